What follows belongs to an exercise in optimizing a design on an open flow for small area and few clock cycles per item; a production flow would make more cautious choices. Where RTL was checked, it was by simulation tests only, not by an equivalence proof against the original. The runs stand in the order in which they began. Some may have run side by side, so a run need not build on the results above it, and the first need not be the original design. The series may have gaps, and a smaller design here may also do less where the tests do not look. The RTL of run 1 was laid out without a check of its function.

==> flow/design.v <==
`timescale 1ns / 1ps
package csd_pkg;
    localparam int unsigned FRAC_BITS_DEF   = 16;
    localparam int unsigned ANGLE_ITERS_DEF = 16;
    localparam int unsigned ATAN_LEN        = 24;
    localparam int unsigned COORD_W = 17;    
    localparam int unsigned CW      = 34;    
    localparam int unsigned ZW      = 32;    
    localparam int unsigned OUT_W   = 17;
    localparam logic [29:0] GAIN_INV = 30'd652032874;
    typedef enum logic [1:0] {
        SEC_E = 2'd0,
        SEC_N = 2'd1,
        SEC_W = 2'd2,
        SEC_S = 2'd3
    } t_sector;
    typedef struct packed {
        logic [COORD_W-1:0] radius;
        t_sector            sector;
        logic               q_neg;
    } t_side;
    function automatic logic [ZW-1:0] atan_val(input int unsigned idx);
        logic [ZW-1:0] v;
        case (idx)
            0:  v = 32'd536870912;
            1:  v = 32'd316933406;
            2:  v = 32'd167458907;
            3:  v = 32'd85004756;
            4:  v = 32'd42667331;
            5:  v = 32'd21354465;
            6:  v = 32'd10679838;
            7:  v = 32'd5340245;
            8:  v = 32'd2670163;
            9:  v = 32'd1335087;
            10: v = 32'd667544;
            11: v = 32'd333772;
            12: v = 32'd166886;
            13: v = 32'd83443;
            14: v = 32'd41722;
            15: v = 32'd20861;
            16: v = 32'd10430;
            17: v = 32'd5215;
            18: v = 32'd2608;
            19: v = 32'd1304;
            20: v = 32'd652;
            21: v = 32'd326;
            22: v = 32'd163;
            23: v = 32'd81;
            default: v = '0;
        endcase
        atan_val = v;
    endfunction
endpackage
`timescale 1ns / 1ps
module csd_divider #(
    parameter int unsigned FRAC_BITS = csd_pkg::FRAC_BITS_DEF
) (
    input  logic                         i_clk,
    input  logic                         i_rst_n,
    input  logic                         i_valid,
    input  logic [csd_pkg::COORD_W-1:0]  i_num,
    input  logic [csd_pkg::COORD_W-1:0]  i_den,
    input  csd_pkg::t_side               i_side,
    output logic                         o_valid,
    output logic [FRAC_BITS:0]           o_quot,
    output csd_pkg::t_side               o_side
);
    localparam int unsigned NS = FRAC_BITS + 1;
    localparam int unsigned RW = csd_pkg::COORD_W + 1;
    localparam int unsigned SW = csd_pkg::COORD_W + 3;    
    logic                        r_vld  [0:NS-1];
    logic [RW-1:0]               r_rem  [0:NS-1];
    logic [csd_pkg::COORD_W-1:0] r_den  [0:NS-1];
    logic [FRAC_BITS:0]          r_quot [0:NS-1];
    logic [SW-1:0]               r_side [0:NS-1];
    genvar s;
    generate
        for (s = 0; s < NS; s++) begin : g_stage
            logic                        vld_in;
            logic [RW-1:0]               rem_in;
            logic [csd_pkg::COORD_W-1:0] den_in;
            logic [FRAC_BITS:0]          quot_in;
            logic [FRAC_BITS:0]          quot_out;
            csd_pkg::t_side              side_in;
            logic [RW-1:0]               trial;
            logic                        take;
            if (s == 0) begin : g_first
                assign vld_in  = i_valid;
                assign rem_in  = {1'b0, i_num};
                assign den_in  = i_den;
                assign quot_in = '0;
                assign side_in = i_side;
                assign trial   = rem_in;
            end else begin : g_next
                assign vld_in  = r_vld[s-1];
                assign rem_in  = r_rem[s-1];
                assign den_in  = r_den[s-1];
                assign quot_in = r_quot[s-1];
                assign side_in = r_side[s-1];
                assign trial   = {rem_in[RW-2:0], 1'b0};
            end
            assign take = (trial >= {1'b0, den_in});
            always_comb begin
                quot_out                = quot_in;
                quot_out[FRAC_BITS-s]   = take;
            end
            always_ff @(posedge i_clk) begin
                if (!i_rst_n) begin
                    r_vld[s] <= 1'b0;
                end else begin
                    r_vld[s] <= vld_in;
                end
            end
            always_ff @(posedge i_clk) begin
                r_rem[s]  <= take ? (trial - {1'b0, den_in}) : trial;
                r_den[s]  <= den_in;
                r_side[s] <= side_in;
                r_quot[s] <= quot_out;
            end
        end
    endgenerate
    assign o_valid = r_vld[NS-1];
    assign o_quot  = r_quot[NS-1];
    assign o_side  = r_side[NS-1];
endmodule
`timescale 1ns / 1ps
module csd_cordic #(
    parameter int unsigned ANGLE_ITERATIONS = csd_pkg::ANGLE_ITERS_DEF
) (
    input  logic                           i_clk,
    input  logic                           i_rst_n,
    input  logic                           i_valid,
    input  logic signed [csd_pkg::CW-1:0]  i_x,
    input  logic signed [csd_pkg::ZW-1:0]  i_z,
    input  logic [1:0]                     i_quad,
    output logic                           o_valid,
    output logic signed [csd_pkg::CW-1:0]  o_x,
    output logic signed [csd_pkg::CW-1:0]  o_y,
    output logic [1:0]                     o_quad
);
    localparam int unsigned NIT = (ANGLE_ITERATIONS < csd_pkg::ATAN_LEN) ?
                                  ANGLE_ITERATIONS : csd_pkg::ATAN_LEN;
    logic                          r_vld  [0:NIT-1];
    logic signed [csd_pkg::CW-1:0] r_x    [0:NIT-1];
    logic signed [csd_pkg::CW-1:0] r_y    [0:NIT-1];
    logic signed [csd_pkg::ZW-1:0] r_z    [0:NIT-1];
    logic [1:0]                    r_quad [0:NIT-1];
    genvar i;
    generate
        for (i = 0; i < NIT; i++) begin : g_rot
            logic                          vld_in;
            logic signed [csd_pkg::CW-1:0] x_in;
            logic signed [csd_pkg::CW-1:0] y_in;
            logic signed [csd_pkg::ZW-1:0] z_in;
            logic [1:0]                    quad_in;
            logic signed [csd_pkg::CW-1:0] xs;
            logic signed [csd_pkg::CW-1:0] ys;
            logic signed [csd_pkg::ZW-1:0] at;
            if (i == 0) begin : g_first
                assign vld_in  = i_valid;
                assign x_in    = i_x;
                assign y_in    = '0;
                assign z_in    = i_z;
                assign quad_in = i_quad;
            end else begin : g_next
                assign vld_in  = r_vld[i-1];
                assign x_in    = r_x[i-1];
                assign y_in    = r_y[i-1];
                assign z_in    = r_z[i-1];
                assign quad_in = r_quad[i-1];
            end
            assign xs = x_in >>> i;
            assign ys = y_in >>> i;
            assign at = $signed(csd_pkg::atan_val(i));
            always_ff @(posedge i_clk) begin
                if (!i_rst_n) begin
                    r_vld[i] <= 1'b0;
                end else begin
                    r_vld[i] <= vld_in;
                end
            end
            always_ff @(posedge i_clk) begin
                r_quad[i] <= quad_in;
                if (!z_in[csd_pkg::ZW-1]) begin
                    r_x[i] <= x_in - ys;
                    r_y[i] <= y_in + xs;
                    r_z[i] <= z_in - at;
                end else begin
                    r_x[i] <= x_in + ys;
                    r_y[i] <= y_in - xs;
                    r_z[i] <= z_in + at;
                end
            end
        end
    endgenerate
    assign o_valid = r_vld[NIT-1];
    assign o_x     = r_x[NIT-1];
    assign o_y     = r_y[NIT-1];
    assign o_quad  = r_quad[NIT-1];
endmodule
`timescale 1ns / 1ps
module concentric_square_to_disk_map #(
    parameter int unsigned FRAC_BITS        = csd_pkg::FRAC_BITS_DEF,
    parameter int unsigned ANGLE_ITERATIONS = csd_pkg::ANGLE_ITERS_DEF
) (
    input  logic                             i_clk,
    input  logic                             i_rst_n,
    input  logic                             start,
    output logic                             busy,
    input  logic [15:0]                      i_sample_u,
    input  logic [15:0]                      i_sample_v,
    output logic                             o_valid,
    output logic signed [csd_pkg::OUT_W-1:0] o_disk_x,
    output logic signed [csd_pkg::OUT_W-1:0] o_disk_y
);
    localparam int unsigned NIT = (ANGLE_ITERATIONS < csd_pkg::ATAN_LEN) ?
                                  ANGLE_ITERATIONS : csd_pkg::ATAN_LEN;
    localparam int unsigned LAT = 4 + FRAC_BITS + NIT;
    localparam int unsigned CWD = csd_pkg::COORD_W;
    assign busy = 1'b0;
    logic signed [17:0] sx, sy;
    logic signed [17:0] num_s, den_s, rad_s;
    logic signed [17:0] num_abs, den_abs;
    logic               extra_neg;
    csd_pkg::t_sector   sec;
    assign sx = $signed({1'b0, i_sample_u, 1'b0}) - 18'sd65536;
    assign sy = $signed({1'b0, i_sample_v, 1'b0}) - 18'sd65536;
    always_comb begin
        num_s     = sy;
        den_s     = sx;
        rad_s     = sx;
        extra_neg = 1'b0;
        sec       = csd_pkg::SEC_E;
        if (sx > -sy) begin
            if (sx > sy) begin
                num_s = sy;  den_s = sx;  rad_s = sx;
                sec   = csd_pkg::SEC_E;
            end else begin
                num_s = sx;  den_s = sy;  rad_s = sy;
                sec   = csd_pkg::SEC_N;  extra_neg = 1'b1;
            end
        end else begin
            if (sx < sy) begin
                num_s = sy;  den_s = sx;  rad_s = -sx;
                sec   = csd_pkg::SEC_W;
            end else if (sy != 18'sd0) begin
                num_s = sx;  den_s = sy;  rad_s = -sy;
                sec   = csd_pkg::SEC_S;  extra_neg = 1'b1;
            end else begin
                num_s = 18'sd0;  den_s = 18'sd1;  rad_s = 18'sd0;
                sec   = csd_pkg::SEC_E;
            end
        end
    end
    assign num_abs = num_s[17] ? -num_s : num_s;
    assign den_abs = den_s[17] ? -den_s : den_s;
    logic               r_a_vld;
    logic [CWD-1:0]     r_a_num, r_a_den;
    csd_pkg::t_side     r_a_side;
    always_ff @(posedge i_clk) begin
        if (!i_rst_n) begin
            r_a_vld <= 1'b0;
        end else begin
            r_a_vld <= start && !busy;
        end
    end
    always_ff @(posedge i_clk) begin
        r_a_num         <= num_abs[CWD-1:0];
        r_a_den         <= den_abs[CWD-1:0];
        r_a_side.radius <= rad_s[CWD-1:0];
        r_a_side.sector <= sec;
        r_a_side.q_neg  <= num_s[17] ^ den_s[17] ^ extra_neg;
    end
    logic               d_vld;
    logic [FRAC_BITS:0] d_quot;
    csd_pkg::t_side     d_side;
    csd_divider #(
        .FRAC_BITS (FRAC_BITS)
    ) u_div (
        .i_clk   (i_clk),
        .i_rst_n (i_rst_n),
        .i_valid (r_a_vld),
        .i_num   (r_a_num),
        .i_den   (r_a_den),
        .i_side  (r_a_side),
        .o_valid (d_vld),
        .o_quot  (d_quot),
        .o_side  (d_side)
    );
    logic [csd_pkg::ZW-1:0] q_ext, q_sgn, ang, ang_sh;
    logic [46:0]            prod;
    assign q_ext  = {{(csd_pkg::ZW-FRAC_BITS-1){1'b0}}, d_quot};
    assign q_sgn  = d_side.q_neg ? (~q_ext + 32'd1) : q_ext;
    assign ang    = {d_side.sector, 30'd0} + (q_sgn << (29 - FRAC_BITS));
    assign ang_sh = ang + 32'h2000_0000;
    assign prod   = {13'd0, d_side.radius} * {17'd0, csd_pkg::GAIN_INV};
    logic                          r_b_vld;
    logic signed [csd_pkg::CW-1:0] r_b_x;
    logic signed [csd_pkg::ZW-1:0] r_b_z;
    logic [1:0]                    r_b_quad;
    always_ff @(posedge i_clk) begin
        if (!i_rst_n) begin
            r_b_vld <= 1'b0;
        end else begin
            r_b_vld <= d_vld;
        end
    end
    always_ff @(posedge i_clk) begin
        r_b_x    <= $signed({3'd0, prod[46:16]});
        r_b_quad <= ang_sh[31:30];
        r_b_z    <= $signed({2'b00, ang_sh[29:0]}) - 32'sh2000_0000;
    end
    logic                          c_vld;
    logic signed [csd_pkg::CW-1:0] c_x, c_y;
    logic [1:0]                    c_quad;
    csd_cordic #(
        .ANGLE_ITERATIONS (ANGLE_ITERATIONS)
    ) u_cordic (
        .i_clk   (i_clk),
        .i_rst_n (i_rst_n),
        .i_valid (r_b_vld),
        .i_x     (r_b_x),
        .i_z     (r_b_z),
        .i_quad  (r_b_quad),
        .o_valid (c_vld),
        .o_x     (c_x),
        .o_y     (c_y),
        .o_quad  (c_quad)
    );
    logic signed [csd_pkg::CW-1:0] fx, fy;
    always_comb begin
        case (c_quad)
            2'd1:    begin fx = -c_y; fy =  c_x; end
            2'd2:    begin fx = -c_x; fy = -c_y; end
            2'd3:    begin fx =  c_y; fy = -c_x; end
            default: begin fx =  c_x; fy =  c_y; end
        endcase
    end
    function automatic logic signed [csd_pkg::OUT_W-1:0] to_q115(
        input logic signed [csd_pkg::CW-1:0] v
    );
        logic signed [csd_pkg::CW-1:0] t;
        t = (v + 34'sd16384) >>> 15;
        if (t > 34'sd32768)       to_q115 = 17'sd32768;
        else if (t < -34'sd32768) to_q115 = -17'sd32768;
        else                      to_q115 = t[csd_pkg::OUT_W-1:0];
    endfunction
    logic                             r_o_vld;
    logic signed [csd_pkg::OUT_W-1:0] r_o_x, r_o_y;
    always_ff @(posedge i_clk) begin
        if (!i_rst_n) begin
            r_o_vld <= 1'b0;
        end else begin
            r_o_vld <= c_vld;
        end
    end
    always_ff @(posedge i_clk) begin
        r_o_x <= to_q115(fx);
        r_o_y <= to_q115(fy);
    end
    assign o_valid  = r_o_vld;
    assign o_disk_x = r_o_x;
    assign o_disk_y = r_o_y;
endmodule
==> flow/run.sh <==
#!/bin/bash
# synth_recipe.tcl (not shown) runs the flow's synth.tcl, then flattens the netlist and writes it again
# the make line also repeats each setting of config.mk as NAME=value (left out here)
make -C /OpenROAD-flow-scripts/flow DESIGN_CONFIG=/design/flow/config.mk WORK_HOME=/design/flow/orfs CLKGATE_MAP_FILE= SYNTH_SCRIPT=/design/flow/synth_recipe.tcl finish
==> flow/config.mk <==
export PLATFORM = sky130hd
export DESIGN_NAME = concentric_square_to_disk_map
export DESIGN_NICKNAME = concentric_square_to_disk_map
export VERILOG_FILES = /design/flow/design.v
export SDC_FILE = /design/flow/constraint.sdc
export NUM_CORES = 4
export LEC_CHECK = 0
export CAP_MARGIN = 20
export CORE_MARGIN = 2
export CORE_UTILIZATION = 40
export PLACE_DENSITY = 0.6
export SLEW_MARGIN = 20
==> flow/constraint.sdc <==
create_clock -name core_clock -period 7.0 [get_ports {i_clk}]
set_input_delay 1.4000 -clock core_clock [delete_from_list [all_inputs] [get_ports {i_clk}]]
set_output_delay 1.4000 -clock core_clock [all_outputs]
set_load 0.01 [all_outputs]
==> flow_metrics.py, run 1 <==
metrics = {
    "synthesis": {
        "synth-async-reset-ratio_pct": 0,
        "synth_edf_count": 0,
        "syn-num-nets": 20607,
        "synth_seq_cells": 2715,
        "yosysWarnings": 13,
        "synthCells": 18440,
        "avgSynthCellArea_um2": 8.89,
        "netlist_area_um2": 164000,
        "synth-seq-area-share_pct": 33.2,
        "ys.flop_type": "dfxtp_1",
        "ys_types": 99,
    },
    "critical_path": {
        "crit_fanout": 5,
        "r2r-start": "u_div.r_side[16][15]",
        "r2r-end": "r_b_x[29]",
        "reg2reg_slack_ps": 410,
        "critPathKind": "reg2reg",
        "critPathLaunchType": "register",
        "crit_required_ps": 7830,
        "reg2reg_depth": 25,
        "cp_data_arrival_time_ps": 7430,
        "endpoint_kind": "register",
    },
    "clocking": {
        "cts_buffers": 307,
        "cts_buffer_depth": 4,
        "post_cts_buffers": 0,
        "cts_tree": "done",
        "htree_levels": 5,
        "ctsRootBufferMaster": "clkbuf_16",
        "clk_latency_ps": 950,
        "cts_sinks": 2715,
        "clkTransAtPathRegs_ps": 60,
    },
    "outcome": {
        "status": "timing/DRC/antenna clean",
    },
    "layout": {
        "fin_area_um2": 182000,
        "mostFrequentLayoutCells": "dfxtp_1 (2694), ha_1 (1892), nor2_1 (1660)",
        "syn_to_final_growth_pct": 11.2,
        "final_nets": 20847,
        "fin_cells": 24384,
        "final_common_cell": "dfxtp_1",
        "drive_above_1_share_pct": 5.35,
    },
    "timing": {
        "setup-violations-final": 0,
        "fmax_mhz": 152,
        "fin_crit_sh_pct": 94.2,
        "worst_pin_slew_ps": 1160,
        "fin_skew_ps": 71.5,
        "setup_slack_ps": 406,
        "setup-tns-final_ps": 0,
        "period_minus_slack_ps": 6590,
        "relSlewSlack_pct": 22.6,
        "hold_viol": 0,
        "maxSlewViolCount": 0,
        "rsz0062_at_grt": "false",
    },
    "job": {
        "drv_cap": 0,
    },
    "die": {
        "design.die.area_um2": 415000,
        "die_h_um": 644,
        "rows": 235,
        "core_um2": 409000,
        "io_pins": 71,
        "start_util_pct": 40.1,
        "dieWidth_um": 644,
    },
    "placement": {
        "place.gp.congestion": 0.898,
        "portBuffers": 69,
        "placedCellCount": 23822,
        "dp_hpwl_mm": 328,
        "place_area_um2": 172000,
        "dp_slack_ps": 40.6,
    },
    "route": {
        "ant_nets": 0,
        "drtPass1Iterations": 6,
        "drc": 0,
        "wire_per_inst_um": 16.7,
        "drt_wl_total_mm": 408,
        "vias": 127402,
        "first_iter_violations": 6857,
        "viasPerCell": 5.22,
    },
    "worst_hold_path": {
        "hold_end": "u_div.r_quot[4][16]",
        "hold_depth": 0,
        "worstHoldStart": "u_div.r_quot[3][16]",
        "worstHoldPathType": "reg2reg",
    },
    "global_routing": {
        "grt_pass1_wl_mm": 652,
        "antenna_found_initial": 4,
        "grtUsageTotal_pct": 19.0,
        "overflow": 0,
        "grt_max_degree": 74,
        "grt_pass1_vias": 122653,
    },
}
kinds of logic (layout without fill, tap and decap cells):
kind of cell | after synthesis | in the layout | share of synthesized area, %
AO/OA/AOI/OAI | 4518 | 4518 | 17.6
XOR/XNOR | 2202 | 2202 | 11.8
adder cells (fa/ha/maj) | 2132 | 2132 | 17.4
buffers and inverters | 1628 | 2114 | 3.75
flip-flops | 2715 | 2715 | 33.2
multiplexers | 236 | 236 | 1.56
other | 1 | 8 | 0.00229
AND/OR/NAND/NOR | 5008 | 5008 | 14.8
worst max-delay path, cell delays in order (launching register included):
cell and delay, ps:
dfxtp_1 470, ha_2 340, inv_1 120, fa_1 560, inv_1 50, fa_1 520, fa_1 560, fa_1 560
inv_1 60, fa_1 550, inv_1 50, ha_1 310, nand2_1 80, nor2_1 60, a221o_1 330, a31oi_4 200
a21boi_2 110, a31o_2 300, o31ai_1 250, buf_4 190, a211oi_2 70, o31ai_1 210, buf_4 160, a211oi_1 80
buf_4 140, xor2_1 130
stage by stage:
stage,hold WS [ps],util [%]
floorplan,310,-
global placement,310,41.9
detailed placement,312,41.9
CTS,299,44.6
global route,283,44.6
finish,304,44.6
cells in the mapped netlist (all sizes together), types with 37 or more instances:
cell type  instances  area [um2]
o21ai            804        4020
a31o              41         359
fa               237        4740
nand2b           234        1460
or3              175        1090
o211ai            80         601
nand4            112         701
buf               71         307
o31ai            112         841
ha              1895       23700
nor3             547        2740
a31oi            179        1120
a21o             482        3620
or4               61         465
inv             1340        5030
o21a             262        1970
and3             188        1180
nor2            1660        6230
nand3            339        1700
a21boi           121         908
xnor2           1500       13100
dfxtp           2715       54400
a21oi           1509        7550
mux2i             86         873
xor2             702        6150
clkbuf           214         803
mux2             150        1690
or2               72         450
o41ai             66         578
a211o             49         429
nand2            890        3340
nor4             142         895
a211oi           202        1570
nor2b            247        1550
a2111oi           46         403
and2             178        1110
o31a              37         324
o21bai           157        1180
nor3b             43         323
registers in the layout, indices dropped and copies added (netlist names), 2 cells and up:
name / count
r_o_y: 17
r_b_x: 31
u_div.r_den: 272
r_b_z: 17
u_cordic.r_x: 540
u_div.r_vld: 17
u_div.r_rem: 272
u_cordic.r_quad: 32
r_a_den: 17
r_o_x: 17
u_cordic.r_z: 411
r_a_side: 19
u_cordic.r_vld: 16
u_div.r_quot: 153
u_cordic.r_y: 540
u_div.r_side: 323
r_a_num: 16
r_b_quad: 2
routing by layer:
| metal | GRT usage (%) | wire [um] | share of wire [%] | vias up |
|---|---|---|---|---|
| met4 | 6.99 | 15600 | 3.8 | 0 |
| met3 | 1.89 | 13800 | 3.4 | 755 |
| met2 | 34.0 | 196000 | 48 | 2184 |
| met1 | 23.6 | 182000 | 45 | 59039 |
| li1 | - | - | - | 65424 |
| met5 | 0 | 0 | 0 | - |
layout make-up:
class | instances | area [um2]
Inverter | 1343 | 5040
Clock inverter | 153 | 2140
Sequential cell | 2715 | 54400
Clock buffer | 402 | 8640
Timing Repair Buffer | 216 | 1810
Multi-Input combinational cell | 14097 | 104000
Antenna cell | 7 | 17.5
Tap cell | 5451 | 6820
Fill cell | 39713 | 227000
how the worst max path moves through the flow:
stage | startpoint | to | slack, ps | cells past startpoint
after floorplan | u_div.r_side[16][9] | r_b_x[30] | 470 | 23
after global placement | u_div.r_side[16][12] | r_b_x[29] | 110 | 25
after detailed placement | u_div.r_side[16][12] | r_b_x[30] | 40 | 25
after CTS | u_div.r_side[16][12] | r_b_x[29] | 3 | 25
after global routing | u_div.r_side[16][9] | r_b_x[30] | 20 | 26
final | u_div.r_side[16][15] | r_b_x[29] | 410 | 25
repair_timing:
item,CTS,global route
gates resized for setup,0,13
hold buffers,0,0
endpoints found under the setup margin,0,12
Power of run 1 is not shown: default switching activity piles up to over one toggle a cycle in this logic, so the estimate is an artifact.
==> inputs of run 2 (changes only) <==
==> flow/design.v (replaced) <==
`timescale 1ns / 1ps
package csd_pkg;
    localparam int unsigned OUT_W = 17;
    localparam int unsigned XW    = 31;    
    localparam int unsigned YW    = 31;    
    localparam logic [28:0] GAIN_C = 29'd326016437;
    function automatic logic [31:0] atan_val(input int unsigned idx);
        logic [31:0] v;
        case (idx)
            0:  v = 32'd536870912;
            1:  v = 32'd316933406;
            2:  v = 32'd167458907;
            3:  v = 32'd85004756;
            4:  v = 32'd42667331;
            5:  v = 32'd21354465;
            6:  v = 32'd10679838;
            7:  v = 32'd5340245;
            8:  v = 32'd2670163;
            9:  v = 32'd1335087;
            10: v = 32'd667544;
            11: v = 32'd333772;
            12: v = 32'd166886;
            13: v = 32'd83443;
            14: v = 32'd41722;
            15: v = 32'd20861;
            default: v = '0;
        endcase
        atan_val = v;
    endfunction
    function automatic int unsigned zw(input int unsigned idx);
        zw = 32 - idx;
    endfunction
endpackage
`timescale 1ns / 1ps
module csd_add #(
    parameter int W = 16
) (
    input  logic [W-1:0] a,
    input  logic [W-1:0] b,
    input  logic         cin,
    output logic [W-1:0] s
);
    logic [W-1:0] p, g, gg, pp;
    function automatic int top_dist(input int w);
        int t;
        t = 1;
        while (2 * t < w) t = 2 * t;
        top_dist = t;
    endfunction
    localparam int TOP = top_dist(W);
    always_comb begin
        p  = a ^ b;
        g  = a & b;
        gg = g;
        pp = p;
        gg[0] = g[0] | (p[0] & cin);
        for (int d = 1; d < W; d = d * 2) begin
            for (int i = 2 * d - 1; i < W; i += 2 * d) begin
                gg[i] = gg[i] | (pp[i] & gg[i-d]);
                pp[i] = pp[i] & pp[i-d];
            end
        end
        for (int d = (W > 1) ? TOP : 0; d >= 1; d = d / 2) begin
            for (int i = 3 * d - 1; i < W; i += 2 * d) begin
                gg[i] = gg[i] | (pp[i] & gg[i-d]);
                pp[i] = pp[i] & pp[i-d];
            end
        end
        s[0] = p[0] ^ cin;
        for (int i = 1; i < W; i++) s[i] = p[i] ^ gg[i-1];
    end
endmodule
module csd_div_step (
    input  logic [14:0] rem_i,
    input  logic [15:0] den,
    output logic [14:0] rem_o,
    output logic        bit_o
);
    logic [16:0] diff;
    csd_add #(.W(17)) u_sub (
        .a   ({1'b0, rem_i, 1'b0}),
        .b   ({1'b1, ~den}),
        .cin (1'b1),
        .s   (diff)
    );
    assign bit_o = ~diff[16];
    assign rem_o = bit_o ? diff[14:0] : {rem_i[13:0], 1'b0};
endmodule
`timescale 1ns / 1ps
module csd_xy_iter #(
    parameter int I = 2
) (
    input  logic                               dir,
    input  logic        [csd_pkg::XW-1:0]      x_i,
    input  logic signed [csd_pkg::YW-1:0]      y_i,
    output logic        [csd_pkg::XW-1:0]      x_o,
    output logic signed [csd_pkg::YW-1:0]      y_o
);
    localparam int XW = csd_pkg::XW;
    localparam int YW = csd_pkg::YW;
    logic [XW-1:0] ys, xs;
    assign ys = XW'(y_i >>> I);           
    assign xs = x_i >> I;
    csd_add #(.W(XW)) u_x (
        .a   (x_i),
        .b   (dir ? ~ys : ys),
        .cin (dir),
        .s   (x_o)
    );
    logic [YW-1:0] ysum;
    csd_add #(.W(YW)) u_y (
        .a   (y_i),
        .b   (dir ? xs[YW-1:0] : ~xs[YW-1:0]),
        .cin (~dir),
        .s   (ysum)
    );
    assign y_o = $signed(ysum);
endmodule
module csd_z_iter #(
    parameter int I = 2
) (
    input  logic [csd_pkg::zw(I)-1:0]   z_i,
    output logic                        dir,
    output logic [csd_pkg::zw(I+1)-1:0] z_o
);
    localparam int WO = csd_pkg::zw(I + 1);
    localparam logic [WO-1:0] AT  = WO'(csd_pkg::atan_val(I));
    localparam logic [WO-1:0] NAT = WO'(-csd_pkg::atan_val(I));
    assign dir = ~z_i[csd_pkg::zw(I)-1];
    csd_add #(.W(WO)) u_z (
        .a   (z_i[WO-1:0]),
        .b   (dir ? NAT : AT),
        .cin (1'b0),
        .s   (z_o)
    );
endmodule
module csd_z_pair #(
    parameter int I = 2
) (
    input  logic [csd_pkg::zw(I)-1:0]   z_i,
    output logic [1:0]                  dir,
    output logic [csd_pkg::zw(I+2)-1:0] z_o
);
    localparam int W1 = csd_pkg::zw(I + 1);
    localparam int W2 = csd_pkg::zw(I + 2);
    localparam logic [W1-1:0] A0P = W1'(csd_pkg::atan_val(I));
    localparam logic [W1-1:0] A0N = W1'(-csd_pkg::atan_val(I));
    localparam logic [W2-1:0] K00 = W2'(csd_pkg::atan_val(I) + csd_pkg::atan_val(I + 1));
    localparam logic [W2-1:0] K01 = W2'(csd_pkg::atan_val(I) - csd_pkg::atan_val(I + 1));
    localparam logic [W2-1:0] K10 = W2'(-csd_pkg::atan_val(I) + csd_pkg::atan_val(I + 1));
    localparam logic [W2-1:0] K11 = W2'(-csd_pkg::atan_val(I) - csd_pkg::atan_val(I + 1));
    logic [W1-1:0] z1;
    logic [W2-1:0] k2;
    assign dir[0] = ~z_i[csd_pkg::zw(I)-1];
    csd_add #(.W(W1)) u_z1 (
        .a   (z_i[W1-1:0]),
        .b   (dir[0] ? A0N : A0P),
        .cin (1'b0),
        .s   (z1)
    );
    assign dir[1] = ~z1[W1-1];
    always_comb begin
        case (dir)
            2'b00:   k2 = K00;
            2'b01:   k2 = K10;
            2'b10:   k2 = K01;
            default: k2 = K11;
        endcase
    end
    csd_add #(.W(W2)) u_z2 (
        .a   (z_i[W2-1:0]),
        .b   (k2),
        .cin (1'b0),
        .s   (z_o)
    );
endmodule
module csd_gain (
    input  logic [15:0]              r,
    output logic [csd_pkg::XW-1:0]   x0
);
    localparam int PW = 45;
    localparam logic [PW-1:0] KNEG = 45'h1f6dfe420250;
    logic [15:0]   rn;
    logic [PW-1:0] o [0:12];
    assign rn = ~r;
    assign o[0]  = PW'(r)  << 0;
    assign o[1]  = PW'(r)  << 2;
    assign o[2]  = PW'(rn) << 4;
    assign o[3]  = PW'(rn) << 6;
    assign o[4]  = PW'(rn) << 9;
    assign o[5]  = PW'(r)  << 13;
    assign o[6]  = PW'(r)  << 15;
    assign o[7]  = PW'(rn) << 17;
    assign o[8]  = PW'(rn) << 20;
    assign o[9]  = PW'(rn) << 23;
    assign o[10] = PW'(r)  << 26;
    assign o[11] = PW'(r)  << 28;
    assign o[12] = KNEG;
    function automatic logic [2*PW-1:0] csa(input logic [PW-1:0] a, b, c);
        logic [PW-1:0] s, k;
        s = a ^ b ^ c;
        k = ((a & b) | (a & c) | (b & c)) << 1;
        csa = {k, s};
    endfunction
    logic [PW-1:0] l1 [0:7];
    logic [PW-1:0] l2 [0:5];
    logic [PW-1:0] l3 [0:3];
    logic [PW-1:0] l4 [0:1];
    logic [PW-1:0] l5 [0:1];
    logic [PW-1:0] p;
    assign {l1[1], l1[0]} = csa(o[0], o[1], o[2]);
    assign {l1[3], l1[2]} = csa(o[3], o[4], o[5]);
    assign {l1[5], l1[4]} = csa(o[6], o[7], o[8]);
    assign {l1[7], l1[6]} = csa(o[9], o[10], o[11]);
    assign {l2[1], l2[0]} = csa(l1[0], l1[1], l1[2]);
    assign {l2[3], l2[2]} = csa(l1[3], l1[4], l1[5]);
    assign {l2[5], l2[4]} = csa(l1[6], l1[7], o[12]);
    assign {l3[1], l3[0]} = csa(l2[0], l2[1], l2[2]);
    assign {l3[3], l3[2]} = csa(l2[3], l2[4], l2[5]);
    assign {l4[1], l4[0]} = csa(l3[0], l3[1], l3[2]);
    assign {l5[1], l5[0]} = csa(l4[0], l4[1], l3[3]);
    csd_add #(.W(PW)) u_cpa (
        .a   (l5[0]),
        .b   (l5[1]),
        .cin (1'b0),
        .s   (p)
    );
    assign x0 = p[14 +: csd_pkg::XW];
endmodule
`timescale 1ns / 1ps
module concentric_square_to_disk_map #(
    parameter int unsigned FRAC_BITS        = 16,
    parameter int unsigned ANGLE_ITERATIONS = 16
) (
    input  logic                             i_clk,
    input  logic                             i_rst_n,
    input  logic                             start,
    output logic                             busy,
    input  logic [15:0]                      i_sample_u,
    input  logic [15:0]                      i_sample_v,
    output logic                             o_valid,
    output logic signed [csd_pkg::OUT_W-1:0] o_disk_x,
    output logic signed [csd_pkg::OUT_W-1:0] o_disk_y
);
    localparam int XW        = csd_pkg::XW;
    localparam int YW        = csd_pkg::YW;
    localparam int DIV_STEPS = 2;                        
    localparam int ND        = (16 + DIV_STEPS - 1) / DIV_STEPS;
    localparam int NX        = 8;                        
    assign busy = 1'b0;
    logic        a_neg, a_pos, b_neg, b_pos;
    logic [15:0] mag_a, mag_b, inc_a, inc_b;
    logic        gt, eqm;
    logic        sec_e, sec_n, sec_w;
    logic [1:0]  sec;
    logic        qneg, dom_a;
    assign a_neg = !i_sample_u[15];
    assign b_neg = !i_sample_v[15];
    assign a_pos = i_sample_u[15] && (i_sample_u[14:0] != 15'd0);
    assign b_pos = i_sample_v[15] && (i_sample_v[14:0] != 15'd0);
    csd_add #(.W(16)) u_inc_a (
        .a   ({1'b0, ~i_sample_u[14:0]}),
        .b   (16'd0),
        .cin (1'b1),
        .s   (inc_a)
    );
    csd_add #(.W(16)) u_inc_b (
        .a   ({1'b0, ~i_sample_v[14:0]}),
        .b   (16'd0),
        .cin (1'b1),
        .s   (inc_b)
    );
    assign mag_a = a_neg ? inc_a : {1'b0, i_sample_u[14:0]};
    assign mag_b = b_neg ? inc_b : {1'b0, i_sample_v[14:0]};
    assign gt    = mag_a > mag_b;
    assign eqm   = mag_a == mag_b;
    assign sec_e = a_pos && gt;
    assign sec_n = b_pos && !gt && !(a_neg && eqm);
    assign sec_w = a_neg && (gt || (!b_neg && eqm));
    always_comb begin
        if (sec_e) begin
            sec = 2'd0; dom_a = 1'b1; qneg = b_neg;
        end else if (sec_n) begin
            sec = 2'd1; dom_a = 1'b0; qneg = !a_neg;
        end else if (sec_w) begin
            sec = 2'd2; dom_a = 1'b1; qneg = !b_neg;
        end else begin
            sec = 2'd3; dom_a = 1'b0; qneg = a_neg;
        end
    end
    logic        r_a_vld;
    logic [15:0] r_a_num, r_a_den;
    logic [1:0]  r_a_sec;
    logic        r_a_qneg, r_a_eq;
    always_ff @(posedge i_clk) begin
        if (!i_rst_n) r_a_vld <= 1'b0;
        else          r_a_vld <= start;
    end
    always_ff @(posedge i_clk) begin
        r_a_num  <= dom_a ? mag_b : mag_a;
        r_a_den  <= dom_a ? mag_a : mag_b;
        r_a_sec  <= sec;
        r_a_qneg <= qneg;
        r_a_eq   <= eqm;
    end
    logic        r_d_vld  [0:ND-1];
    logic [14:0] r_d_rem  [0:ND-1];
    logic [15:0] r_d_den  [0:ND-1];
    logic [16:0] r_d_quot [0:ND-1];
    logic [1:0]  r_d_sec  [0:ND-1];
    logic        r_d_qneg [0:ND-1];
    logic [XW-1:0] r_x0;
    genvar s, k;
    generate
        for (s = 0; s < ND; s++) begin : g_div
            localparam int NSTEP = (16 - s * DIV_STEPS < DIV_STEPS) ? 16 - s * DIV_STEPS : DIV_STEPS;
            logic        vld_in;
            logic [14:0] rem_in;
            logic [15:0] den_in;
            logic [16:0] quot_in;
            logic [1:0]  sec_in;
            logic        qneg_in;
            logic [14:0] rem_c [0:NSTEP];
            if (s == 0) begin : g_first
                assign vld_in  = r_a_vld;
                assign rem_in  = r_a_eq ? 15'd0 : r_a_num[14:0];
                assign den_in  = r_a_den;
                assign quot_in = {r_a_eq, 16'd0};
                assign sec_in  = r_a_sec;
                assign qneg_in = r_a_qneg;
            end else begin : g_next
                assign vld_in  = r_d_vld[s-1];
                assign rem_in  = r_d_rem[s-1];
                assign den_in  = r_d_den[s-1];
                assign quot_in = r_d_quot[s-1];
                assign sec_in  = r_d_sec[s-1];
                assign qneg_in = r_d_qneg[s-1];
            end
            assign rem_c[0] = rem_in;
            logic [NSTEP-1:0] qb;        
            for (k = 0; k < NSTEP; k++) begin : g_step
                csd_div_step u_step (
                    .rem_i (rem_c[k]),
                    .den   (den_in),
                    .rem_o (rem_c[k+1]),
                    .bit_o (qb[NSTEP-1-k])
                );
            end
            logic [16:0] quot_out;
            always_comb begin
                quot_out = quot_in;
                quot_out[16 - s * DIV_STEPS - NSTEP +: NSTEP] = qb;
            end
            always_ff @(posedge i_clk) begin
                if (!i_rst_n) r_d_vld[s] <= 1'b0;
                else          r_d_vld[s] <= vld_in;
            end
            always_ff @(posedge i_clk) begin
                r_d_rem[s]  <= rem_c[NSTEP];
                r_d_den[s]  <= den_in;
                r_d_quot[s] <= quot_out;
                r_d_sec[s]  <= sec_in;
                r_d_qneg[s] <= qneg_in;
            end
            if (s == ND - 1) begin : g_gain
                logic [XW-1:0] x0;
                csd_gain u_gain (
                    .r  (den_in),
                    .x0 (x0)
                );
                always_ff @(posedge i_clk) r_x0 <= x0;
            end
        end
    endgenerate
    logic [16:0] g_q;
    logic        g_qneg, g_dir0, g_dir1, g_dir2, g_dir3;
    logic        g_c1, g_c2, g_c3, g_zero, g_top, g_live;
    logic [1:0]  g_quad;
    logic [16:0] g_qx;
    assign g_q    = r_d_quot[ND-1];
    assign g_qneg = r_d_qneg[ND-1];
    assign g_zero = (g_q == 17'd0);
    assign g_top  = g_q[16];
    assign g_c1   = (g_q >= 17'd6407);
    assign g_c2   = (g_q >= 17'd26848);
    assign g_c3   = (g_q >= 17'd47290);
    assign g_live = g_qneg ? !g_zero : !g_top;
    assign g_dir1 = g_qneg ? !g_zero : g_top;
    assign g_dir0 = !g_dir1;
    assign g_dir2 = g_live && (g_c2 ^ g_qneg);
    assign g_dir3 = g_live && (g_c1 ^ g_c2 ^ g_c3 ^ g_qneg);
    assign g_quad = r_d_sec[ND-1] + {1'b0, (!g_qneg && g_top)};
    assign g_qx   = g_qneg ? ~g_q : g_q;
    function automatic logic [27:0] z4_const(input logic qn, d1, d2, d3);
        logic [31:0] kc;
        kc = 32'h2000_0000 + (qn ? 32'h2000 : 32'h0);
        kc = d1 ? kc - csd_pkg::atan_val(1) : kc + csd_pkg::atan_val(1);
        kc = d2 ? kc - csd_pkg::atan_val(2) : kc + csd_pkg::atan_val(2);
        kc = d3 ? kc - csd_pkg::atan_val(3) : kc + csd_pkg::atan_val(3);
        z4_const = kc[27:0];
    endfunction
    logic [27:0] g_k;
    always_comb begin
        case ({g_qneg, g_dir1, g_dir2, g_dir3})
            4'b0000: g_k = z4_const(1'b0, 1'b0, 1'b0, 1'b0);
            4'b0001: g_k = z4_const(1'b0, 1'b0, 1'b0, 1'b1);
            4'b0010: g_k = z4_const(1'b0, 1'b0, 1'b1, 1'b0);
            4'b0011: g_k = z4_const(1'b0, 1'b0, 1'b1, 1'b1);
            4'b0100: g_k = z4_const(1'b0, 1'b1, 1'b0, 1'b0);
            4'b1000: g_k = z4_const(1'b1, 1'b0, 1'b0, 1'b0);
            4'b1100: g_k = z4_const(1'b1, 1'b1, 1'b0, 1'b0);
            4'b1101: g_k = z4_const(1'b1, 1'b1, 1'b0, 1'b1);
            4'b1110: g_k = z4_const(1'b1, 1'b1, 1'b1, 1'b0);
            default: g_k = z4_const(1'b1, 1'b1, 1'b1, 1'b1);
        endcase
    end
    logic [14:0] g_zhi;
    logic [27:0] g_z4;
    csd_add #(.W(15)) u_z4 (
        .a   (g_qx[14:0]),
        .b   (g_k[27:13]),
        .cin (1'b0),
        .s   (g_zhi)
    );
    assign g_z4 = {g_zhi, g_k[12:0]};
    logic [XW-1:0] g_x0, g_h;
    logic          g_e;
    logic [XW-1:0] g_x2;
    logic [YW-1:0] g_y2;
    assign g_x0 = r_x0;
    assign g_h  = g_x0 >> 1;
    assign g_e  = g_x0[0];
    csd_add #(.W(XW)) u_x2 (
        .a   (g_x0),
        .b   (g_h),
        .cin (g_dir1 & g_e),
        .s   (g_x2)
    );
    csd_add #(.W(YW)) u_y2 (
        .a   (g_dir0 ? g_h[YW-1:0] : ~g_h[YW-1:0]),
        .b   ('0),
        .cin (g_dir0 ? g_e : !g_e),
        .s   (g_y2)
    );
    logic                 r_x_vld  [1:NX];
    logic        [XW-1:0] r_x_x    [1:NX];
    logic signed [YW-1:0] r_x_y    [1:NX];
    logic        [1:0]    r_x_quad [1:NX];
    logic        [1:0]    r_x_dir  [1:NX];     
    logic        [27:0]   r_x_z    [1:NX];     
    generate
        for (s = 1; s <= NX; s++) begin : g_cx
            logic                 vld_in;
            logic        [XW-1:0] x_mid, x_out;
            logic signed [YW-1:0] y_mid, y_out;
            logic        [1:0]    quad_in;
            logic        [1:0]    dir_out;
            logic        [27:0]   z_out;
            if (s == 1) begin : g_first
                assign vld_in  = r_d_vld[ND-1];
                assign quad_in = g_quad;
                assign x_out   = g_x2;
                assign y_out   = $signed(g_y2);
            end else begin : g_next
                assign vld_in  = r_x_vld[s-1];
                assign quad_in = r_x_quad[s-1];
                csd_xy_iter #(.I(2*s-2)) u_i0 (
                    .dir (r_x_dir[s-1][0]),
                    .x_i (r_x_x[s-1]),
                    .y_i (r_x_y[s-1]),
                    .x_o (x_mid),
                    .y_o (y_mid)
                );
                csd_xy_iter #(.I(2*s-1)) u_i1 (
                    .dir (r_x_dir[s-1][1]),
                    .x_i (x_mid),
                    .y_i (y_mid),
                    .x_o (x_out),
                    .y_o (y_out)
                );
            end
            if (s == 1) begin : g_ang1
                assign dir_out = {g_dir3, g_dir2};
                assign z_out   = g_z4;
            end else if (s < NX) begin : g_ang
                localparam int I = 2 * s;
                logic [csd_pkg::zw(I)-1:0] z_in;
                assign z_in = r_x_z[s-1][csd_pkg::zw(I)-1:0];
                logic [csd_pkg::zw(I+2)-1:0] z_nx;
                csd_z_pair #(.I(I)) u_zp (
                    .z_i  (z_in),
                    .dir  (dir_out),
                    .z_o  (z_nx)
                );
                assign z_out = 28'(z_nx);
            end else begin : g_noang
                assign dir_out = '0;
                assign z_out   = '0;
            end
            always_ff @(posedge i_clk) begin
                if (!i_rst_n) r_x_vld[s] <= 1'b0;
                else          r_x_vld[s] <= vld_in;
            end
            always_ff @(posedge i_clk) begin
                r_x_x[s]    <= x_out;
                r_x_y[s]    <= y_out;
                r_x_quad[s] <= quad_in;
                r_x_dir[s]  <= dir_out;
                r_x_z[s]    <= z_out;
            end
        end
    endgenerate
    logic        [XW-1:0] c_x;
    logic signed [YW-1:0] c_y;
    logic        [1:0]    c_quad;
    assign c_x    = r_x_x[NX];
    assign c_y    = r_x_y[NX];
    assign c_quad = r_x_quad[NX];
    logic [17:0] xs14, ys14;       
    logic        x_lz, y_lz;
    assign xs14 = {1'b0, c_x[30:14]};
    assign ys14 = {c_y[30], c_y[30:14]};
    assign x_lz = (c_x[13:0] == 14'd0);
    assign y_lz = (c_y[13:0] == 14'd0);
    logic [17:0] fx_v, fy_v;
    logic        fx_c, fy_c;
    always_comb begin
        case (c_quad)
            2'd1:    begin fx_v = ~ys14; fx_c = y_lz; fy_v =  xs14; fy_c = 1'b0; end
            2'd2:    begin fx_v = ~xs14; fx_c = x_lz; fy_v = ~ys14; fy_c = y_lz; end
            2'd3:    begin fx_v =  ys14; fx_c = 1'b0; fy_v = ~xs14; fy_c = x_lz; end
            default: begin fx_v =  xs14; fx_c = 1'b0; fy_v =  ys14; fy_c = 1'b0; end
        endcase
    end
    logic [17:0] rx, ry;
    assign rx = fx_v + {16'd0, fx_c, !fx_c};
    assign ry = fy_v + {16'd0, fy_c, !fy_c};
    logic                             r_o_vld;
    logic signed [csd_pkg::OUT_W-1:0] r_o_x, r_o_y;
    always_ff @(posedge i_clk) begin
        if (!i_rst_n) r_o_vld <= 1'b0;
        else          r_o_vld <= r_x_vld[NX];
    end
    always_ff @(posedge i_clk) begin
        r_o_x <= $signed(rx[17:1]);
        r_o_y <= $signed(ry[17:1]);
    end
    assign o_valid  = r_o_vld;
    assign o_disk_x = r_o_x;
    assign o_disk_y = r_o_y;
endmodule
--- a/flow/config.mk
+++ b/flow/config.mk
@@ -9,4 +9,5 @@
 export CORE_MARGIN = 2
 export CORE_UTILIZATION = 40
 export PLACE_DENSITY = 0.6
+export SETUP_SLACK_MARGIN = 0.2
 export SLEW_MARGIN = 20
==> flow_metrics.py, run 2 <==
metrics = {
    "outcome": {
        "status": "timing/DRC/antenna clean",
    },
    "die": {
        "design.die.area_um2": 232000,
        "dieWidth_um": 481,
        "die_h_um": 481,
        "start_util_pct": 40.2,
        "io_pins": 71,
        "core_um2": 227000,
        "rows": 175,
    },
    "route": {
        "drtPass1Iterations": 6,
        "drt_wl_total_mm": 211,
        "vias": 62477,
        "ant_nets": 0,
        "drc": 0,
        "wire_per_inst_um": 17.0,
        "first_iter_violations": 2657,
        "viasPerCell": 5.05,
    },
    "critical_path": {
        "reg2reg_slack_ps": 460,
        "crit_fanout": 8,
        "critPathKind": "reg2reg",
        "critPathLaunchType": "register",
        "reg2reg_depth": 25,
        "endpoint_kind": "register",
        "crit_required_ps": 7670,
        "cp_data_arrival_time_ps": 7200,
        "r2r-end": "r_x_y[7][28]",
        "r2r-start": "r_x_dir[6][0]",
    },
    "synthesis": {
        "netlist_area_um2": 91200,
        "synth_edf_count": 0,
        "avgSynthCellArea_um2": 10.1,
        "syn-num-nets": 11235,
        "synth_seq_cells": 1093,
        "synth_top_area_cell": "dfxtp_1",
        "yosysMostFrequentCell": "ha_1",
        "synthCells": 9002,
        "yosysWarnings": 75,
        "synthTopCellsByArea": "dfxtp_1 (24%), ha_1 (20%), fa_1 (16%)",
        "ys_types": 91,
        "ys.flop_type": "dfxtp_1",
        "synth-async-reset-ratio_pct": 0,
        "synthTopCellsByCount": "ha_1 (1477), dfxtp_1 (1093), inv_1 (1039)",
        "synth-seq-area-share_pct": 24.0,
        "synth_top_area_share_pct": 24.0,
    },
    "timing": {
        "setup-violations-final": 0,
        "hold_viol": 0,
        "setup-tns-final_ps": 0,
        "rsz0062_at_grt": "true",
        "relSlewSlack_pct": 35.4,
        "fin_skew_ps": 49.6,
        "fmax_mhz": 153,
        "maxSlewViolCount": 0,
        "worst_pin_slew_ps": 968,
        "period_minus_slack_ps": 6540,
        "fin_crit_sh_pct": 93.4,
    },
    "layout": {
        "mostFrequentLayoutCells": "ha_1 (1474), dfxtp_1 (1081), inv_1 (1037)",
        "fin_area_um2": 102000,
        "drive_above_1_share_pct": 7.66,
        "nFillCells": 21279,
        "fin_cells": 12371,
        "final_nets": 11490,
        "syn_to_final_growth_pct": 11.5,
        "final_common_cell": "ha_1",
        "top_regs": "r_x_x x248, r_x_y x248, r_x_z x128",
    },
    "clocking": {
        "clkTransAtPathRegs_ps": 60,
        "cts_tree": "done",
        "cts_buffer_depth": 3,
        "cts_buffers": 135,
        "clk_latency_ps": 810,
        "cts_sinks": 1093,
        "ctsRootBufferMaster": "clkbuf_16",
        "htree_levels": 4,
    },
    "job": {
        "drv_cap": 0,
    },
    "global_routing": {
        "antenna_found_initial": 2,
        "grt_max_degree": 46,
        "grt_pass1_wl_mm": 342,
        "grtUsageTotal_pct": 18.3,
        "overflow": 0,
        "grt_pass1_vias": 65352,
    },
    "placement": {
        "dp_hpwl_mm": 178,
        "place.gp.congestion": 0.879,
        "place_area_um2": 96500,
        "placedCellCount": 12116,
        "portBuffers": 69,
    },
    "worst_hold_path": {
        "worstHoldPathType": "reg2reg",
        "hold_end": "r_d_qneg[0]",
        "hold_depth": 0,
        "worstHoldStart": "r_a_qneg",
    },
}
## run 2: cell types whose count changed after synthesis, sizes merged, moves of 426 or more
cell	previous run	this run
fa	237	721
o21ai	804	284
a21oi	1509	355
nor3	547	121
dfxtp	2715	1093
nor2	1660	343
nand2	890	241
xnor2	1500	659
## run 2: worst max-delay path by stage
stage / end / slack (ps) / start
final: r_x_y[7][28] / 460 / r_x_dir[6][0]
after global routing: r_x_y[5][29] / 80 / r_x_dir[4][0]
after CTS: r_x_y[8][28] / 200 / r_x_dir[7][0]
after detailed placement: r_x_y[8][28] / 20 / r_x_dir[7][0]
after global placement: r_x_y[8][28] / 230 / r_x_dir[7][0]
after floorplan: r_x_y[8][28] / 210 / r_x_dir[7][0]
## run 2: stage by stage
stage	hold slack, ps	util, %	setup WS, ps
2_1_floorplan	310	-	208
3_3_place_gp	310	42.5	227
3_5_place_dp	312	42.5	21.9
4_1_cts	319	44.6	198
5_1_grt	325	44.8	80.3
6_report	316	44.8	464
## run 2: cell families (layout without fill, tap and decap cells)
group / after synthesis / count (layout) / share of synthesized area (%)
buffers and inverters: 1169 / 1528 / 4.84
xor gates and xnor gates: 1266 / 1266 / 12.2
AOI/OAI and AO/OA: 1649 / 1649 / 12.2
and+or+nand+nor: 1380 / 1380 / 7.77
DFF: 1093 / 1093 / 24.0
adders and majority gates: 2198 / 2198 / 36.1
other: 1 / 2 / 0.00411
muxes: 246 / 246 / 2.90
## run 2: final cells by class
class                   instances  area, um2  share of cell area [%]
clock buffers                 175       3790                    3.73
well taps                    3009       3760                    3.70
inverters                    1047       3940                    3.88
clock inverters                66        868                   0.854
multi-input cells            6740      65400                    64.3
repair buffers                240       2020                    1.99
flip-flops and latches       1093      21900                    21.5
diodes                          1       2.50                 0.00246
## run 2: critical path, cell delays in order (launching register included)
cell	delay, ps
dfxtp_2	360
clkinvlp_4	200
ha_4	360
inv_1	40
ha_1	340
a21o_1	190
a21o_1	170
a211o_1	340
or2_2	320
a21o_1	190
a21o_1	190
fa_1	570
xor2_1	220
fa_1	450
nor2b_1	130
o21a_1	120
o21ai_0	90
a21oi_1	210
a21oi_1	100
buf_4	160
o211a_1	240
nor3_1	230
and3b_1	210
o41ai_1	380
buf_4	190
fa_1	400
## run 2: routing by layer
| metal | global-route usage, % | vias up | part of all wire, % |
|---|---|---|---|
| met5 | 0 | - | 0.0076 |
| met4 | 5.25 | 2 | 2.7 |
| met3 | 2.43 | 295 | 3.2 |
| met2 | 32.9 | 851 | 50 |
| met1 | 22.6 | 30197 | 44 |
| li1 | - | 31132 | - |
## run 2: timing repair
action,4_1_cts,5_1_grt
setup buffers,3,10
pin swaps,0,14
setup endpoints to repair,8,89
gates resized for setup,9,105
hold buffers,0,0
Testbench counts for the RTL of run 2, summed over its fixed seeds: cycles 16,144, items 16,000.
Power of run 2 is left out for the same reason.
==> inputs of run 3 (changes only) <==
--- a/flow/design.v
+++ b/flow/design.v
@@ -179,49 +179,45 @@
     output logic [csd_pkg::XW-1:0]   x0
 );
     localparam int PW = 45;
-    localparam logic [PW-1:0] KNEG = 45'h1f6dfe420250;
+    localparam logic [PW-1:0] KNEG = 45'h1f6dfe520210;
+    logic [17:0]   t, tn;
     logic [15:0]   rn;
-    logic [PW-1:0] o [0:12];
+    logic [PW-1:0] o [0:8];
+    csd_add #(.W(18)) u_t (
+        .a   ({2'b00, r}),
+        .b   ({r, 2'b00}),
+        .cin (1'b0),
+        .s   (t)
+    );
+    assign tn = ~t;
     assign rn = ~r;
-    assign o[0]  = PW'(r)  << 0;
-    assign o[1]  = PW'(r)  << 2;
-    assign o[2]  = PW'(rn) << 4;
-    assign o[3]  = PW'(rn) << 6;
-    assign o[4]  = PW'(rn) << 9;
-    assign o[5]  = PW'(r)  << 13;
-    assign o[6]  = PW'(r)  << 15;
-    assign o[7]  = PW'(rn) << 17;
-    assign o[8]  = PW'(rn) << 20;
-    assign o[9]  = PW'(rn) << 23;
-    assign o[10] = PW'(r)  << 26;
-    assign o[11] = PW'(r)  << 28;
-    assign o[12] = KNEG;
+    assign o[0] = PW'(t)  << 0;
+    assign o[1] = PW'(tn) << 4;
+    assign o[2] = PW'(rn) << 9;
+    assign o[3] = PW'(t)  << 13;
+    assign o[4] = PW'(rn) << 17;
+    assign o[5] = PW'(rn) << 20;
+    assign o[6] = PW'(rn) << 23;
+    assign o[7] = PW'(t)  << 26;
+    assign o[8] = KNEG;
     function automatic logic [2*PW-1:0] csa(input logic [PW-1:0] a, b, c);
         logic [PW-1:0] s, k;
         s = a ^ b ^ c;
         k = ((a & b) | (a & c) | (b & c)) << 1;
         csa = {k, s};
     endfunction
-    logic [PW-1:0] l1 [0:7];
-    logic [PW-1:0] l2 [0:5];
-    logic [PW-1:0] l3 [0:3];
-    logic [PW-1:0] l4 [0:1];
-    logic [PW-1:0] l5 [0:1];
+    logic [PW-1:0] a1, a2, b1, b2, c1, c2, d1, d2, e1, e2, f1, f2, g1, g2;
     logic [PW-1:0] p;
-    assign {l1[1], l1[0]} = csa(o[0], o[1], o[2]);
-    assign {l1[3], l1[2]} = csa(o[3], o[4], o[5]);
-    assign {l1[5], l1[4]} = csa(o[6], o[7], o[8]);
-    assign {l1[7], l1[6]} = csa(o[9], o[10], o[11]);
-    assign {l2[1], l2[0]} = csa(l1[0], l1[1], l1[2]);
-    assign {l2[3], l2[2]} = csa(l1[3], l1[4], l1[5]);
-    assign {l2[5], l2[4]} = csa(l1[6], l1[7], o[12]);
-    assign {l3[1], l3[0]} = csa(l2[0], l2[1], l2[2]);
-    assign {l3[3], l3[2]} = csa(l2[3], l2[4], l2[5]);
-    assign {l4[1], l4[0]} = csa(l3[0], l3[1], l3[2]);
-    assign {l5[1], l5[0]} = csa(l4[0], l4[1], l3[3]);
+    assign {a2, a1} = csa(o[2], o[4], o[5]);
+    assign {b2, b1} = csa(a1, a2, o[6]);
+    assign {c2, c1} = csa(b1, b2, o[8]);
+    assign {d2, d1} = csa(o[0], o[1], o[3]);
+    assign {e2, e1} = csa(o[7], c1, c2);
+    assign {f2, f1} = csa(d1, d2, e1);
+    assign {g2, g1} = csa(f1, f2, e2);
     csd_add #(.W(PW)) u_cpa (
-        .a   (l5[0]),
-        .b   (l5[1]),
+        .a   (g1),
+        .b   (g2),
         .cin (1'b0),
         .s   (p)
     );
@@ -246,7 +242,7 @@
     localparam int YW        = csd_pkg::YW;
     localparam int DIV_STEPS = 2;                        
     localparam int ND        = (16 + DIV_STEPS - 1) / DIV_STEPS;
-    localparam int NX        = 8;                        
+    localparam int NX        = 7;                        
     assign busy = 1'b0;
     logic        a_neg, a_pos, b_neg, b_pos;
     logic [15:0] mag_a, mag_b, inc_a, inc_b;
@@ -446,7 +442,7 @@
     logic        [XW-1:0] r_x_x    [1:NX];
     logic signed [YW-1:0] r_x_y    [1:NX];
     logic        [1:0]    r_x_quad [1:NX];
-    logic        [1:0]    r_x_dir  [1:NX];     
+    logic                 r_x_dir  [1:NX];     
     logic        [27:0]   r_x_z    [1:NX];     
     generate
         for (s = 1; s <= NX; s++) begin : g_cx
@@ -454,49 +450,48 @@
             logic        [XW-1:0] x_mid, x_out;
             logic signed [YW-1:0] y_mid, y_out;
             logic        [1:0]    quad_in;
-            logic        [1:0]    dir_out;
+            logic                 dir_a, dir_b, dir_out;
             logic        [27:0]   z_out;
             if (s == 1) begin : g_first
                 assign vld_in  = r_d_vld[ND-1];
                 assign quad_in = g_quad;
-                assign x_out   = g_x2;
-                assign y_out   = $signed(g_y2);
+                assign x_mid   = g_x2;
+                assign y_mid   = $signed(g_y2);
+                assign dir_b   = g_dir2;
+                assign dir_out = g_dir3;
+                assign z_out   = g_z4;
             end else begin : g_next
+                localparam int I = 2 * s;
+                logic [1:0]                  dz;
+                logic [csd_pkg::zw(I)-1:0]   z_in;
+                logic [csd_pkg::zw(I+2)-1:0] z_nx;
                 assign vld_in  = r_x_vld[s-1];
                 assign quad_in = r_x_quad[s-1];
-                csd_xy_iter #(.I(2*s-2)) u_i0 (
-                    .dir (r_x_dir[s-1][0]),
+                assign dir_a   = r_x_dir[s-1];
+                assign z_in    = r_x_z[s-1][csd_pkg::zw(I)-1:0];
+                csd_z_pair #(.I(I)) u_zp (
+                    .z_i (z_in),
+                    .dir (dz),
+                    .z_o (z_nx)
+                );
+                assign dir_b   = dz[0];
+                assign dir_out = dz[1];
+                assign z_out   = 28'(z_nx);
+                csd_xy_iter #(.I(2*s-1)) u_ia (
+                    .dir (dir_a),
                     .x_i (r_x_x[s-1]),
                     .y_i (r_x_y[s-1]),
                     .x_o (x_mid),
                     .y_o (y_mid)
                 );
-                csd_xy_iter #(.I(2*s-1)) u_i1 (
-                    .dir (r_x_dir[s-1][1]),
-                    .x_i (x_mid),
-                    .y_i (y_mid),
-                    .x_o (x_out),
-                    .y_o (y_out)
-                );
-            end
-            if (s == 1) begin : g_ang1
-                assign dir_out = {g_dir3, g_dir2};
-                assign z_out   = g_z4;
-            end else if (s < NX) begin : g_ang
-                localparam int I = 2 * s;
-                logic [csd_pkg::zw(I)-1:0] z_in;
-                assign z_in = r_x_z[s-1][csd_pkg::zw(I)-1:0];
-                logic [csd_pkg::zw(I+2)-1:0] z_nx;
-                csd_z_pair #(.I(I)) u_zp (
-                    .z_i  (z_in),
-                    .dir  (dir_out),
-                    .z_o  (z_nx)
-                );
-                assign z_out = 28'(z_nx);
-            end else begin : g_noang
-                assign dir_out = '0;
-                assign z_out   = '0;
             end
+            csd_xy_iter #(.I(2*s)) u_ib (
+                .dir (dir_b),
+                .x_i (x_mid),
+                .y_i (y_mid),
+                .x_o (x_out),
+                .y_o (y_out)
+            );
             always_ff @(posedge i_clk) begin
                 if (!i_rst_n) r_x_vld[s] <= 1'b0;
                 else          r_x_vld[s] <= vld_in;
@@ -513,8 +508,13 @@
     logic        [XW-1:0] c_x;
     logic signed [YW-1:0] c_y;
     logic        [1:0]    c_quad;
-    assign c_x    = r_x_x[NX];
-    assign c_y    = r_x_y[NX];
+    csd_xy_iter #(.I(15)) u_i15 (
+        .dir (r_x_dir[NX]),
+        .x_i (r_x_x[NX]),
+        .y_i (r_x_y[NX]),
+        .x_o (c_x),
+        .y_o (c_y)
+    );
     assign c_quad = r_x_quad[NX];
     logic [17:0] xs14, ys14;       
     logic        x_lz, y_lz;
--- a/flow/config.mk
+++ b/flow/config.mk
@@ -7,7 +7,7 @@
 export LEC_CHECK = 0
 export CAP_MARGIN = 20
 export CORE_MARGIN = 2
-export CORE_UTILIZATION = 40
-export PLACE_DENSITY = 0.6
-export SETUP_SLACK_MARGIN = 0.2
+export CORE_UTILIZATION = 55
+export PLACE_DENSITY = 0.7
+export SETUP_SLACK_MARGIN = 0.1
 export SLEW_MARGIN = 20
==> flow_metrics.py, run 3 <==
metrics = {
    "timing": {
        "fmax_mhz": 148,
        "setup-violations-final": 0,
        "hold_viol": 0,
        "period_minus_slack_ps": 6760,
        "relSlewSlack_pct": 40.3,
        "worst_pin_slew_ps": 895,
        "fin_crit_sh_pct": 96.6,
        "fin_skew_ps": 65.8,
        "maxSlewViolCount": 0,
        "rsz0062_at_grt": "true",
        "setup-tns-final_ps": 0,
        "setup_slack_ps": 241,
    },
    "route": {
        "drc": 0,
        "vias": 60926,
        "viasPerCell": 5.44,
        "drt_wl_total_mm": 197,
        "drtPass1Iterations": 6,
        "wire_per_inst_um": 17.6,
        "ant_nets": 0,
        "first_iter_violations": 2950,
    },
    "layout": {
        "top_regs": "r_x_x x217, r_x_y x217, r_x_z x128",
        "final_common_cell": "ha_1",
        "drive_above_1_share_pct": 8.78,
        "final_nets": 11210,
        "mostFrequentLayoutCells": "ha_1 (1467), dfxtp_1 (1010), inv_1 (990)",
        "syn_to_final_growth_pct": 10.8,
    },
    "die": {
        "dieWidth_um": 404,
        "die_h_um": 404,
        "design.die.area_um2": 163000,
        "rows": 146,
        "core_um2": 159000,
        "start_util_pct": 55.5,
        "io_pins": 71,
    },
    "synthesis": {
        "synthTopCellsByCount": "ha_1 (1476), dfxtp_1 (1021), inv_1 (995)",
        "synth_top_area_share_pct": 23.2,
        "synth-async-reset-ratio_pct": 0,
        "synthTopCellsByArea": "dfxtp_1 (23%), ha_1 (21%), fa_1 (15%)",
        "yosysMostFrequentCell": "ha_1",
        "netlist_area_um2": 88100,
        "syn-num-nets": 10919,
        "yosysWarnings": 64,
        "synth_edf_count": 0,
        "synth_seq_cells": 1021,
        "ys_types": 95,
        "avgSynthCellArea_um2": 10.1,
        "synthCells": 8732,
        "synth-seq-area-share_pct": 23.2,
        "synth_top_area_cell": "dfxtp_1",
        "ys.flop_type": "dfxtp_1",
    },
    "critical_path": {
        "cp_slowest_cell": "fa_2",
        "critPathLaunchType": "register",
        "cp_data_arrival_time_ps": 7420,
        "crit_fanout": 5,
        "endpoint_kind": "register",
        "crit_start": "r_x_dir[5]",
        "critPathKind": "reg2reg",
        "crit_top_cell": "a21o_1",
        "crit_required_ps": 7660,
        "reg2reg_slack_ps": 240,
        "r2r-start": "r_x_dir[5]",
        "slowest_delay_ps": 570,
    },
    "clocking": {
        "clk_latency_ps": 770,
        "ctsRootBufferMaster": "clkbuf_16",
        "cts_buffers": 112,
        "cts_sinks": 1021,
        "htree_levels": 3,
        "clkTransAtPathRegs_ps": 60,
        "cts_tree": "done",
        "cts_buffer_depth": 3,
    },
    "global_routing": {
        "grtUsageTotal_pct": 24.2,
        "grt_pass1_wl_mm": 324,
        "grt_pass1_vias": 63696,
        "grt_max_degree": 51,
        "overflow": 0,
        "antenna_found_initial": 1,
    },
    "job": {
        "drv_cap": 0,
    },
    "placement": {
        "dp_hpwl_mm": 163,
        "place.gp.congestion": 0.909,
        "dp_slack_ps": -212,
        "portBuffers": 69,
    },
    "worst_hold_path": {
        "worstHoldStart": "r_d_quot[1][14]",
        "worstHoldPathType": "reg2reg",
    },
    "outcome": {
        "status": "timing/DRC/antenna clean",
    },
}
run 3: worst max-delay path, delay by kind of cell (launching register included):
kind,cells,cell delay [ps]
simple gates,3,640
flops,1,370
compound gates,18,3360
buf+inv,2,260
xor+xnor,2,250
fa+ha+maj,4,1750
run 3: cells by family (layout without fill, tap and decap cells):
family | count (synthesis) | in the layout | synth area share, %
xor+xnor | 1279 | 1279 | 12.8
simple gates | 1269 | 1269 | 7.20
fa+ha+maj | 2152 | 2152 | 36.3
compound gates | 1603 | 1603 | 12.3
flops | 1021 | 1021 | 23.2
other cells | 1 | 2 | 0.00426
mux | 272 | 272 | 3.30
buf+inv | 1135 | 1525 | 4.86
run 3: final timing paths:
kind,end,cells after the start
max reg2reg,r_x_y[6][29],29
max,r_x_y[6][29],29
min reg2reg,r_d_quot[2][14],0
min,r_d_quot[2][14],0
run 3: layout make-up:
cell class	instances	area, um2
Fill cell	12997	61100
Clock inverter	69	901
Timing Repair Buffer	298	2530
Tap cell	2072	2590
Inverter	1014	3810
Sequential cell	1021	20500
Multi-Input combinational cell	6576	64200
Clock buffer	144	3120
Antenna cell	1	2.50
run 3: what timing repair did:
item	CTS	global route
gates cloned	0	2
setup endpoints to repair	35	127
resized for setup	22	159
hold buffers	0	0
setup buffers	0	29
pin swaps	1	54
run 3: layer usage:
layer / up-vias / global-route usage [%] / wire length, um
li1: 30332 / - / -
met3: 284 / 2.54 / 6610
met4: 2 / 6.06 / 4510
met5: - / 0 / 18
met2: 905 / 41.9 / 95000
met1: 29403 / 32.4 / 90400
run 3: through the flow:
stage	utilization (%)	area, um2	hold WS, ps	instances
after floorplan	-	88200	310	8732
after global placement	58.3	92500	310	10950
after detailed placement	58.3	92500	312	10950
after CTS	60.9	96600	311	11163
after global routing	61.5	97600	317	11194
final	61.5	97600	299	11195
Testbench counts for the RTL of run 3, summed over its fixed seeds: cycles 16,136, items 16,000.
Power of run 3 is left out for the same reason.
==> inputs of run 4 (changes only) <==
--- a/flow/design.v
+++ b/flow/design.v
@@ -72,14 +72,14 @@
 endmodule
 module csd_div_step (
     input  logic [14:0] rem_i,
-    input  logic [15:0] den,
+    input  logic [15:0] den_n,      
     output logic [14:0] rem_o,
     output logic        bit_o
 );
     logic [16:0] diff;
     csd_add #(.W(17)) u_sub (
         .a   ({1'b0, rem_i, 1'b0}),
-        .b   ({1'b1, ~den}),
+        .b   ({1'b1, den_n}),
         .cin (1'b1),
         .s   (diff)
     );
@@ -175,13 +175,13 @@
     );
 endmodule
 module csd_gain (
-    input  logic [15:0]              r,
+    input  logic [15:0]              rn,       
     output logic [csd_pkg::XW-1:0]   x0
 );
     localparam int PW = 45;
     localparam logic [PW-1:0] KNEG = 45'h1f6dfe520210;
     logic [17:0]   t, tn;
-    logic [15:0]   rn;
+    logic [15:0]   r;
     logic [PW-1:0] o [0:8];
     csd_add #(.W(18)) u_t (
         .a   ({2'b00, r}),
@@ -190,7 +190,7 @@
         .s   (t)
     );
     assign tn = ~t;
-    assign rn = ~r;
+    assign r  = ~rn;
     assign o[0] = PW'(t)  << 0;
     assign o[1] = PW'(tn) << 4;
     assign o[2] = PW'(rn) << 9;
@@ -285,7 +285,7 @@
         end
     end
     logic        r_a_vld;
-    logic [15:0] r_a_num, r_a_den;
+    logic [15:0] r_a_num, r_a_den;       
     logic [1:0]  r_a_sec;
     logic        r_a_qneg, r_a_eq;
     always_ff @(posedge i_clk) begin
@@ -294,14 +294,14 @@
     end
     always_ff @(posedge i_clk) begin
         r_a_num  <= dom_a ? mag_b : mag_a;
-        r_a_den  <= dom_a ? mag_a : mag_b;
+        r_a_den  <= dom_a ? ~mag_a : ~mag_b;      
         r_a_sec  <= sec;
         r_a_qneg <= qneg;
         r_a_eq   <= eqm;
     end
     logic        r_d_vld  [0:ND-1];
     logic [14:0] r_d_rem  [0:ND-1];
-    logic [15:0] r_d_den  [0:ND-1];
+    logic [15:0] r_d_den  [0:ND-1];     
     logic [16:0] r_d_quot [0:ND-1];
     logic [1:0]  r_d_sec  [0:ND-1];
     logic        r_d_qneg [0:ND-1];
@@ -337,7 +337,7 @@
             for (k = 0; k < NSTEP; k++) begin : g_step
                 csd_div_step u_step (
                     .rem_i (rem_c[k]),
-                    .den   (den_in),
+                    .den_n (den_in),
                     .rem_o (rem_c[k+1]),
                     .bit_o (qb[NSTEP-1-k])
                 );
@@ -361,7 +361,7 @@
             if (s == ND - 1) begin : g_gain
                 logic [XW-1:0] x0;
                 csd_gain u_gain (
-                    .r  (den_in),
+                    .rn (den_in),
                     .x0 (x0)
                 );
                 always_ff @(posedge i_clk) r_x0 <= x0;
@@ -439,7 +439,7 @@
         .s   (g_y2)
     );
     logic                 r_x_vld  [1:NX];
-    logic        [XW-1:0] r_x_x    [1:NX];
+    logic        [XW-1:0] r_x_x    [1:NX];     
     logic signed [YW-1:0] r_x_y    [1:NX];
     logic        [1:0]    r_x_quad [1:NX];
     logic                 r_x_dir  [1:NX];     
@@ -497,7 +497,7 @@
                 else          r_x_vld[s] <= vld_in;
             end
             always_ff @(posedge i_clk) begin
-                r_x_x[s]    <= x_out;
+                r_x_x[s]    <= (s < NX) ? {1'b0, x_out[XW-2:0]} : x_out;
                 r_x_y[s]    <= y_out;
                 r_x_quad[s] <= quad_in;
                 r_x_dir[s]  <= dir_out;
==> flow_metrics.py, run 4 <==
metrics = {
    "global_routing": {
        "grtUsageTotal_pct": 24.3,
        "grt_max_degree": 49,
        "grt_pass1_wl_mm": 325,
        "grt_pass1_vias": 64299,
        "overflow": 0,
        "antenna_found_initial": 0,
    },
    "timing": {
        "fin_crit_sh_pct": 97.4,
        "relSlewSlack_pct": 33.9,
        "maxSlewViolCount": 0,
        "setup_slack_ps": 185,
        "hold_viol": 0,
        "fmax_mhz": 147,
        "fin_hold_ws_ps": 318,
        "period_minus_slack_ps": 6810,
        "setup-violations-final": 0,
        "worst_pin_slew_ps": 981,
        "rsz0062_at_grt": "true",
        "fin_skew_ps": 71.6,
    },
    "route": {
        "vias": 61824,
        "drc": 0,
        "drt_wl_total_mm": 197,
        "wl_met2_mm": 95.1,
        "route.layer.met1.wl_mm": 91.1,
        "first_iter_violations": 3147,
        "viasPerCell": 5.47,
        "wl_met3_mm": 6.32,
        "ant_nets": 0,
        "dr.max_layer_used": "met4",
        "drtPass1Iterations": 5,
        "wire_per_inst_um": 17.4,
    },
    "critical_path": {
        "cp_slowest_cell": "a221o_1",
        "crit_end": "r_x_x[5][29]",
        "crit_fanout": 5,
        "crit_start": "r_x_dir[4]",
        "r2r-end": "r_x_x[5][29]",
        "critPathKind": "reg2reg",
        "r2r-start": "r_x_dir[4]",
        "reg2reg_slack_ps": 190,
        "critPathLaunchType": "register",
        "crit_required_ps": 7590,
        "slowest_delay_ps": 460,
        "endpoint_kind": "register",
        "reg2reg_depth": 29,
        "cp_data_arrival_time_ps": 7400,
    },
    "synthesis": {
        "synth_top_area_cell": "dfxtp_1",
        "synth_comb_area_leader": "adder cells",
        "synthCells": 8759,
        "ys_types": 85,
        "synthTopCellsByCount": "ha_1 (1464), dfxtp_1 (1015), inv_1 (951)",
        "muxShareOfSynthArea_pct": 2.45,
        "synth_fa_ha_area_share_pct": 36.4,
        "synth-async-reset-ratio_pct": 0,
        "synth-xor-area-share_pct": 12.5,
        "ys.flop_type": "dfxtp_1",
        "synth_seq_cells": 1015,
        "synth_compound_area_share_pct": 12.9,
        "synth_edf_count": 0,
        "netlist_area_um2": 87500,
        "yosys.area_share.simple_pct": 7.81,
        "syn-num-nets": 10934,
        "yosysWarnings": 64,
        "synthTopCellsByArea": "dfxtp_1 (23%), ha_1 (21%), fa_1 (15%)",
        "avgSynthCellArea_um2": 9.99,
        "synth-seq-area-share_pct": 23.2,
        "yosysMostFrequentCell": "ha_1",
        "synth_top_area_share_pct": 23.2,
    },
    "placement": {
        "dp_hpwl_mm": 164,
        "place.gp.congestion": 0.917,
        "portBuffers": 69,
        "dp_slack_ps": -252,
    },
    "die": {
        "dieWidth_um": 403,
        "io_pins": 71,
        "core_um2": 158000,
        "die_h_um": 403,
        "design.die.area_um2": 162000,
        "rows": 146,
        "start_util_pct": 55.3,
    },
    "layout": {
        "final_nets": 11306,
        "drive_above_1_share_pct": 10.0,
        "antenna_cells": 0,
        "top_register": "r_x_y",
        "final_common_cell": "ha_1",
        "mostFrequentLayoutCells": "ha_1 (1437), dfxtp_1 (999), inv_1 (932)",
        "top_regs": "r_x_y x217, r_x_x x211, r_x_z x128",
        "largest_reg_flops": 217,
        "syn_to_final_growth_pct": 12.3,
    },
    "clocking": {
        "cts_sinks": 1015,
        "cts_buffer_depth": 3,
        "cts_buffers": 111,
        "cts_tree": "done",
        "hold_buffers": 0,
        "htree_levels": 3,
        "ctsRootBufferMaster": "clkbuf_16",
        "clk_latency_ps": 780,
        "clkTransAtPathRegs_ps": 60,
    },
    "job": {
        "drv_cap": 0,
    },
    "worst_hold_path": {
        "worstHoldStart": "r_d_quot[3][11]",
        "worstHoldPathType": "reg2reg",
    },
    "outcome": {
        "status": "timing/DRC/antenna clean",
    },
}
==> run 4: changes by cell type in the layout (fill, tap and decap cells not counted), moves of 30 or more <==
cell     delta
inv_1      -58
mux2_2     -49
a21o_1     -73
buf_4      +79
a21oi_1   +108
o21ai_0    +48
ha_1       -30
nor2_1     +75
==> run 4: routing by layer <==
metal	vias to the layer above	global-route usage (%)
li1	30661	-
met1	30022	32.6
met2	866	42.0
met3	275	2.47
met4	0	5.64
met5	-	0
==> run 4: area by class of cell <==
class,instances,area (um2)
clock inverters,70,1000
multi-input cells,6662,64400
repair buffers,382,3190
fillers,13011,60000
clock buffers,140,3080
repair inverters,1,7.51
well taps,2072,2590
inverters,958,3620
flip-flops and latches,1015,20300
==> run 4: cells by family (layout without fill, tap and decap cells) <==
logic type | count (synthesis) | after routing
XOR/XNOR | 1252 | 1252
adder cells (fa/ha/maj) | 2140 | 2140
other | 1 | 1
AND/OR/NAND/NOR | 1375 | 1375
flip-flops | 1015 | 1015
AO/OA/AOI/OAI | 1692 | 1692
buffers and inverters | 1082 | 1551
multiplexers | 202 | 202
==> run 4: how the worst min path moves through the flow <==
stage / end / slack [ps] / cells past startpoint
2_1_floorplan: r_d_qneg[0] / 310 / 0
6_report: r_d_quot[4][11] / 320 / 0
5_1_grt: r_d_quot[5][13] / 330 / 0
3_3_place_gp: r_d_sec[0][0] / 310 / 0
3_5_place_dp: r_d_quot[4][8] / 310 / 0
4_1_cts: r_d_quot[4][11] / 320 / 0
==> run 4: through the flow <==
stage | instance area, um2 | std cells | TNS [ps] | utilization (%)
2_1_floorplan | 87700 | 8759 | -31.7 | -
3_3_place_gp | 92400 | 11039 | -422 | 58.4
3_5_place_dp | 92400 | 11039 | -957 | 58.4
4_1_cts | 96800 | 11261 | 0 | 61.2
5_1_grt | 98200 | 11300 | -121 | 62.1
6_report | 98200 | 11300 | 0 | 62.1
==> run 4: critical path, delay by kind of cell (launching register included) <==
family                     cells  cell delay (ps)
and+or+nand+nor                2              270
buffers and inverters          3              280
adders and majority gates      5             1590
DFF                            1              370
xor gates and xnor gates       3              410
AOI/OAI and AO/OA             16             3740
==> run 4: repair_timing <==
item | CTS | global route
resized for setup | 45 | 223
setup buffers | 12 | 37
pin swaps | 30 | 106
endpoints found under the setup margin | 18 | 99
hold endpoints to repair | 0 | 0
cloned | 0 | 2
Testbench counts for the RTL of run 4, summed over its fixed seeds: cycles 16,136, items 16,000.
Power of run 4 is left out for the same reason.
==> inputs of run 5 (changes only) <==
--- a/flow/config.mk
+++ b/flow/config.mk
@@ -8,6 +8,7 @@
 export CAP_MARGIN = 20
 export CORE_MARGIN = 2
 export CORE_UTILIZATION = 55
+export CTS_BUF_LIST = sky130_fd_sc_hd__clkbuf_4
 export PLACE_DENSITY = 0.7
 export SETUP_SLACK_MARGIN = 0.1
 export SLEW_MARGIN = 20
==> flow_metrics.py, run 5 <==
metrics = {
    "outcome": {
        "status": "timing/DRC/antenna clean",
    },
    "timing": {
        "fin_crit_sh_pct": 98.7,
        "fin_skew_ps": 150,
        "hold_viol": 0,
        "relSlewSlack_pct": 36.5,
        "setup-violations-final": 0,
        "setup-tns-final_ps": 0,
        "period_minus_slack_ps": 6910,
        "maxSlewViolCount": 0,
        "fmax_mhz": 145,
        "rsz0062_at_grt": "true",
        "worst_pin_slew_ps": 944,
        "fin_hold_ws_ps": 276,
    },
    "placement": {
        "dp_hpwl_mm": 164,
        "place_area_um2": 92400,
        "place.gp.congestion": 0.917,
        "portBuffers": 69,
    },
    "route": {
        "viasPerCell": 5.43,
        "first_iter_violations": 2888,
        "drt_wl_total_mm": 199,
        "drtPass1Iterations": 7,
        "drc": 0,
        "vias": 62855,
        "ant_nets": 0,
        "wire_per_inst_um": 17.2,
    },
    "job": {
        "drv_cap": 0,
    },
    "critical_path": {
        "slowest_delay_ps": 540,
        "endpoint_kind": "register",
        "cp_data_arrival_time_ps": 7990,
        "crit_fanout": 3,
        "critPathKind": "reg2reg",
        "cp_slowest_cell": "fa_2",
        "crit_required_ps": 8080,
        "critPathLaunchType": "register",
    },
    "clocking": {
        "cts_buffer_depth": 4,
        "cts_sinks": 1015,
        "ctsRootBufferMaster": "clkbuf_4",
        "clkTransAtPathRegs_ps": 70,
        "cts_tree": "done",
        "htree_levels": 5,
        "cts_buffers": 296,
        "clk_latency_ps": 1300,
    },
    "synthesis": {
        "yosys.area_share.simple_pct": 7.81,
        "ys.flop_type": "dfxtp_1",
        "synth_top_area_cell": "dfxtp_1",
        "synth_top_area_share_pct": 23.2,
        "avgSynthCellArea_um2": 9.99,
        "synthCells": 8759,
        "synth_seq_cells": 1015,
        "yosysMostFrequentCell": "ha_1",
        "synthTopCellsByArea": "dfxtp_1 (23%), ha_1 (21%), fa_1 (15%)",
        "syn-num-nets": 10934,
        "muxShareOfSynthArea_pct": 2.45,
        "yosysWarnings": 64,
        "ys_types": 85,
        "synth_fa_ha_area_share_pct": 36.4,
        "synth-async-reset-ratio_pct": 0,
        "netlist_area_um2": 87500,
        "synthTopCellsByCount": "ha_1 (1464), dfxtp_1 (1015), inv_1 (951)",
        "synth_compound_area_share_pct": 12.9,
        "synth_comb_area_leader": "adder cells",
        "synth-xor-area-share_pct": 12.5,
        "synth_edf_count": 0,
        "synth-seq-area-share_pct": 23.2,
    },
    "global_routing": {
        "grt_pass1_vias": 65785,
        "grt_pass1_wl_mm": 328,
        "antenna_found_initial": 2,
        "grtUsageTotal_pct": 24.5,
        "overflow": 0,
        "grt_max_degree": 49,
    },
    "layout": {
        "final_common_cell": "ha_1",
        "mostFrequentLayoutCells": "ha_1 (1437), dfxtp_1 (996), inv_1 (930)",
        "syn_to_final_growth_pct": 11.9,
        "fin_area_um2": 97900,
        "top_register": "r_x_y",
        "drive_above_1_share_pct": 12.2,
        "top_regs": "r_x_y x217, r_x_x x211, r_x_z x128",
        "final_nets": 11495,
        "largest_reg_flops": 217,
        "utilization_pct": 61.9,
    },
    "die": {
        "dieWidth_um": 403,
        "start_util_pct": 55.3,
        "rows": 146,
        "design.die.area_um2": 162000,
        "die_h_um": 403,
        "core_um2": 158000,
        "io_pins": 71,
    },
    "worst_hold_path": {
        "worstHoldPathType": "reg2reg",
    },
}
run 5: cell counts after synthesis:
Identical to the previous run, type by type.
run 5: critical path: cells and delay by family, from the launching register on:
family,cells,cell delay [ps]
fa+ha+maj,8,2860
compound gates,13,2080
simple gates,7,880
buf+inv,5,390
flops,1,320
xor+xnor,1,190
run 5: per-layer routing:
metal  routed length, um  track usage, %
met5                   0               0
met4                4940            7.38
met3                7100            3.27
met2               95100            41.7
met1               91600            32.5
run 5: kinds of logic after synthesis:
group / after synthesis
AO/OA/AOI/OAI: 1692
buffers and inverters: 1082
multiplexers: 202
flip-flops: 1015
XOR/XNOR: 1252
AND/OR/NAND/NOR: 1375
other: 1
adder cells (fa/ha/maj): 2140
run 5: repair_timing:
| action | 4_1_cts | 5_1_grt |
|---|---|---|
| setup endpoints to repair | 22 | 103 |
| hold buffers | 0 | 0 |
| pin swaps | 30 | 108 |
| gates cloned | 0 | 3 |
| setup buffers | 16 | 40 |
| gates resized for setup | 48 | 247 |
run 5: cell type report:
class	instances	area, um2
sequential	1015	20400
timing repair buffer	386	3270
timing repair inverter	1	7.51
multi-input combinational	6662	64500
antenna	8	20.0
inverter	958	3620
fill	13227	60300
clock buffer	385	2890
tap	2072	2590
clock inverter	98	576
run 5: metrics by stage:
stage          setup slack [ps]  cells
2_1_floorplan             -31.7   8759
3_3_place_gp               -146  11039
3_5_place_dp               -252  11039
4_1_cts                    18.9  11538
5_1_grt                    -212  11584
6_report                   94.3  11585
run 5: final timing paths:
path / startpoint / endpoint / slack (ps) / cells after the start
max reg2reg: r_d_den[6][2] / r_x0[28] / 90 / 34
min reg2reg: r_d_quot[6][13] / r_d_quot[7][13] / 280 / 0
max: r_d_den[6][2] / r_x0[28] / 90 / 34
min: r_d_quot[6][13] / r_d_quot[7][13] / 280 / 0
Power of run 5 is left out for the same reason.
==> inputs of run 6 (changes only) <==
--- a/flow/config.mk
+++ b/flow/config.mk
@@ -7,8 +7,9 @@
 export LEC_CHECK = 0
 export CAP_MARGIN = 20
 export CORE_MARGIN = 2
-export CORE_UTILIZATION = 55
-export CTS_BUF_LIST = sky130_fd_sc_hd__clkbuf_4
-export PLACE_DENSITY = 0.7
+export CORE_UTILIZATION = 65
+export CTS_CLUSTER_DIAMETER = 80
+export CTS_CLUSTER_SIZE = 30
+export PLACE_DENSITY = 0.8
 export SETUP_SLACK_MARGIN = 0.1
 export SLEW_MARGIN = 20
==> flow_metrics.py, run 6 <==
metrics = {
    "die": {
        "dieWidth_um": 371,
        "io_pins": 71,
        "core_um2": 133000,
        "start_util_pct": 65.5,
        "rows": 134,
        "die_h_um": 371,
        "design.die.area_um2": 138000,
    },
    "critical_path": {
        "cp_data_arrival_time_ps": 7470,
        "critPathLaunchType": "register",
        "crit_top_cell": "a21o_1",
        "endpoint_kind": "register",
        "crit_required_ps": 7620,
        "critPathKind": "reg2reg",
        "crit_fanout": 11,
        "cp_slowest_cell": "a2111o_1",
        "slowest_delay_ps": 380,
    },
    "synthesis": {
        "synthTopCellsByArea": "dfxtp_1 (23%), ha_1 (21%), fa_1 (15%)",
        "synth_edf_count": 0,
        "ys.flop_type": "dfxtp_1",
        "yosysWarnings": 64,
        "synth-seq-area-share_pct": 23.2,
        "synth_top_area_cell": "dfxtp_1",
        "synth_top_area_share_pct": 23.2,
        "yosysMostFrequentCell": "ha_1",
        "synthCells": 8759,
        "synthTopCellsByCount": "ha_1 (1464), dfxtp_1 (1015), inv_1 (951)",
        "syn-num-nets": 10934,
        "netlist_area_um2": 87500,
        "synth_seq_cells": 1015,
        "synth-async-reset-ratio_pct": 0,
        "ys_types": 85,
        "avgSynthCellArea_um2": 9.99,
    },
    "timing": {
        "rsz0062_at_grt": "true",
        "setup-tns-final_ps": 0,
        "relSlewSlack_pct": 29.9,
        "setup-violations-final": 0,
        "hold_viol": 0,
        "period_minus_slack_ps": 6850,
        "fmax_mhz": 146,
        "fin_skew_ps": 38.6,
        "fin_crit_sh_pct": 97.9,
        "worst_pin_slew_ps": 1050,
        "maxSlewViolCount": 0,
        "fin_hold_ws_ps": 321,
    },
    "clocking": {
        "htree_levels": 2,
        "cts_buffers": 60,
        "hold_buffers": 0,
        "clk_latency_ps": 750,
        "clkTransAtPathRegs_ps": 110,
        "ctsRootBufferMaster": "clkbuf_16",
        "cts_buffer_depth": 3,
        "cts_tree": "done",
        "cts_sinks": 1015,
    },
    "global_routing": {
        "overflow": 0,
        "antenna_found_initial": 1,
        "grt_pass1_vias": 64623,
        "grtUsageTotal_pct": 28.6,
        "grt_max_degree": 52,
        "grt_pass1_wl_mm": 323,
    },
    "route": {
        "drtPass1Iterations": 6,
        "viasPerCell": 5.73,
        "ant_nets": 0,
        "first_iter_violations": 3335,
        "wire_per_inst_um": 18.2,
        "drt_wl_total_mm": 197,
        "drc": 0,
        "vias": 62229,
    },
    "layout": {
        "mostFrequentLayoutCells": "ha_1 (1447), dfxtp_1 (999), inv_1 (939)",
        "regArea_um2": 20300,
        "top_regs": "r_x_y x217, r_x_x x211, r_x_z x128",
        "multiInputGateArea_um2": 64100,
        "fin_area_um2": 95500,
        "top_register": "r_x_y",
        "final_common_cell": "ha_1",
        "antenna_cells": 0,
        "syn_to_final_growth_pct": 9.18,
        "drive_above_1_share_pct": 8.36,
        "fin_cells": 10854,
        "final_nets": 11215,
        "largest_reg_flops": 217,
        "nFillCells": 9786,
    },
    "job": {
        "drv_cap": 0,
    },
    "outcome": {
        "status": "timing/DRC/antenna clean",
    },
    "placement": {
        "placedCellCount": 10701,
        "dp_hpwl_mm": 163,
        "place.gp.congestion": 0.944,
        "portBuffers": 69,
        "place_area_um2": 91800,
    },
    "worst_hold_path": {
        "worstHoldPathType": "reg2reg",
    },
}
-- run 6: cell types whose count changed in the layout (fill, tap and decap cells not counted), sizes merged --
cell / before / now
buf: 313 / 272
bufinv: 7 / 2
inv: 956 / 979
clkbuf: 389 / 65
diode: 8 / 0
clkinv: 88 / 16
-- run 6: path summary, 6_finish.rpt --
| kind | startpoint | end | slack [ps] | cells after the start |
|---|---|---|---|---|
| max | r_x_dir[3] | r_x_x[4][29] | 150 | 31 |
| min | r_d_sec[0][1] | r_d_sec[1][1] | 320 | 0 |
| max reg2reg | r_x_dir[3] | r_x_x[4][29] | 150 | 31 |
| min reg2reg | r_d_sec[0][1] | r_d_sec[1][1] | 320 | 0 |
-- run 6: routing by layer --
metal / global-route usage (%) / share of wire [%] / vias up
met1: 37.4 / 44 / 30292
met4: 8.39 / 3.0 / 0
met5: 0 / 0 / -
li1: - / - / 30416
met2: 50.1 / 49 / 1184
met3: 2.50 / 3.7 / 337
-- run 6: cell type report --
cell class | instances | area share [%]
timing repair buffer | 343 | 3.05
clock inverter | 45 | 0.787
tap | 1768 | 2.32
multi-input combinational | 6662 | 67.2
inverter | 958 | 3.78
sequential | 1015 | 21.3
clock buffer | 63 | 1.59
-- run 6: metrics by stage --
| stage | worst slack (ps) | util, % |
|---|---|---|
| final | 149 | 71.6 |
| after global routing | -105 | 71.6 |
| after CTS | -5.98 | 70.8 |
| after detailed placement | -142 | 68.8 |
| after global placement | -58.7 | 68.8 |
| after floorplan | -31.7 | - |
-- run 6: logic make-up (layout without fill, tap and decap cells) --
group,Yosys count,in the layout,share of synthesized area [%]
xor gates and xnor gates,1252,1252,12.5
AOI/OAI and AO/OA,1692,1692,12.9
adders and majority gates,2140,2140,36.4
muxes,202,202,2.45
other,1,1,0.00429
DFF,1015,1015,23.2
and+or+nand+nor,1375,1375,7.81
buffers and inverters,1082,1409,4.66
-- run 6: what timing repair did --
item,4_1_cts,5_1_grt
gates cloned,0,2
setup endpoints to repair,24,93
setup buffers,15,29
resized for setup,55,162
pin swaps,20,84
-- run 6: critical path, delay by kind of cell, from the launching register on --
family / cells / cell delay [ps]
AO/OA/AOI/OAI: 12 / 2630
adder cells (fa/ha/maj): 5 / 1590
AND/OR/NAND/NOR: 6 / 1020
XOR/XNOR: 4 / 590
buffers and inverters: 4 / 550
flip-flops: 1 / 370
Power of run 6 is left out for the same reason.

afterwards: timing with drivers on the ports:
Ports are ideal in the flow. The routed layouts listed here were re-timed in OpenROAD.
Step 1 assumes that a clkbuf_16 drives the clock port and a buf_2 every other input.
Step 2 adds t to the input delays and takes it off the output delays; t is the mean of the earliest and latest rising clock arrival at the registers after step 1. Input paths then give back, and output paths get back, about the clock's delay inside the block.
a / b / c = ideal ports / drivers / drivers and shift; a / b = the first two.
run | t (ns) | slack for setup (ns) | cell pins on the clock port's net
run 1 | 1.019 | 0.406 / 0.406 / 0.078 | 1
run 2 | 0.879 | 0.464 / 0.464 / 0.464 | 1
run 3 | 0.827 | 0.241 / 0.241 / 0.241 | 1
run 4 | 0.828 | 0.185 / 0.185 / 0.185 | 1
run 5 | 1.300 | 0.094 / 0.094 / 0.094 | 1
run 6 | 0.803 | 0.149 / 0.149 / 0.099 | 1
After both steps every run listed still meets setup and hold. The setup slack of run 1, which loses most, moves by 0.000 ns with the drivers and by -0.328 ns with both steps.
